From an optimization exercise on the open Yosys and OpenROAD flow, aimed at small area; shortcuts taken in it are not production practice.
At most, simulation tests tie the RTL to the original design; equivalence was not proved.
Runs are listed by start time; runs that overlapped did not see each other's results, and the first one shown may already differ from the original design.
Not every run is shown, and edits may drop behaviour that the tests do not exercise.
No functional check of the RTL was part of runs 10, 15 and 16.

<file path="flow/config.mk">
export PLATFORM = sky130hd
export DESIGN_NAME = eth_tx_top
export DESIGN_NICKNAME = eth_tx_top
export VERILOG_FILES = /design/flow/design.v
export SDC_FILE = /design/flow/constraint.sdc
export NUM_CORES = 4
export LEC_CHECK = 0
export CAP_MARGIN = 20
export CORE_MARGIN = 2
export CORE_UTILIZATION = 40
export SLEW_MARGIN = 20
</file>
<file path="flow/constraint.sdc">
create_clock -name core_clock -period 5.0 [get_ports {clk}]
set_input_delay 1.0000 -clock core_clock [delete_from_list [all_inputs] [get_ports {clk}]]
set_output_delay 1.0000 -clock core_clock [all_outputs]
set_load 0.01 [all_outputs]
</file>
<file path="flow/design.v">
package eth_tx_pkg;
    localparam logic [47:0] board_mac       = 48'h00_11_22_33_44_55;
    localparam logic [31:0] board_ip        = {8'd192, 8'd168, 8'd1, 8'd10};
    localparam logic [47:0] default_des_mac = 48'hff_ff_ff_ff_ff_ff;   
    localparam logic [31:0] default_des_ip  = {8'd192, 8'd168, 8'd1, 8'd102};
    localparam logic [15:0] board_port      = 16'd1234;
    localparam logic [15:0] des_port        = 16'd5678;
    localparam logic [15:0] ip_ethertype    = 16'h0800;
    localparam logic [15:0] arp_ethertype   = 16'h0806;
    localparam logic [15:0] arp_htype       = 16'h0001;
    localparam logic [15:0] arp_hlen_plen   = 16'h0604;
    localparam logic [15:0] ip_ver_tos      = 16'h4500;
    localparam logic [7:0]  ip_ttl          = 8'h80;
    localparam logic [7:0]  ip_proto_udp    = 8'd17;
    localparam logic [15:0] ip_flags_df     = 16'h4000;
    localparam logic [31:0] crc_poly        = 32'hedb8_8320;  
    localparam logic [16:0] csum_raw        = {1'b0, ip_ver_tos} + {1'b0, ip_flags_df} +
                                              {1'b0, ip_ttl, ip_proto_udp} +
                                              {1'b0, board_ip[31:16]} + {1'b0, board_ip[15:0]};
    localparam logic [15:0] csum_const      = csum_raw[15:0] + {15'd0, csum_raw[16]};
endpackage
`timescale 1ns/10ps
import eth_tx_pkg::*;
module crc32_gen
(
    input  logic        clk,
    input  logic        en,
    input  logic [7:0]  data,
    output logic [31:0] crc_reg
);
    function automatic logic [31:0] crc_tab(input logic [7:0] d);
        logic [31:0] r;
        r = {24'd0, d};
        for (int i = 0; i < 8; i++) begin
            r = r[0] ? ((r >> 1) ^ crc_poly) : (r >> 1);
        end
        crc_tab = r;
    endfunction
    logic [7:0] idx;
    assign idx = (crc_reg[7:0] ^ data) & {8{en}};
    always_ff @(posedge clk) begin
        crc_reg <= ({8'h00, crc_reg[31:8]} ^ crc_tab(idx)) | {{8{!en}}, 24'd0};
    end
endmodule
`timescale 1ns/10ps
import eth_tx_pkg::*;
module eth_tx_top
(
    input  logic        clk,
    input  logic        rst_n,
    input  logic        tx_start,
    input  logic [1:0]  tx_kind,
    input  logic        arp_op,
    input  logic [47:0] des_mac,
    input  logic [31:0] des_ip,
    input  logic [15:0] payload_len,
    input  logic [7:0]  payload_data,
    output logic        rdy,
    output logic [1:0]  busy_kind,
    output logic        payload_req,
    output logic        gmii_tx_en,
    output logic [7:0]  gmii_txd
);
    logic [6:0]  k;
    logic        idle;
    logic        accept;
    logic        is_udp;
    logic        arp_op_r;
    logic        use_given;
    logic        mac_nz, ip_nz;
    logic [7:0]  ring [10];      
    logic [10:0] rem;            
    logic        more;
    logic        req_d;
    logic [15:0] ip_ident;
    logic [7:0]  acc_hi, acc_lo;
    logic        acc_c;
    logic [8:0]  acc_sum;
    logic [7:0]  csum_in;
    logic [7:0]  fb;
    logic [7:0]  hdr;
    logic [7:0]  txd_r;
    logic [31:0] crc;
    logic        crc_en;
    logic [10:0] body_len;
    logic [10:0] len_sum;
    logic [7:0]  tap0, tap6, tap8;
    assign idle      = (k == 7'd0);
    assign accept    = idle && tx_start && tx_kind[0];
    assign rdy       = !tx_start && idle;
    assign busy_kind = idle ? 2'd0 : {is_udp, 1'b1};
    assign more      = is_udp && (rem != 11'd0);
    always_ff @(posedge clk) begin
        if (!rst_n) begin
            k <= 7'd0;
        end else if (idle) begin
            k <= {6'd0, accept};
        end else if (k == 7'd86) begin
            k <= 7'd0;
        end else if (!(k == 7'd68 && more)) begin
            k <= k + 7'd1;
        end
    end
    always_ff @(posedge clk) begin
        if (idle) begin
            is_udp    <= tx_kind[1];
            arp_op_r  <= arp_op;
        end
    end
    always_ff @(posedge clk) begin
        if (idle) begin
            mac_nz <= 1'b0;
            ip_nz  <= 1'b0;
        end else begin
            if ((ring[0] != 8'd0 && k >= 7'd1 && k <= 7'd4) ||
                (ring[8] != 8'd0 && k >= 7'd1 && k <= 7'd2))
                mac_nz <= 1'b1;
            if (ring[0] != 8'd0 && k >= 7'd5 && k <= 7'd8)
                ip_nz <= 1'b1;
        end
    end
    assign use_given = mac_nz && ip_nz;
    always_ff @(posedge clk) begin
        if (idle) begin
            ring[0] <= des_mac[31:24];
            ring[1] <= des_mac[23:16];
            ring[2] <= des_mac[15:8];
            ring[3] <= des_mac[7:0];
            ring[4] <= des_ip[31:24];
            ring[5] <= des_ip[23:16];
            ring[6] <= des_ip[15:8];
            ring[7] <= des_ip[7:0];
            ring[8] <= des_mac[47:40];
            ring[9] <= des_mac[39:32];
        end else begin
            for (int i = 0; i < 9; i++) ring[i] <= ring[i + 1];
            ring[9] <= ring[0];
        end
    end
    always_comb begin
        tap0 = ring[0];
        tap6 = ring[6];
        tap8 = ring[8];
        if (!use_given) begin
            case (k)
                7'd15:   tap0 = default_des_ip[31:24];
                7'd16:   tap0 = default_des_ip[23:16];
                7'd17:   tap0 = default_des_ip[15:8];
                7'd18:   tap0 = default_des_ip[7:0];
                default: tap0 = 8'hff;
            endcase
            case (k)
                7'd39:   tap6 = default_des_ip[31:24];
                7'd40:   tap6 = default_des_ip[23:16];
                7'd41:   tap6 = default_des_ip[15:8];
                default: tap6 = default_des_ip[7:0];
            endcase
            case (k)
                7'd47:   tap8 = default_des_ip[31:24];
                7'd48:   tap8 = default_des_ip[23:16];
                7'd49:   tap8 = default_des_ip[15:8];
                7'd50:   tap8 = default_des_ip[7:0];
                default: tap8 = 8'hff;
            endcase
        end
    end
    always_ff @(posedge clk) begin
        if (idle) begin
            rem <= payload_len[10:0];
        end else begin
            rem <= rem - {10'd0, payload_req};
        end
    end
    assign payload_req = more && (k >= 7'd50) && (k <= 7'd68);
    always_ff @(posedge clk) begin
        req_d <= payload_req;
    end
    assign body_len = (rem < 11'd18) ? 11'd18 : rem;
    assign len_sum  = body_len + (k[5] ? 11'd8 : 11'd28);
    always_ff @(posedge clk) begin
        if (!rst_n) begin
            ip_ident <= 16'd0;
        end else if (k == 7'd70 && is_udp) begin
            ip_ident <= ip_ident + 16'd1;
        end
    end
    always_comb begin
        case (k)
            7'd15, 7'd16, 7'd17, 7'd18: csum_in = tap0;
            7'd25:   csum_in = {5'd0, len_sum[10:8]};
            7'd26:   csum_in = len_sum[7:0];
            7'd27:   csum_in = ip_ident[15:8];
            7'd28:   csum_in = ip_ident[7:0];
            default: csum_in = 8'h00;
        endcase
    end
    assign acc_sum = {1'b0, acc_hi} + {1'b0, csum_in} + {8'd0, acc_c};
    always_ff @(posedge clk) begin
        if (idle) begin
            acc_hi <= csum_const[15:8];
            acc_lo <= csum_const[7:0];
            acc_c  <= 1'b0;
        end else begin
            acc_hi <= acc_lo;
            acc_lo <= acc_sum[7:0];
            acc_c  <= acc_sum[8];
        end
    end
    always_comb begin
        hdr = 8'h00;
        if (k >= 7'd1 && k <= 7'd7) hdr = 8'h55;
        else if (k == 7'd8) hdr = 8'hd5;
        else if (k >= 7'd9 && k <= 7'd14) hdr = tap0;
        else if (k == 7'd15) hdr = board_mac[47:40];
        else if (k == 7'd16) hdr = board_mac[39:32];
        else if (k == 7'd17) hdr = board_mac[31:24];
        else if (k == 7'd18) hdr = board_mac[23:16];
        else if (k == 7'd19) hdr = board_mac[15:8];
        else if (k == 7'd20) hdr = board_mac[7:0];
        else if (k == 7'd21) hdr = 8'h08;
        else if (k == 7'd22) hdr = is_udp ? 8'h00 : 8'h06;
        else if (is_udp) begin
            case (k)
                7'd23: hdr = ip_ver_tos[15:8];
                7'd24: hdr = ip_ver_tos[7:0];
                7'd25: hdr = {5'd0, len_sum[10:8]};
                7'd26: hdr = len_sum[7:0];
                7'd27: hdr = ip_ident[15:8];
                7'd28: hdr = ip_ident[7:0];
                7'd29: hdr = ip_flags_df[15:8];
                7'd30: hdr = ip_flags_df[7:0];
                7'd31: hdr = ip_ttl;
                7'd32: hdr = ip_proto_udp;
                7'd33, 7'd34: hdr = ~acc_hi;
                7'd35: hdr = board_ip[31:24];
                7'd36: hdr = board_ip[23:16];
                7'd37: hdr = board_ip[15:8];
                7'd38: hdr = board_ip[7:0];
                7'd39, 7'd40, 7'd41, 7'd42: hdr = tap6;
                7'd43: hdr = board_port[15:8];
                7'd44: hdr = board_port[7:0];
                7'd45: hdr = des_port[15:8];
                7'd46: hdr = des_port[7:0];
                7'd47: hdr = {5'd0, len_sum[10:8]};
                7'd48: hdr = len_sum[7:0];
                default: hdr = 8'h00;
            endcase
        end else begin
            case (k)
                7'd23: hdr = arp_htype[15:8];
                7'd24: hdr = arp_htype[7:0];
                7'd25: hdr = ip_ethertype[15:8];
                7'd26: hdr = ip_ethertype[7:0];
                7'd27: hdr = arp_hlen_plen[15:8];
                7'd28: hdr = arp_hlen_plen[7:0];
                7'd29: hdr = 8'h00;
                7'd30: hdr = arp_op_r ? 8'h02 : 8'h01;
                7'd31: hdr = board_mac[47:40];
                7'd32: hdr = board_mac[39:32];
                7'd33: hdr = board_mac[31:24];
                7'd34: hdr = board_mac[23:16];
                7'd35: hdr = board_mac[15:8];
                7'd36: hdr = board_mac[7:0];
                7'd37: hdr = board_ip[31:24];
                7'd38: hdr = board_ip[23:16];
                7'd39: hdr = board_ip[15:8];
                7'd40: hdr = board_ip[7:0];
                7'd41, 7'd42, 7'd43, 7'd44, 7'd45, 7'd46, 7'd47, 7'd48, 7'd49, 7'd50:
                       hdr = tap8;
                default: hdr = 8'h00;
            endcase
        end
    end
    always_ff @(posedge clk) begin
        fb <= req_d ? payload_data : hdr;
    end
    assign crc_en = (k >= 7'd10) && (k <= 7'd69);
    crc32_gen u_crc (
        .clk     (clk),
        .en      (crc_en),
        .data    (fb),
        .crc_reg (crc)
    );
    always_ff @(posedge clk) begin
        txd_r <= (k >= 7'd70 && k <= 7'd73) ? ~crc[7:0] : fb;
    end
    assign gmii_tx_en = (k >= 7'd3) && (k <= 7'd74);
    assign gmii_txd   = gmii_tx_en ? txd_r : 8'h00;
endmodule
</file>
<file path="flow/run.sh">
#!/bin/bash
# synth_recipe.tcl (not shown) runs the flow's synth.tcl, then flattens the netlist and writes it again
# the make line also repeats each setting of config.mk as NAME=value (left out here)
make -C /OpenROAD-flow-scripts/flow DESIGN_CONFIG=/design/flow/config.mk WORK_HOME=/design/flow/orfs CLKGATE_MAP_FILE= SYNTH_SCRIPT=/design/flow/synth_recipe.tcl finish
</file>
==> results.toml, run 1 <==
[status]
status = "complete, no violations"

[yosys]
ys_ff_latch = 184
synth_top_area_share_pct = 38.3
ys_seq_area_share_pct = 39.0
synth_ff_type = "dfxtp_1"
syn_inst = 1169
ys_top_cells_by_area = "dfxtp_1, nand2_1, xnor2_1, xor2_1, nor2_1"
yosys.area.top_type = "dfxtp_1"
yosys.cell_types.count = 98
avgSynthCellArea_sq_um = 8.13
async_flop_share_pct = 0
synth_warnings = 3
post_synth_instance_area_sq_um = 9500
syn_nets = 1298
synth-edff-count = 2

[clock_network]
postCtsHoldBufs = 0
root_buffer = "clkbuf_16"
cts_resized = 0
clkSinkCount = 184
cts_setup_buffers = 0
clk_latency_ps = 450
cts_htree_levels = 4
clock_path_buffers = 2
clkSlewWorstSetupHoldPaths_ps = 90
cts_buffers = 17
cts_tree = "built"

[timing]
slew_violations = 0
whs_ps = 415
fmax_ghz = 0.213
fin_tns_setup_ps = 0
tightest_slew_ps = 1060
final-setup-viol-count = 0
final.period_utilization_pct = 94.1
finalHoldViolCount = 0
clock_skew_ps = 16.5
fin_crit_ps = 4710
rsz0062_at_grt = "false"
slew_headroom_pct = 29.1

[die]
start_util_pct = 40.6
dieHeight_microns = 158
io_pins = 123
die_w_microns = 158
rows = 56
core_area_sq_um = 23400
die_area_sq_um = 25000

[routing]
post_drt_wl_per_cell_microns = 17.9
drt_wl_total_microns = 28600
dr.pass1.iters = 6
vias_per_cell = 5.25
drcViolationCount = 0
vias = 8379
drt_iter0_markers = 766
ant_nets = 0

[layout]
mostFrequentLayoutCells = "nand2_1, dfxtp_1, clkdlybuf4s50_1"
diodes = 0
layout-drive-gt1-share_pct = 7.90
finish.net_count = 1394
final_common_cell = "nand2_1"
syn2layout_area_growth_pct = 22.1
largest_reg_flops = 80
fillers = 2331

[min_path]
hold_path.class = "flip-flop to flip-flop"
hold_depth = 1
holdPathEnd = "acc_hi[2]"
hp-start = "acc_lo[2]"

[critical_path]
r2r-end = "acc_c"
reg2regPathDepth = 22
cp-start-kind = "flip-flop"
critPathRequiredTime_ps = 5310
critical_path_arrival_ps = 5010
cp-end-kind = "flip-flop"
path_class = "flip-flop to flip-flop"
reg2reg_from = "rem[6]"
worst-path-max-fanout = 9
reg2reg_slack_ps = 290

[grt]
grt_pass1_wl_microns = 44500
grt_max_degree = 91
antenna_found_initial = 0
track_usage_pct = 23.3
grt_overflow_total = 0
grt_pass1_vias = 8046

[placed_design]
port_buffers = 117
dpl.hpwl_microns = 21400
gp_congestion = 1.03

[job]
drv_cap = 0
-- through the flow --
step / worst slack, ps / utilization, % / area (sq um) / instances
finish: 295 / 49.6 / 11600 / 1597
global route: 0.657 / 49.6 / 11600 / 1597
CTS: 205 / 49.6 / 11600 / 1597
detailed placement: 220 / 46.9 / 11000 / 1565
global placement: 324 / 46.9 / 11000 / 1565
floorplan: 607 / - / 9500 / 1169
-- kinds of logic (layout without fill, tap and decap cells) --
family	Yosys count	in the layout	synth area share [%]
muxes	14	14	1.53
buffers and inverters	95	204	4.45
DFF	184	184	39.0
AOI/OAI and AO/OA	196	196	14.9
and+or+nand+nor	554	554	27.2
adders and majority gates	19	19	2.66
xor gates and xnor gates	107	107	10.3
-- per-layer routing --
layer  wire length (microns)  vias to the layer above  share of wire (%)  track usage (%)
li1                        -                     4134                  -                -
met1                   13000                     3868                 46             31.8
met2                   12600                      312                 44             36.0
met3                    2030                       65                7.1             4.93
met4                     988                        0                3.4             9.18
met5                       0                        -                  0                0
-- final cells by class --
| class | count | area (sq um) | area share [%] |
|---|---|---|---|
| Tap cell | 319 | 399 | 3.44 |
| Inverter | 29 | 110 | 0.949 |
| Clock buffer | 17 | 425 | 3.66 |
| Sequential cell | 184 | 3700 | 31.9 |
| Multi-Input combinational cell | 890 | 5390 | 46.4 |
| Timing Repair Buffer | 143 | 1370 | 11.8 |
| Clock inverter | 15 | 213 | 1.83 |
-- critical path: stages (launching register included) --
cell,delay [ps]
dfxtp_1,410
or4_4,490
nor4_4,220
and2b_2,260
ha_1,200
inv_1,60
ha_1,160
nor2b_1,80
o2111ai_1,220
xnor2_1,120
a222oi_1,340
o21ai_0,170
a21oi_1,200
fa_1,220
inv_1,60
fa_1,400
a21o_1,180
a21oi_1,200
o21ai_0,100
a21oi_1,220
o21bai_1,90
a21oi_1,140
nor2_1,50
-- synthesized netlist by cell type, types with 3 or more instances --
| library cell | number |
|---|---|
| nand2_1 | 321 |
| dfxtp_1 | 182 |
| xnor2_1 | 75 |
| nor2_1 | 61 |
| o21ai_0 | 45 |
| clkbuf_1 | 42 |
| a21oi_1 | 37 |
| and2_1 | 32 |
| nand3_1 | 31 |
| inv_1 | 28 |
| xor2_1 | 28 |
| and3_1 | 19 |
| ha_1 | 17 |
| nand2b_1 | 15 |
| buf_2 | 14 |
| a31oi_1 | 12 |
| nor3_1 | 11 |
| o211ai_1 | 11 |
| mux2i_1 | 10 |
| nor2b_1 | 10 |
| a22oi_1 | 9 |
| nor4_1 | 8 |
| o22ai_1 | 6 |
| o31ai_1 | 6 |
| or3_1 | 6 |
| a32oi_1 | 5 |
| buf_4 | 5 |
| o2111ai_1 | 5 |
| buf_6 | 4 |
| mux2_2 | 4 |
| o21a_1 | 4 |
| o21ai_1 | 4 |
| o221ai_1 | 4 |
| or2_2 | 4 |
| a211oi_1 | 3 |
| a222oi_1 | 3 |
| a2bb2oi_1 | 3 |
| and3b_1 | 3 |
| nand4_1 | 3 |
-- worst max path at each step --
stage	start	endpoint	slack [ps]	depth (start not counted)
final	rem[6]	acc_c	290	22
after global placement	rem[6]	acc_c	320	22
after floorplan	rem[8]	acc_c	610	23
after CTS	rem[6]	acc_c	210	22
after detailed placement	rem[8]	acc_c	220	22
after global routing	rem[6]	acc_c	0.7	22
Power of run 1 is not shown: the default activity estimate is doubtful for this run.
==> run 2, diff against run 1 <==
==> flow/design.v (replaced) <==
package eth_tx_pkg;
    localparam logic [47:0] board_mac       = 48'h00_11_22_33_44_55;
    localparam logic [31:0] board_ip        = {8'd192, 8'd168, 8'd1, 8'd10};
    localparam logic [47:0] default_des_mac = 48'hff_ff_ff_ff_ff_ff;   
    localparam logic [31:0] default_des_ip  = {8'd192, 8'd168, 8'd1, 8'd102};
    localparam logic [15:0] board_port      = 16'd1234;
    localparam logic [15:0] des_port        = 16'd5678;
    localparam logic [15:0] ip_ethertype    = 16'h0800;
    localparam logic [15:0] arp_ethertype   = 16'h0806;
    localparam logic [15:0] arp_htype       = 16'h0001;
    localparam logic [15:0] arp_hlen_plen   = 16'h0604;
    localparam logic [15:0] ip_ver_tos      = 16'h4500;
    localparam logic [7:0]  ip_ttl          = 8'h80;
    localparam logic [7:0]  ip_proto_udp    = 8'd17;
    localparam logic [15:0] ip_flags_df     = 16'h4000;
    localparam logic [31:0] crc_poly        = 32'hedb8_8320;  
    localparam logic [16:0] csum_raw        = {1'b0, ip_ver_tos} + {1'b0, ip_flags_df} +
                                              {1'b0, ip_ttl, ip_proto_udp} +
                                              {1'b0, board_ip[31:16]} + {1'b0, board_ip[15:0]};
    localparam logic [15:0] csum_const      = csum_raw[15:0] + {15'd0, csum_raw[16]};
endpackage
`timescale 1ns/10ps
import eth_tx_pkg::*;
module crc32_gen
(
    input  logic        clk,
    input  logic        en,
    input  logic [7:0]  data,
    output logic [31:0] crc_reg
);
    logic [43:0] t;
    logic [31:0] tab;
    assign t[7:0] = (crc_reg[7:0] ^ data) & {8{en}};
    assign t[8] = t[0] ^ t[5];
    assign t[9] = t[1] ^ t[7];
    assign t[10] = t[3] ^ t[6];
    assign t[11] = t[2] ^ t[10];
    assign t[12] = t[4] ^ t[7];
    assign t[13] = t[6] ^ t[8];
    assign t[14] = t[0] ^ t[4];
    assign t[15] = t[1] ^ t[2];
    assign t[16] = t[1] ^ t[8];
    assign t[17] = t[3] ^ t[4];
    assign t[18] = t[6] ^ t[9];
    assign t[19] = t[2] ^ t[3];
    assign t[20] = t[4] ^ t[13];
    assign t[21] = t[5] ^ t[11];
    assign t[22] = t[10] ^ t[12];
    assign t[23] = t[2] ^ t[12];
    assign t[24] = t[9] ^ t[17];
    assign t[25] = t[0] ^ t[3];
    assign t[26] = t[1] ^ t[14];
    assign t[27] = t[5] ^ t[15];
    assign t[28] = t[0] ^ t[11];
    assign t[29] = t[4] ^ t[5];
    assign t[30] = t[6] ^ t[15];
    assign t[31] = t[7] ^ t[19];
    assign t[32] = t[14] ^ t[19];
    assign t[33] = t[16] ^ t[17];
    assign t[34] = t[15] ^ t[20];
    assign t[35] = t[9] ^ t[21];
    assign t[36] = t[5] ^ t[23];
    assign t[37] = t[8] ^ t[23];
    assign t[38] = t[11] ^ t[16];
    assign t[39] = t[9] ^ t[11];
    assign t[40] = t[39] ^ t[14];
    assign t[41] = t[5] ^ t[24];
    assign t[42] = t[9] ^ t[13];
    assign t[43] = t[0] ^ t[18];
    assign tab[0] = t[2];
    assign tab[1] = t[25];
    assign tab[2] = t[26];
    assign tab[3] = t[27];
    assign tab[4] = t[28];
    assign tab[5] = t[24];
    assign tab[6] = t[29];
    assign tab[7] = t[13];
    assign tab[8] = t[18];
    assign tab[9] = t[7];
    assign tab[10] = t[2];
    assign tab[11] = t[3];
    assign tab[12] = t[14];
    assign tab[13] = t[16];
    assign tab[14] = t[30];
    assign tab[15] = t[31];
    assign tab[16] = t[32];
    assign tab[17] = t[33];
    assign tab[18] = t[34];
    assign tab[19] = t[35];
    assign tab[20] = t[22];
    assign tab[21] = t[36];
    assign tab[22] = t[21];
    assign tab[23] = t[22];
    assign tab[24] = t[37];
    assign tab[25] = t[38];
    assign tab[26] = t[40];
    assign tab[27] = t[41];
    assign tab[28] = t[20];
    assign tab[29] = t[42];
    assign tab[30] = t[43];
    assign tab[31] = t[9];
    always_ff @(posedge clk) begin
        crc_reg <= ({8'h00, crc_reg[31:8]} ^ tab) | {{8{!en}}, 24'd0};
    end
endmodule
`timescale 1ns/10ps
import eth_tx_pkg::*;
module eth_tx_top
(
    input  logic        clk,
    input  logic        rst_n,
    input  logic        tx_start,
    input  logic [1:0]  tx_kind,
    input  logic        arp_op,
    input  logic [47:0] des_mac,
    input  logic [31:0] des_ip,
    input  logic [15:0] payload_len,
    input  logic [7:0]  payload_data,
    output logic        rdy,
    output logic [1:0]  busy_kind,
    output logic        payload_req,
    output logic        gmii_tx_en,
    output logic [7:0]  gmii_txd
);
    logic [6:0]  k;
    logic        idle;
    logic        accept;
    logic        is_udp;
    logic        arp_op_r;
    logic        mac_nz, ip_nz;
    logic        use_dflt;
    logic [7:0]  ring [10];      
    logic [7:0]  tap0;
    logic [7:0]  dflt;
    logic [10:0] rem;            
    logic        more;
    logic        req_d;
    logic [15:0] ip_ident;
    logic [10:0] body_len;
    logic [10:0] len_sum;
    logic [7:0]  acc_hi, acc_lo;
    logic        acc_c;
    logic [8:0]  acc_sum;
    logic        csum_win;
    logic [7:0]  var_byte;
    logic [7:0]  hdr;
    logic [7:0]  fb;
    logic [7:0]  txd_r;
    logic [31:0] crc;
    logic        crc_en;
    assign idle      = (k == 7'd0);
    assign accept    = idle && tx_start && tx_kind[0];
    assign rdy       = !tx_start && idle;
    assign busy_kind = idle ? 2'd0 : {is_udp, 1'b1};
    assign more      = is_udp && (rem != 11'd0);
    always_ff @(posedge clk) begin
        if (!rst_n) begin
            k <= 7'd0;
        end else if (idle) begin
            k <= {6'd0, accept};
        end else if (k == 7'd86) begin
            k <= 7'd0;
        end else if (!(k == 7'd68 && more)) begin
            k <= k + 7'd1;
        end
    end
    logic [7:0] ld [10];
    assign ld[0] = des_mac[31:24];
    assign ld[1] = des_mac[23:16];
    assign ld[2] = des_mac[15:8];
    assign ld[3] = des_mac[7:0];
    assign ld[4] = des_ip[31:24];
    assign ld[5] = des_ip[23:16];
    assign ld[6] = des_ip[15:8];
    assign ld[7] = des_ip[7:0];
    assign ld[8] = des_mac[47:40];
    assign ld[9] = des_mac[39:32];
    always_ff @(posedge clk) begin
        is_udp   <= (tx_kind[1] && accept) || (is_udp && !idle);
        arp_op_r <= (arp_op && accept) || (arp_op_r && !idle);
    end
    always_ff @(posedge clk) begin
        for (int i = 0; i < 9; i++) ring[i] <= (ld[i] & {8{accept}}) | (ring[i + 1] & {8{!idle}});
        ring[9] <= (ld[9] & {8{accept}}) | (tap0 & {8{!idle}});
    end
    always_ff @(posedge clk) begin
        if (idle) begin
            mac_nz <= 1'b0;
            ip_nz  <= 1'b0;
        end else begin
            if ((ring[0] != 8'd0 && k >= 7'd1 && k <= 7'd4) ||
                (ring[8] != 8'd0 && k >= 7'd1 && k <= 7'd2))
                mac_nz <= 1'b1;
            if (ring[0] != 8'd0 && k >= 7'd5 && k <= 7'd8)
                ip_nz <= 1'b1;
        end
    end
    always_comb begin
        case (k)
            7'd15:   dflt = default_des_ip[31:24];
            7'd16:   dflt = default_des_ip[23:16];
            7'd17:   dflt = default_des_ip[15:8];
            7'd18:   dflt = default_des_ip[7:0];
            default: dflt = 8'hff;
        endcase
    end
    assign use_dflt = !(mac_nz && ip_nz) && (k >= 7'd9) && (k <= 7'd18);
    assign tap0     = use_dflt ? dflt : ring[0];
    always_ff @(posedge clk) begin
        rem <= (payload_len[10:0] & {11{accept}}) | ((rem - {10'd0, payload_req}) & {11{!idle}});
    end
    assign payload_req = more && (k >= 7'd50) && (k <= 7'd68);
    always_ff @(posedge clk) begin
        req_d <= payload_req;
    end
    logic       short_len, add20, lc3, lc4, lc5;
    assign short_len = (rem[10:5] == 6'd0) && !(rem[4] && (rem[3] || rem[2] || rem[1]));
    assign body_len  = short_len ? 11'd18 : rem;
    assign add20       = !k[5];
    assign len_sum[1:0] = body_len[1:0];
    assign len_sum[2]   = body_len[2] ^ add20;
    assign lc3          = body_len[2] && add20;
    assign len_sum[3]   = !(body_len[3] ^ lc3);
    assign lc4          = body_len[3] || lc3;
    assign len_sum[4]   = body_len[4] ^ add20 ^ lc4;
    assign lc5          = (body_len[4] && add20) || (body_len[4] && lc4) || (add20 && lc4);
    assign len_sum[10:5] = body_len[10:5] + {5'd0, lc5};
    always_ff @(posedge clk) begin
        if (!rst_n) begin
            ip_ident <= 16'd0;
        end else if (k == 7'd70 && is_udp) begin
            ip_ident <= ip_ident + 16'd1;
        end
    end
    logic s_tap0, s_lenh, s_lenl, s_idh, s_idl, s_acc, s_r6, s_r8;
    assign s_tap0 = (k >= 7'd9) && (k <= 7'd18);
    assign s_lenh = is_udp && (k == 7'd25 || k == 7'd47);
    assign s_lenl = is_udp && (k == 7'd26 || k == 7'd48);
    assign s_idh  = is_udp && (k == 7'd27);
    assign s_idl  = is_udp && (k == 7'd28);
    assign s_acc  = is_udp && (k == 7'd33 || k == 7'd34);
    assign s_r6   = is_udp && (k >= 7'd39) && (k <= 7'd42);
    assign s_r8   = !is_udp && (k >= 7'd41) && (k <= 7'd50);
    assign var_byte = ({8{s_tap0}} & tap0) |
                      ({8{s_lenh}} & {5'd0, len_sum[10:8]}) |
                      ({8{s_lenl}} & len_sum[7:0]) |
                      ({8{s_idh}}  & ip_ident[15:8]) |
                      ({8{s_idl}}  & ip_ident[7:0]) |
                      ({8{s_acc}}  & ~acc_hi) |
                      ({8{s_r6}}   & ring[6]) |
                      ({8{s_r8}}   & ring[8]);
    assign csum_win = (k >= 7'd15 && k <= 7'd18) || (k >= 7'd25 && k <= 7'd28);
    assign acc_sum  = {1'b0, acc_hi} + {1'b0, var_byte & {8{csum_win}}} + {8'd0, acc_c};
    always_ff @(posedge clk) begin
        acc_hi <= acc_lo;
        if (k == 7'd0) begin
            acc_lo <= csum_const[7:0];
            acc_c  <= 1'b0;
        end else if (k == 7'd1) begin
            acc_lo <= csum_const[15:8];
            acc_c  <= 1'b0;
        end else begin
            acc_lo <= acc_sum[7:0];
            acc_c  <= acc_sum[8];
        end
    end
    logic [7:0] cb;
    always_comb begin
        cb = 8'h00;
        case (k)
            7'd1, 7'd2, 7'd3, 7'd4, 7'd5, 7'd6, 7'd7: cb = 8'h55;
            7'd8:  cb = 8'hd5;
            7'd15: cb = board_mac[47:40];
            7'd16: cb = board_mac[39:32];
            7'd17: cb = board_mac[31:24];
            7'd18: cb = board_mac[23:16];
            7'd19: cb = board_mac[15:8];
            7'd20: cb = board_mac[7:0];
            7'd21: cb = 8'h08;
            7'd22: cb = is_udp ? 8'h00 : 8'h06;
            default: begin
                if (is_udp) begin
                    case (k)
                        7'd23: cb = ip_ver_tos[15:8];
                        7'd24: cb = ip_ver_tos[7:0];
                        7'd29: cb = ip_flags_df[15:8];
                        7'd30: cb = ip_flags_df[7:0];
                        7'd31: cb = ip_ttl;
                        7'd32: cb = ip_proto_udp;
                        7'd35: cb = board_ip[31:24];
                        7'd36: cb = board_ip[23:16];
                        7'd37: cb = board_ip[15:8];
                        7'd38: cb = board_ip[7:0];
                        7'd43: cb = board_port[15:8];
                        7'd44: cb = board_port[7:0];
                        7'd45: cb = des_port[15:8];
                        7'd46: cb = des_port[7:0];
                        default: cb = 8'h00;
                    endcase
                end else begin
                    case (k)
                        7'd23: cb = arp_htype[15:8];
                        7'd24: cb = arp_htype[7:0];
                        7'd25: cb = ip_ethertype[15:8];
                        7'd26: cb = ip_ethertype[7:0];
                        7'd27: cb = arp_hlen_plen[15:8];
                        7'd28: cb = arp_hlen_plen[7:0];
                        7'd29: cb = 8'h00;
                        7'd30: cb = arp_op_r ? 8'h02 : 8'h01;
                        7'd31: cb = board_mac[47:40];
                        7'd32: cb = board_mac[39:32];
                        7'd33: cb = board_mac[31:24];
                        7'd34: cb = board_mac[23:16];
                        7'd35: cb = board_mac[15:8];
                        7'd36: cb = board_mac[7:0];
                        7'd37: cb = board_ip[31:24];
                        7'd38: cb = board_ip[23:16];
                        7'd39: cb = board_ip[15:8];
                        7'd40: cb = board_ip[7:0];
                        default: cb = 8'h00;
                    endcase
                end
            end
        endcase
    end
    assign hdr = cb | (var_byte & {8{!(k >= 7'd15 && k <= 7'd18)}});
    always_ff @(posedge clk) begin
        fb <= hdr | (payload_data & {8{req_d}});
    end
    assign crc_en = (k >= 7'd10) && (k <= 7'd69);
    crc32_gen u_crc (
        .clk     (clk),
        .en      (crc_en),
        .data    (fb),
        .crc_reg (crc)
    );
    always_ff @(posedge clk) begin
        txd_r <= fb | (~crc[7:0] & {8{k >= 7'd70 && k <= 7'd73}});
    end
    assign gmii_tx_en = (k >= 7'd3) && (k <= 7'd74);
    assign gmii_txd   = gmii_tx_en ? txd_r : 8'h00;
endmodule
==> flow/flow/run.sh (new file) <==
#!/bin/bash
# The standard layout, with the port buffers as buf_1 and a clock tree of clkbuf_8
# without dummy loads; make's full output goes to standard_flow.log here
set -euo pipefail
export BUFFER_PORTS_ARGS="-buffer_cell sky130_fd_sc_hd__buf_1"
export CTS_ARGS="-sink_clustering_enable -repair_clock_nets -dont_use_dummy_load -buf_list sky130_fd_sc_hd__clkbuf_8"
bash standard.sh > standard_flow.log 2>&1
==> flow/standard.sh (new file) <==
#!/bin/bash
# synth_recipe.tcl (not shown) runs the flow's synth.tcl, then flattens the netlist and writes it again
# the make line also repeats each setting of config.mk as NAME=value (left out here)
make -C /OpenROAD-flow-scripts/flow DESIGN_CONFIG=/design/flow/config.mk WORK_HOME=/design/flow/orfs CLKGATE_MAP_FILE= SYNTH_SCRIPT=/design/flow/synth_recipe.tcl "${@:-finish}"
--- a/flow/config.mk
+++ b/flow/config.mk
@@ -5,7 +5,8 @@
 export SDC_FILE = /design/flow/constraint.sdc
 export NUM_CORES = 4
 export LEC_CHECK = 0
-export CAP_MARGIN = 20
+export CAP_MARGIN = 0
 export CORE_MARGIN = 2
 export CORE_UTILIZATION = 40
-export SLEW_MARGIN = 20
+export CTS_BUF_LIST = sky130_fd_sc_hd__clkbuf_4
+export SLEW_MARGIN = 0
removed: flow/run.sh
==> results.toml, run 2 <==
[routing]
dr.pass1.iters = 6
vias_per_cell = 5.58
post_drt_wl_per_cell_microns = 19.1
ant_nets = 0
drt_iter0_markers = 644
vias = 7427
drcViolationCount = 0
drt_wl_total_microns = 25400

[timing]
finalHoldViolCount = 0
final-setup-viol-count = 0
slew_violations = 0
whs_ps = 314
fmax_ghz = 0.217
fin_crit_ps = 4600
slew_headroom_pct = 24.2
final.period_utilization_pct = 92.0
setup_ws_ps = 401
tightest_slew_ps = 1130
clock_skew_ps = 46.9
fin_tns_setup_ps = 0

[yosys]
synth_warnings = 4
synth-edff-count = 0
async_flop_share_pct = 0
synth.most_common_cell = "dfxtp_1"
ys_seq_area_share_pct = 42.2
syn_inst = 945
synth.top_cells.by_count = "dfxtp_1, nand2_1, a22o_1"
synth_compound_area_share_pct = 22.2
yosys.area.top_type = "dfxtp_1"
post_synth_instance_area_sq_um = 8730
syn_nets = 1079
avgSynthCellArea_sq_um = 9.24
muxShareOfSynthArea_pct = 0.588
synth_top_area_share_pct = 42.2
synthAdderAreaFrac_pct = 3.70
synth_ff_type = "dfxtp_1"
yosys.cell_types.count = 81
yosys.area_share.simple_pct = 17.5
ys_ff_latch = 184
synth_comb_area_leader = "compound AO/OA/AOI/OAI gates"
ys_top_cells_by_area = "dfxtp_1, a22o_1, xnor2_1, nand2_1, xor2_1"
synth_xor_area_share_pct = 9.98

[layout]
finish.net_count = 1187
final_common_cell = "dfxtp_1"
mostFrequentLayoutCells = "dfxtp_1, buf_1, nand2_1"
syn2layout_area_growth_pct = 12.0
diodes = 0
layout-drive-gt1-share_pct = 6.47
design_area_sq_um = 9780
largest_reg_flops = 80

[critical_path]
cp_slowest_cell = "dfxtp_1"
critPathRequiredTime_ps = 5340
critPathMaxStageDelay_ps = 410
worst-path-max-fanout = 7
cp-end-kind = "flip-flop"
cp-start-kind = "flip-flop"
crit_path_cell_trace = "nor4_4 -> nand2_1 -> o21a_1 -> ha_1 -> inv_1 -> ha_1 -> fa_1 -> inv_1 -> ha_1 -> and3_1 -> xor2_1 -> a222oi_1 -> nor4b_4 -> or2_1 -> fa_1 -> fa_1 -> nor2b_1 -> o21ai_0 -> a21boi_1 -> o21ai_0 -> a21boi_1 -> o31a_1"
path_class = "flip-flop to flip-flop"
critical_path_arrival_ps = 4940

[grt]
grt_overflow_total = 0
antenna_found_initial = 0
grt_pass1_vias = 7029
track_usage_pct = 22.0
grt_pass1_wl_microns = 38800
grt_max_degree = 68

[die]
io_pins = 123
dieHeight_microns = 152
die_area_sq_um = 23000
rows = 54
start_util_pct = 40.4
die_w_microns = 152
core_area_sq_um = 21600

[clock_network]
cts_htree_levels = 4
postCtsHoldBufs = 0
root_buffer = "clkbuf_8"
clock_path_buffers = 2
clkSinkCount = 184
clk_latency_ps = 470
clkSlewWorstSetupHoldPaths_ps = 100
cts_buffers = 17
cts_setup_buffers = 0
cts_tree = "built"
cts_resized = 0

[job]
drv_cap = 0

[min_path]
hold_path.class = "flip-flop to flip-flop"

[placed_design]
dpl.hpwl_microns = 19000
gp_congestion = 0.962
dp_slack_ps = 44.3
placed_area_sq_um = 9510
port_buffers = 117

[status]
status = "complete, no violations"
[run 2: cell types whose count changed in the layout (fill, tap and decap cells not counted), sizes merged, moves of 11 or more]
| cell | before | now |
|---|---|---|
| and2 | 33 | 22 |
| buf | 26 | 147 |
| clkdlybuf4s50 | 117 | 0 |
| nand2 | 322 | 83 |
| xnor2 | 76 | 61 |
| inv | 37 | 22 |
| o21bai | 1 | 13 |
| a22o | 2 | 75 |
[run 2: cell families after synthesis]
logic type / Yosys count
and+or+nand+nor: 297
AOI/OAI and AO/OA: 257
DFF: 184
xor gates and xnor gates: 97
buffers and inverters: 81
adders and majority gates: 24
muxes: 5
[run 2: stage by stage]
| step | cells | utilization (%) |
|---|---|---|
| 2_1_floorplan | 945 | - |
| 3_3_place_gp | 1314 | 44.0 |
| 3_5_place_dp | 1314 | 44.0 |
| 4_1_cts | 1331 | 45.1 |
| 5_1_grt | 1331 | 45.2 |
| 6_report | 1331 | 45.2 |
[run 2: layout make-up]
type / instances / area, sq um
repair buffers: 147 / 677
multi-input cells: 680 / 4750
fillers: 2151 / 11800
inverters: 23 / 86.3
clock buffers: 17 / 234
flip-flops and latches: 184 / 3680
well taps: 280 / 350
[run 2: critical path: cells and delay by family (launching register included)]
family	cells	cell delay [ps]
AO/OA/AOI/OAI	7	1560
buffers and inverters	2	90
AND/OR/NAND/NOR	6	1220
flip-flops	1	410
adder cells (fa/ha/maj)	6	1070
XOR/XNOR	1	140
[run 2: layer usage]
layer	wire length, microns	vias to the layer above	GRT usage (%)
met3	1670	55	3.92
met4	741	0	7.92
li1	-	3601	-
met5	0	-	0
met2	11700	286	34.8
met1	11300	3485	30.2
[run 2: final timing paths]
path | startpoint | endpoint | slack (ps) | cells past startpoint
setup reg to reg | rem[6] | acc_c | 400 | 22
hold reg to reg | acc_lo[3] | acc_hi[3] | 310 | 0
setup / recovery | rem[6] | acc_c | 400 | 22
hold / removal | acc_lo[3] | acc_hi[3] | 310 | 0
Power of run 2 is not shown: the default activity estimate is doubtful for this run.
==> run 3, diff against run 2 <==
--- a/flow/config.mk
+++ b/flow/config.mk
@@ -8,5 +8,5 @@
 export CAP_MARGIN = 0
 export CORE_MARGIN = 2
 export CORE_UTILIZATION = 40
-export CTS_BUF_LIST = sky130_fd_sc_hd__clkbuf_4
+export GPL_TIMING_DRIVEN = 0
 export SLEW_MARGIN = 0
==> results.toml, run 3 <==
[yosys]
syn_inst = 945
yosys.area_share.simple_pct = 17.5
synth.top_cells.by_count = "dfxtp_1, nand2_1, a22o_1"
async_flop_share_pct = 0
synth_top_area_share_pct = 42.2
muxShareOfSynthArea_pct = 0.588
synth_warnings = 4
post_synth_instance_area_sq_um = 8730
synth_xor_area_share_pct = 9.98
syn_nets = 1079
synth_ff_type = "dfxtp_1"
ys_ff_latch = 184
synthAdderAreaFrac_pct = 3.70
yosys.cell_types.count = 81
synth_compound_area_share_pct = 22.2
synth_comb_area_leader = "compound AO/OA/AOI/OAI gates"
avgSynthCellArea_sq_um = 9.24
synth.most_common_cell = "dfxtp_1"
synth-edff-count = 0
yosys.area.top_type = "dfxtp_1"
ys_seq_area_share_pct = 42.2
ys_top_cells_by_area = "dfxtp_1, a22o_1, xnor2_1, nand2_1, xor2_1"

[critical_path]
cp-end-kind = "flip-flop"
crit_path_cell_trace = "clkbuf_2 -> inv_1 -> ha_1 -> buf_2 -> or4_4 -> a22o_1 -> and2_1 -> buf_2 -> a222oi_1 -> nor4b_4 -> or2_1 -> fa_2 -> fa_1 -> nor2b_1 -> o21ai_1 -> a21boi_1 -> o21ai_1 -> a21boi_1 -> o31a_1"
reg2regPathDepth = 19
reg2reg_from = "k[1]"
cp_slowest_cell = "a222oi_1"
worst-path-max-fanout = 10
critical_path_arrival_ps = 5060
critPathRequiredTime_ps = 5300
critPathMaxStageDelay_ps = 480
reg2reg_slack_ps = 240
r2r-end = "acc_c"
path_class = "flip-flop to flip-flop"
cp-start-kind = "flip-flop"

[clock_network]
clk_latency_ps = 470
postCtsHoldBufs = 0
cts_tree = "built"
clock_path_buffers = 2
clkSinkCount = 184
cts_htree_levels = 4
clkSlewWorstSetupHoldPaths_ps = 80
root_buffer = "clkbuf_8"
cts_buffers = 17

[timing]
slew_violations = 0
final.period_utilization_pct = 95.2
final-setup-viol-count = 0
tightest_slew_ps = 1180
slew_headroom_pct = 20.3
fin_crit_ps = 4760
clock_skew_ps = 61.0
fmax_ghz = 0.210
finalHoldViolCount = 0

[grt]
grt_use_met3_pct = 6.20
grtUsageMet2_pct = 33.9
grt_pass1_vias = 7124
grt_use_met1_pct = 34.9
antenna_found_initial = 0
grt_overflow_total = 0
grt_max_degree = 23
track_usage_pct = 23.8
busiest_layer = "met1"
grt_pass1_wl_microns = 41300

[die]
die_w_microns = 152
dieHeight_microns = 152
core_area_sq_um = 21600
die_area_sq_um = 23000
start_util_pct = 40.4
io_pins = 123
rows = 54

[min_path]
hold_path.class = "flip-flop to flip-flop"
hp-start = "acc_lo[7]"
holdPathEnd = "acc_hi[7]"
hold_depth = 0

[layout]
mostFrequentLayoutCells = "dfxtp_1, buf_1, nand2_1"
finish.net_count = 1216
largest_reg_flops = 80
layout-drive-gt1-share_pct = 6.57
syn2layout_area_growth_pct = 12.9
diodes = 0
final_common_cell = "dfxtp_1"
fin_util_pct = 45.6

[routing]
drt_iter0_markers = 672
post_drt_wl_per_cell_microns = 19.8
drt_wl_total_microns = 27000
dr.pass1.iters = 5
ant_nets = 0
vias = 7583
vias_per_cell = 5.58
drcViolationCount = 0

[status]
status = "complete, no violations"

[placed_design]
dpl.hpwl_microns = 20700
gp_congestion = 0.958
port_buffers = 117

[job]
drv_cap = 0
run 3: repair_timing:
action	4_1_cts	5_1_grt
hold endpoints to repair	0	0
setup endpoints to repair	5	4
gates resized for setup	10	14
setup buffers	2	2
pin swaps	4	11
run 3: final cells by class:
| cell class | count | area, sq um |
|---|---|---|
| plain buffers | 55 | 240 |
| clock buffers | 17 | 234 |
| fillers | 2190 | 11800 |
| inverters | 23 | 90.1 |
| multi-input cells | 680 | 4770 |
| flip-flops and latches | 184 | 3690 |
| well taps | 280 | 350 |
| repair buffers | 121 | 469 |
run 3: critical path, delay by kind of cell (launching register included):
family,cells,cell delay (ps)
fa+ha+maj,3,620
buf+inv,4,830
compound gates,7,1560
simple gates,5,1160
flops,1,450
run 3: worst max path at each step:
| stage | startpoint | end | slack, ps | depth (start not counted) |
|---|---|---|---|---|
| finish | k[1] | acc_c | 240 | 19 |
| global route | rem[9] | acc_lo[7] | -7 | 23 |
| CTS | rem[8] | acc_c | 20 | 23 |
| detailed placement | rem[7] | acc_c | -580 | 23 |
| global placement | k[1] | acc_c | -560 | 19 |
| floorplan | rem[7] | acc_lo[6] | 550 | 23 |
run 3: cells by family (layout without fill, tap and decap cells):
family / after synthesis / after routing
xor+xnor: 97 / 97
compound gates: 257 / 257
mux: 5 / 5
fa+ha+maj: 24 / 24
simple gates: 297 / 297
buf+inv: 81 / 216
flops: 184 / 184
run 3: layer usage:
layer  part of all wire (%)  routed length [microns]  vias up
met5                      0                        0        -
met4                    2.3                      634        0
met3                    6.9                     1850       36
met2                     44                    11900      255
met1                     47                    12600     3647
li1                       -                        -     3645
run 3: stage by stage:
stage | setup slack (ps) | hold slack (ps) | cell area, sq um | TNS [ps] | std cells
6_report | 241 | 301 | 9850 | 0 | 1360
4_1_cts | 23.0 | 304 | 9820 | 0 | 1361
3_3_place_gp | -558 | 311 | 9520 | -1870 | 1342
2_1_floorplan | 549 | 310 | 8730 | 0 | 945
5_1_grt | -6.66 | 304 | 9850 | -6.66 | 1360
3_5_place_dp | -580 | 314 | 9520 | -1880 | 1342
Power of run 3 is not shown: the default activity estimate is doubtful for this run.
==> run 4, diff against run 3 <==
==> flow/flow/run.sh (replaced) <==
#!/bin/bash
# Synthesis as the standard one but with an area-oriented abc script (flow/area.abc),
# then the standard layout with buf_1 port buffers and a clkbuf_8 clock tree without
# dummy loads. Each make run's full output goes to its own log here.
set -euo pipefail
W=$PWD
export FLOW_ABC_SCRIPT=$W/flow/area.abc
make -C "$FLOW_HOME" DESIGN_CONFIG=$W/config.mk WORK_HOME=$W/orfs CLKGATE_MAP_FILE= \
  SYNTH_SCRIPT=$W/flow/synth_area.tcl synth > synth_flow.log 2>&1
export BUFFER_PORTS_ARGS="-buffer_cell sky130_fd_sc_hd__buf_1"
export CTS_ARGS="-sink_clustering_enable -repair_clock_nets -dont_use_dummy_load -buf_list sky130_fd_sc_hd__clkbuf_8"
bash standard.sh > standard_flow.log 2>&1
==> flow/flow/area.abc (new file) <==
strash
&get -n
&fraig -x
&put
scorr
dc2
balance
rewrite
refactor
balance
rewrite
rewrite -z
balance
refactor -z
rewrite -z
balance
strash
&get -n
&dch -f
&nf -R 1000 -p
&put
==> flow/flow/synth_area.tcl (new file) <==
# synth_recipe.tcl with one change: abc maps the combinational logic with flow/area.abc
# (an area-recovering script) in place of ORFS's speed script. Registers are untouched.
proc synth {args} { yosys synth -nofsm -noshare {*}$args }
proc abc {args} {
  set i [lsearch -exact $args -script]
  if { $i >= 0 } {
    set args [lreplace $args [expr {$i + 1}] [expr {$i + 1}] $::env(FLOW_ABC_SCRIPT)]
  }
  yosys abc {*}$args
}
source $::env(SCRIPTS_DIR)/synth.tcl
# left out here: clear keep_hierarchy, flatten, clean up, hide names made inside functions, write 1_2_yosys.v
--- a/flow/config.mk
+++ b/flow/config.mk
@@ -8,5 +8,4 @@
 export CAP_MARGIN = 0
 export CORE_MARGIN = 2
 export CORE_UTILIZATION = 40
-export GPL_TIMING_DRIVEN = 0
 export SLEW_MARGIN = 0
==> results.toml, run 4 <==
[status]
status = "complete, no violations"

[yosys]
ys_seq_area_share_pct = 46.8
synth.most_common_cell = "dfxtp_1"
synth_ff_type = "dfxtp_1"
async_flop_share_pct = 0
yosys.cell_types.count = 49
synth.top_cells.by_count = "dfxtp_1, nand2_1, a22o_1"
ys_ff_latch = 184
synth-edff-count = 0
ys_top_cells_by_area = "dfxtp_1, a22o_1, xnor2_1, o21ai_0, nand2_1"
post_synth_instance_area_sq_um = 7880
synth_warnings = 4
syn_nets = 970
yosys.area.top_type = "dfxtp_1"
syn_inst = 836
synth_top_area_share_pct = 46.8
avgSynthCellArea_sq_um = 9.42

[critical_path]
worstPathBufferInverterCount = 3
critical_path_arrival_ps = 5140
critPathMaxStageDelay_ps = 400
cp_slowest_cell = "or3_4"
worst-path-max-fanout = 3
cp-start-kind = "flip-flop"
cp-end-kind = "flip-flop"
critPathRequiredTime_ps = 5370
cpLargestDelayFamily = "simple AND/OR/NAND/NOR gates"
path_class = "flip-flop to flip-flop"

[routing]
met3_length_microns = 1470
vias = 7090
drt_iter0_markers = 513
highest_layer = "met4"
dr.pass1.iters = 7
drcViolationCount = 0
wirelength_met1_microns = 10700
met2_length_microns = 10500
post_drt_wl_per_cell_microns = 18.1
vias_per_cell = 5.55
ant_nets = 0
drt_wl_total_microns = 23100

[timing]
slew_violations = 0
fmax_ghz = 0.210
final-setup-viol-count = 0
slew_headroom_pct = 39.0
fin_crit_ps = 4770
final.period_utilization_pct = 95.4
tightest_slew_ps = 916
finalHoldViolCount = 0
fin_tns_setup_ps = 0
clock_skew_ps = 38.2

[layout]
final_common_cell = "dfxtp_1"
layout-drive-gt1-share_pct = 8.69
syn2layout_area_growth_pct = 18.5
mostFrequentLayoutCells = "dfxtp_1, buf_1, nand2_1"
fillers = 1943
diodes = 0
design_area_sq_um = 9330
finish.net_count = 1149
largest_reg_flops = 80

[clock_network]
cts_tree = "built"
cts_buffers = 17
clock_path_buffers = 2
cts_htree_levels = 4
root_buffer = "clkbuf_8"
postCtsHoldBufs = 0
clkSinkCount = 184
clk_latency_ps = 470
clkSlewWorstSetupHoldPaths_ps = 80

[die]
io_pins = 123
die_w_microns = 144
rows = 51
die_area_sq_um = 20800
start_util_pct = 40.6
dieHeight_microns = 144
core_area_sq_um = 19400

[grt]
grt_max_degree = 70
track_usage_pct = 22.3
grt_pass1_wl_microns = 35600
antenna_found_initial = 0
grt_pass1_vias = 6598
grt_overflow_total = 0

[job]
drv_cap = 0

[placed_design]
placed_area_sq_um = 8950
port_buffers = 117
dpl.hpwl_microns = 17400
gp_congestion = 0.963

[min_path]
hold_path.class = "flip-flop to flip-flop"
run 4: routing by layer:
| layer | GRT usage (%) | vias up |
|---|---|---|
| met4 | 7.05 | 0 |
| met1 | 30.7 | 3361 |
| li1 | - | 3437 |
| met3 | 5.30 | 35 |
| met5 | 0 | - |
| met2 | 34.4 | 257 |
run 4: kinds of logic (layout without fill, tap and decap cells):
family                     after synthesis  count (layout)  share of synthesized area [%]
DFF                                    184             184                           46.8
xor gates and xnor gates                72              72                           8.01
muxes                                    1               1                          0.127
and+or+nand+nor                        260             260                           15.8
buffers and inverters                   19             196                          0.906
AOI/OAI and AO/OA                      276             276                           24.3
adders and majority gates               24              24                           4.10
run 4: layout make-up:
cell class,instances,area [sq um],share of cell area (%)
clock buffers,17,234,2.51
flip-flops and latches,184,3680,39.5
multi-input cells,633,4230,45.3
inverters,17,63.8,0.684
well taps,265,332,3.55
repair buffers,162,790,8.46
run 4: through the flow:
step	util (%)	setup WS, ps	hold slack (ps)	std cells
after floorplan	-	306	310	836
after global placement	46.2	40.0	311	1256
after detailed placement	46.2	-56.0	312	1256
after CTS	47.4	10.6	328	1273
after global routing	48.1	-72.8	332	1278
final	48.1	228	328	1278
run 4: worst reg2reg max path, delay by kind of cell, from the launching register on:
kind / cells / cell delay, ps
AO/OA/AOI/OAI: 8 / 1120
XOR/XNOR: 1 / 150
adder cells (fa/ha/maj): 6 / 1110
buffers and inverters: 3 / 130
flip-flops: 1 / 330
AND/OR/NAND/NOR: 12 / 1850
run 4: final timing paths:
kind	endpoint	cells past startpoint	start	slack, ps
worst max register to register	acc_lo[7]	30	rem[8]	230
worst max-delay path	acc_lo[7]	30	rem[8]	230
worst min register to register	acc_hi[5]	0	acc_lo[5]	330
worst min-delay path	acc_hi[5]	0	acc_lo[5]	330
run 4: what timing repair did:
action                     in CTS  in global routing
resized for setup               2                 34
setup endpoints to repair       1                  3
setup buffers                   0                  5
pin swaps                       0                 17
Power of run 4 is not shown: the default activity estimate is doubtful for this run.
==> run 5, diff against run 4 <==
--- a/flow/design.v
+++ b/flow/design.v
@@ -157,10 +157,10 @@
         if (!rst_n) begin
             k <= 7'd0;
         end else if (idle) begin
-            k <= {6'd0, accept};
-        end else if (k == 7'd86) begin
+            k <= accept ? 7'd22 : 7'd0;
+        end else if (k == 7'd107) begin
             k <= 7'd0;
-        end else if (!(k == 7'd68 && more)) begin
+        end else if (!(k == 7'd89 && more)) begin
             k <= k + 7'd1;
         end
     end
@@ -188,35 +188,35 @@
             mac_nz <= 1'b0;
             ip_nz  <= 1'b0;
         end else begin
-            if ((ring[0] != 8'd0 && k >= 7'd1 && k <= 7'd4) ||
-                (ring[8] != 8'd0 && k >= 7'd1 && k <= 7'd2))
+            if ((ring[0] != 8'd0 && k >= 7'd22 && k <= 7'd25) ||
+                (ring[8] != 8'd0 && k >= 7'd22 && k <= 7'd23))
                 mac_nz <= 1'b1;
-            if (ring[0] != 8'd0 && k >= 7'd5 && k <= 7'd8)
+            if (ring[0] != 8'd0 && k >= 7'd26 && k <= 7'd29)
                 ip_nz <= 1'b1;
         end
     end
     always_comb begin
         case (k)
-            7'd15:   dflt = default_des_ip[31:24];
-            7'd16:   dflt = default_des_ip[23:16];
-            7'd17:   dflt = default_des_ip[15:8];
-            7'd18:   dflt = default_des_ip[7:0];
+            7'd36:   dflt = default_des_ip[31:24];
+            7'd37:   dflt = default_des_ip[23:16];
+            7'd38:   dflt = default_des_ip[15:8];
+            7'd39:   dflt = default_des_ip[7:0];
             default: dflt = 8'hff;
         endcase
     end
-    assign use_dflt = !(mac_nz && ip_nz) && (k >= 7'd9) && (k <= 7'd18);
+    assign use_dflt = !(mac_nz && ip_nz) && (k >= 7'd30) && (k <= 7'd39);
     assign tap0     = use_dflt ? dflt : ring[0];
     always_ff @(posedge clk) begin
         rem <= (payload_len[10:0] & {11{accept}}) | ((rem - {10'd0, payload_req}) & {11{!idle}});
     end
-    assign payload_req = more && (k >= 7'd50) && (k <= 7'd68);
+    assign payload_req = more && (k >= 7'd71) && (k <= 7'd89);
     always_ff @(posedge clk) begin
         req_d <= payload_req;
     end
     logic       short_len, add20, lc3, lc4, lc5;
     assign short_len = (rem[10:5] == 6'd0) && !(rem[4] && (rem[3] || rem[2] || rem[1]));
     assign body_len  = short_len ? 11'd18 : rem;
-    assign add20       = !k[5];
+    assign add20       = k[1];
     assign len_sum[1:0] = body_len[1:0];
     assign len_sum[2]   = body_len[2] ^ add20;
     assign lc3          = body_len[2] && add20;
@@ -228,19 +228,19 @@
     always_ff @(posedge clk) begin
         if (!rst_n) begin
             ip_ident <= 16'd0;
-        end else if (k == 7'd70 && is_udp) begin
+        end else if (k == 7'd91 && is_udp) begin
             ip_ident <= ip_ident + 16'd1;
         end
     end
     logic s_tap0, s_lenh, s_lenl, s_idh, s_idl, s_acc, s_r6, s_r8;
-    assign s_tap0 = (k >= 7'd9) && (k <= 7'd18);
-    assign s_lenh = is_udp && (k == 7'd25 || k == 7'd47);
-    assign s_lenl = is_udp && (k == 7'd26 || k == 7'd48);
-    assign s_idh  = is_udp && (k == 7'd27);
-    assign s_idl  = is_udp && (k == 7'd28);
-    assign s_acc  = is_udp && (k == 7'd33 || k == 7'd34);
-    assign s_r6   = is_udp && (k >= 7'd39) && (k <= 7'd42);
-    assign s_r8   = !is_udp && (k >= 7'd41) && (k <= 7'd50);
+    assign s_tap0 = (k >= 7'd30) && (k <= 7'd39);
+    assign s_lenh = is_udp && (k == 7'd46 || k == 7'd68);
+    assign s_lenl = is_udp && (k == 7'd47 || k == 7'd69);
+    assign s_idh  = is_udp && (k == 7'd48);
+    assign s_idl  = is_udp && (k == 7'd49);
+    assign s_acc  = is_udp && (k == 7'd54 || k == 7'd55);
+    assign s_r6   = is_udp && (k >= 7'd60) && (k <= 7'd63);
+    assign s_r8   = !is_udp && (k >= 7'd62) && (k <= 7'd71);
     assign var_byte = ({8{s_tap0}} & tap0) |
                       ({8{s_lenh}} & {5'd0, len_sum[10:8]}) |
                       ({8{s_lenl}} & len_sum[7:0]) |
@@ -249,14 +249,14 @@
                       ({8{s_acc}}  & ~acc_hi) |
                       ({8{s_r6}}   & ring[6]) |
                       ({8{s_r8}}   & ring[8]);
-    assign csum_win = (k >= 7'd15 && k <= 7'd18) || (k >= 7'd25 && k <= 7'd28);
+    assign csum_win = (k >= 7'd36);
     assign acc_sum  = {1'b0, acc_hi} + {1'b0, var_byte & {8{csum_win}}} + {8'd0, acc_c};
     always_ff @(posedge clk) begin
         acc_hi <= acc_lo;
         if (k == 7'd0) begin
             acc_lo <= csum_const[7:0];
             acc_c  <= 1'b0;
-        end else if (k == 7'd1) begin
+        end else if (k == 7'd22) begin
             acc_lo <= csum_const[15:8];
             acc_c  <= 1'b0;
         end else begin
@@ -268,75 +268,75 @@
     always_comb begin
         cb = 8'h00;
         case (k)
-            7'd1, 7'd2, 7'd3, 7'd4, 7'd5, 7'd6, 7'd7: cb = 8'h55;
-            7'd8:  cb = 8'hd5;
-            7'd15: cb = board_mac[47:40];
-            7'd16: cb = board_mac[39:32];
-            7'd17: cb = board_mac[31:24];
-            7'd18: cb = board_mac[23:16];
-            7'd19: cb = board_mac[15:8];
-            7'd20: cb = board_mac[7:0];
-            7'd21: cb = 8'h08;
-            7'd22: cb = is_udp ? 8'h00 : 8'h06;
+            7'd22, 7'd23, 7'd24, 7'd25, 7'd26, 7'd27, 7'd28: cb = 8'h55;
+            7'd29:  cb = 8'hd5;
+            7'd36: cb = board_mac[47:40];
+            7'd37: cb = board_mac[39:32];
+            7'd38: cb = board_mac[31:24];
+            7'd39: cb = board_mac[23:16];
+            7'd40: cb = board_mac[15:8];
+            7'd41: cb = board_mac[7:0];
+            7'd42: cb = 8'h08;
+            7'd43: cb = is_udp ? 8'h00 : 8'h06;
             default: begin
                 if (is_udp) begin
                     case (k)
-                        7'd23: cb = ip_ver_tos[15:8];
-                        7'd24: cb = ip_ver_tos[7:0];
-                        7'd29: cb = ip_flags_df[15:8];
-                        7'd30: cb = ip_flags_df[7:0];
-                        7'd31: cb = ip_ttl;
-                        7'd32: cb = ip_proto_udp;
-                        7'd35: cb = board_ip[31:24];
-                        7'd36: cb = board_ip[23:16];
-                        7'd37: cb = board_ip[15:8];
-                        7'd38: cb = board_ip[7:0];
-                        7'd43: cb = board_port[15:8];
-                        7'd44: cb = board_port[7:0];
-                        7'd45: cb = des_port[15:8];
-                        7'd46: cb = des_port[7:0];
+                        7'd44: cb = ip_ver_tos[15:8];
+                        7'd45: cb = ip_ver_tos[7:0];
+                        7'd50: cb = ip_flags_df[15:8];
+                        7'd51: cb = ip_flags_df[7:0];
+                        7'd52: cb = ip_ttl;
+                        7'd53: cb = ip_proto_udp;
+                        7'd56: cb = board_ip[31:24];
+                        7'd57: cb = board_ip[23:16];
+                        7'd58: cb = board_ip[15:8];
+                        7'd59: cb = board_ip[7:0];
+                        7'd64: cb = board_port[15:8];
+                        7'd65: cb = board_port[7:0];
+                        7'd66: cb = des_port[15:8];
+                        7'd67: cb = des_port[7:0];
                         default: cb = 8'h00;
                     endcase
                 end else begin
                     case (k)
-                        7'd23: cb = arp_htype[15:8];
-                        7'd24: cb = arp_htype[7:0];
-                        7'd25: cb = ip_ethertype[15:8];
-                        7'd26: cb = ip_ethertype[7:0];
-                        7'd27: cb = arp_hlen_plen[15:8];
-                        7'd28: cb = arp_hlen_plen[7:0];
-                        7'd29: cb = 8'h00;
-                        7'd30: cb = arp_op_r ? 8'h02 : 8'h01;
-                        7'd31: cb = board_mac[47:40];
-                        7'd32: cb = board_mac[39:32];
-                        7'd33: cb = board_mac[31:24];
-                        7'd34: cb = board_mac[23:16];
-                        7'd35: cb = board_mac[15:8];
-                        7'd36: cb = board_mac[7:0];
-                        7'd37: cb = board_ip[31:24];
-                        7'd38: cb = board_ip[23:16];
-                        7'd39: cb = board_ip[15:8];
-                        7'd40: cb = board_ip[7:0];
+                        7'd44: cb = arp_htype[15:8];
+                        7'd45: cb = arp_htype[7:0];
+                        7'd46: cb = ip_ethertype[15:8];
+                        7'd47: cb = ip_ethertype[7:0];
+                        7'd48: cb = arp_hlen_plen[15:8];
+                        7'd49: cb = arp_hlen_plen[7:0];
+                        7'd50: cb = 8'h00;
+                        7'd51: cb = arp_op_r ? 8'h02 : 8'h01;
+                        7'd52: cb = board_mac[47:40];
+                        7'd53: cb = board_mac[39:32];
+                        7'd54: cb = board_mac[31:24];
+                        7'd55: cb = board_mac[23:16];
+                        7'd56: cb = board_mac[15:8];
+                        7'd57: cb = board_mac[7:0];
+                        7'd58: cb = board_ip[31:24];
+                        7'd59: cb = board_ip[23:16];
+                        7'd60: cb = board_ip[15:8];
+                        7'd61: cb = board_ip[7:0];
                         default: cb = 8'h00;
                     endcase
                 end
             end
         endcase
     end
-    assign hdr = cb | (var_byte & {8{!(k >= 7'd15 && k <= 7'd18)}});
-    always_ff @(posedge clk) begin
-        fb <= hdr | (payload_data & {8{req_d}});
-    end
-    assign crc_en = (k >= 7'd10) && (k <= 7'd69);
+    assign hdr = cb | (var_byte & {8{!(k >= 7'd36 && k <= 7'd39)}});
+    logic [7:0] fb_d;
+    assign fb_d   = hdr | (payload_data & {8{req_d}}) | (~crc[7:0] & {8{k >= 7'd90 && k <= 7'd93}});
+    assign crc_en = (k >= 7'd30) && (k <= 7'd89);
     crc32_gen u_crc (
         .clk     (clk),
         .en      (crc_en),
-        .data    (fb),
+        .data    (fb_d),
         .crc_reg (crc)
     );
     always_ff @(posedge clk) begin
-        txd_r <= fb | (~crc[7:0] & {8{k >= 7'd70 && k <= 7'd73}});
+        fb    <= fb_d;
+        txd_r <= fb;
     end
-    assign gmii_tx_en = (k >= 7'd3) && (k <= 7'd74);
+    assign gmii_tx_en = (k >= 7'd24) && (k <= 7'd95);
     assign gmii_txd   = gmii_tx_en ? txd_r : 8'h00;
 endmodule
==> results.toml, run 5 <==
[status]
status = "complete, no violations"

[min_path]
hp-start = "acc_lo[7]"
hold_depth = 0
holdPathEnd = "acc_hi[7]"
hold_path.class = "flip-flop to flip-flop"

[die]
start_util_pct = 41.1
die_area_sq_um = 20500
io_pins = 123
die_w_microns = 143
rows = 50
dieHeight_microns = 143
core_area_sq_um = 18900

[layout]
diodes = 0
fin_util_pct = 49.0
syn2layout_area_growth_pct = 19.3
design_area_sq_um = 9270
largest_reg_flops = 80
mostFrequentLayoutCells = "dfxtp_1, buf_1, a22o_1"
final_common_cell = "dfxtp_1"
layout-drive-gt1-share_pct = 8.94
finish.net_count = 1140
fillers = 1887

[critical_path]
reg2reg_from = "rem[6]"
r2r-end = "acc_lo[7]"
critPathRequiredTime_ps = 5370
cp_slowest_cell = "fa_1"
cp-end-kind = "flip-flop"
critical_path_arrival_ps = 5090
cp-start-kind = "flip-flop"
critPathMaxStageDelay_ps = 360
reg2reg_slack_ps = 280
path_class = "flip-flop to flip-flop"
reg2regPathDepth = 30
worst-path-max-fanout = 3

[grt]
antenna_found_initial = 0
grt_use_met1_pct = 29.5
grt_overflow_total = 0
busiest_layer = "met2"
grt_max_degree = 97
track_usage_pct = 21.8
grt_pass1_wl_microns = 34100
grt_pass1_vias = 6412
grt_use_met3_pct = 4.63
grtUsageMet2_pct = 35.4

[timing]
fmax_ghz = 0.212
setup_ws_ps = 280
slew_violations = 0
tightest_slew_ps = 1100
slew_headroom_pct = 26.8
final-setup-viol-count = 0
final.period_utilization_pct = 94.4
clock_skew_ps = 38.4
finalHoldViolCount = 0
rsz0062_at_grt = "false"
fin_crit_ps = 4720

[yosys]
yosys.area.top_type = "dfxtp_1"
synth.top_cells.by_count = "dfxtp_1, a22o_1, nand2_1"
ys_top_cells_by_area = "dfxtp_1, a22o_1, xnor2_1, o21ai_0, nand2_1"
yosys.cell_types.count = 54
synth_warnings = 4
synth.most_common_cell = "dfxtp_1"
ys_ff_latch = 184
avgSynthCellArea_sq_um = 9.48
post_synth_instance_area_sq_um = 7770
synth_top_area_share_pct = 47.4
ys_seq_area_share_pct = 47.4
synth_ff_type = "dfxtp_1"
syn_inst = 819
synth-edff-count = 0
syn_nets = 950
async_flop_share_pct = 0

[routing]
post_drt_wl_per_cell_microns = 17.7
vias_per_cell = 5.50
drcViolationCount = 0
drt_wl_total_microns = 22500
dr.pass1.iters = 5
drt_iter0_markers = 641
vias = 6965
ant_nets = 0

[clock_network]
postCtsHoldBufs = 0
cts_tree = "built"
cts_htree_levels = 4
clk_latency_ps = 470
root_buffer = "clkbuf_8"
clock_path_buffers = 2
clkSinkCount = 184
clkSlewWorstSetupHoldPaths_ps = 90
cts_buffers = 17

[placed_design]
placed_area_sq_um = 8930
dp_slack_ps = -85.4
dpl.hpwl_microns = 16600
gp_congestion = 0.953
port_buffers = 117

[job]
drv_cap = 0
==> run 5: cell types whose count changed after synthesis, moves of 5 or more <==
cell      previous run  this run
xnor2_1             50        41
nor4_1              10         4
a31oi_1             14         8
a21oi_1             47        37
xor2_1              22        30
o21bai_1            11         1
a22oi_1             15         2
nand3_1             12        22
nor2b_1             13        18
o22ai_1              2        12
==> run 5: how the worst max path moves through the flow <==
stage	start	to	slack, ps	cells after the start
after floorplan	k[1]	acc_lo[7]	240	23
after global placement	rem[5]	acc_lo[7]	20	30
after detailed placement	rem[5]	acc_lo[7]	-90	30
after CTS	rem[5]	acc_lo[7]	40	30
after global routing	rem[6]	acc_lo[7]	10	30
final	rem[6]	acc_lo[7]	280	30
==> run 5: cell families after synthesis <==
group                      Yosys count  synth area share, %
AOI/OAI and AO/OA                  252                 22.9
xor gates and xnor gates            71                 8.01
adders and majority gates           21                 3.67
buffers and inverters               19                0.918
DFF                                184                 47.4
muxes                                2                0.274
and+or+nand+nor                    270                 16.8
==> run 5: worst max-delay path, delay by kind of cell (launching register included) <==
family | cells | cell delay [ps]
xor gates and xnor gates | 1 | 180
adders and majority gates | 6 | 1300
AOI/OAI and AO/OA | 8 | 1160
and+or+nand+nor | 12 | 1460
buffers and inverters | 3 | 190
DFF | 1 | 350
==> run 5: routing by layer <==
metal | vias up | share of wire [%]
met5 | - | 0
met4 | 0 | 1.9
met3 | 40 | 7.1
met2 | 259 | 46
met1 | 3280 | 45
li1 | 3386 | -
==> run 5: cell type report <==
| class | count | area (sq um) | share of cell area, % |
|---|---|---|---|
| multi-input cells | 616 | 4100 | 44.2 |
| flip-flops and latches | 184 | 3690 | 39.8 |
| repair buffers | 173 | 860 | 9.28 |
| well taps | 260 | 325 | 3.51 |
| clock buffers | 17 | 234 | 2.52 |
| inverters | 17 | 65.1 | 0.702 |
==> run 5: timing repair <==
| item | 4_1_cts | 5_1_grt |
|---|---|---|
| setup buffers | 0 | 3 |
| hold endpoints to repair | 0 | 0 |
| endpoints found under the setup margin | 3 | 9 |
| pin swaps | 0 | 5 |
| gates resized for setup | 2 | 19 |
==> run 5: metrics by stage <==
step                hold WS, ps  setup TNS (ps)  cells
floorplan                   310               0    819
global placement            310               0   1247
detailed placement          314           -85.4   1247
CTS                         304               0   1264
global route                315               0   1267
finish                      307               0   1267
Power of run 5 is not shown: the default activity estimate is doubtful for this run.
==> run 6, diff against run 5 <==
==> flow/design.v: back to that of run 2 <==
==> flow/flow/run.sh (replaced) <==
#!/bin/bash
# Synthesis as the standard one but with an area-oriented abc script (flow/area.abc),
# then the standard layout with buf_1 port buffers and a clkbuf_8 clock tree without
# dummy loads; global placement keeps no resizer changes. Each make run's full output goes to its own log here.
set -euo pipefail
W=$PWD
export FLOW_ABC_SCRIPT=$W/flow/area.abc
make -C "$FLOW_HOME" DESIGN_CONFIG=$W/config.mk WORK_HOME=$W/orfs CLKGATE_MAP_FILE= \
  SYNTH_SCRIPT=$W/flow/synth_area.tcl synth > synth_flow.log 2>&1
export BUFFER_PORTS_ARGS="-buffer_cell sky130_fd_sc_hd__buf_1"
export GPL_KEEP_OVERFLOW=0
export CTS_ARGS="-sink_clustering_enable -repair_clock_nets -dont_use_dummy_load -buf_list sky130_fd_sc_hd__clkbuf_8"
bash standard.sh > standard_flow.log 2>&1
==> results.toml, run 6 <==
[routing]
post_drt_wl_per_cell_microns = 18.0
drt_iter0_markers = 571
drt_wl_total_microns = 22500
vias = 6966
drcViolationCount = 0
dr.pass1.iters = 7
ant_nets = 0
vias_per_cell = 5.60

[die]
rows = 51
die_area_sq_um = 20800
dieHeight_microns = 144
start_util_pct = 40.6
core_area_sq_um = 19400
io_pins = 123
die_w_microns = 144

[timing]
clock_skew_ps = 36.4
fin_crit_ps = 4780
final.period_utilization_pct = 95.5
slew_violations = 0
slew_headroom_pct = 38.2
setup_ws_ps = 225
fin_tns_setup_ps = 0
tightest_slew_ps = 926
finalHoldViolCount = 0
fmax_ghz = 0.209
final-setup-viol-count = 0

[critical_path]
r2r-end = "acc_lo[7]"
critical_path_arrival_ps = 5160
cp-start-kind = "flip-flop"
reg2regPathDepth = 30
critPathRequiredTime_ps = 5380
worstSetupStartpoint = "rem[6]"
path_class = "flip-flop to flip-flop"
reg2reg_from = "rem[6]"
reg2reg_slack_ps = 220
cp-end-kind = "flip-flop"
setup.worst_path.end = "acc_lo[7]"
worst-path-max-fanout = 7
critPathMaxStageDelay_ps = 410
cp_slowest_cell = "or3_4"

[yosys]
synth_warnings = 4
synth_ff_type = "dfxtp_1"
synth-edff-count = 0
synth_top_area_share_pct = 46.8
ys_ff_latch = 184
synth.most_common_cell = "dfxtp_1"
async_flop_share_pct = 0
avgSynthCellArea_sq_um = 9.42
yosys.cell_types.count = 49
ys_top_cells_by_area = "dfxtp_1, a22o_1, xnor2_1, o21ai_0, nand2_1"
yosys.area.top_type = "dfxtp_1"
synth.top_cells.by_count = "dfxtp_1, nand2_1, a22o_1"
post_synth_instance_area_sq_um = 7880
syn_inst = 836
ys_seq_area_share_pct = 46.8
syn_nets = 970

[clock_network]
root_buffer = "clkbuf_8"
postCtsHoldBufs = 0
clkSlewWorstSetupHoldPaths_ps = 80
cts_htree_levels = 4
cts_buffers = 17
cts_tree = "built"
clkSinkCount = 184
clk_latency_ps = 470
clock_path_buffers = 2

[layout]
layout-drive-gt1-share_pct = 6.63
final_common_cell = "dfxtp_1"
syn2layout_area_growth_pct = 16.4
largest_reg_flops = 80
design_area_sq_um = 9170
fillers = 1932
mostFrequentLayoutCells = "dfxtp_1, buf_1, nand2_1"
diodes = 0
finish.net_count = 1116
fin_util_pct = 47.3

[placed_design]
placed_area_sq_um = 8700
port_buffers = 117
dp_slack_ps = -249
dpl.hpwl_microns = 16700
gp_congestion = 0.940

[grt]
grt_pass1_vias = 6316
grt_pass1_wl_microns = 34100
grt_max_degree = 50
antenna_found_initial = 0
grt_overflow_total = 0
track_usage_pct = 21.4

[job]
drv_cap = 0

[min_path]
hp-start = "acc_lo[5]"
hold_path.class = "flip-flop to flip-flop"
hold_depth = 0

[status]
status = "complete, no violations"
==> run 6: cells by family (layout without fill, tap and decap cells) <==
| logic type | after synthesis | count (layout) | share of synthesized area, % |
|---|---|---|---|
| compound gates | 276 | 276 | 24.3 |
| flops | 184 | 184 | 46.8 |
| buf+inv | 19 | 163 | 0.906 |
| simple gates | 260 | 260 | 15.8 |
| fa+ha+maj | 24 | 24 | 4.10 |
| mux | 1 | 1 | 0.127 |
| xor+xnor | 72 | 72 | 8.01 |
==> run 6: layer usage <==
metal	global-route usage, %	wire, microns	vias up
li1	-	-	3367
met1	28.9	9990	3255
met2	32.6	10100	298
met3	5.60	1740	46
met4	8.84	674	0
met5	0	0	-
==> run 6: how the worst min path moves through the flow <==
stage,slack [ps],end
floorplan,310,acc_hi[0]
global placement,310,acc_hi[7]
detailed placement,310,acc_hi[2]
CTS,330,acc_hi[1]
global route,340,acc_hi[0]
finish,330,acc_hi[5]
==> run 6: final cells by class <==
class,count,area (sq um),share of cell area (%)
multi-input combinational,633,4280,46.7
sequential,184,3690,40.3
timing repair buffer,129,562,6.13
inverter,17,65.1,0.710
tap,265,332,3.62
clock buffer,17,234,2.55
==> run 6: through the flow <==
step | std cells | hold WS (ps)
after floorplan | 836 | 310
after global placement | 1216 | 310
after detailed placement | 1219 | 312
after CTS | 1237 | 332
after global routing | 1245 | 336
final | 1245 | 330
==> run 6: timing repair <==
action / CTS / global route
gates resized for setup: 9 / 39
gates cloned: 0 / 0
endpoints found under the setup margin: 3 / 4
pin swaps: 1 / 18
setup buffers: 1 / 8
==> run 6: critical path: cells and delay by family, from the launching register on <==
kind	cells	cell delay, ps
AOI/OAI and AO/OA	8	1140
xor gates and xnor gates	1	160
adders and majority gates	6	1050
buffers and inverters	3	130
DFF	1	370
and+or+nand+nor	12	1810
Power of run 6 is not shown: the default activity estimate is doubtful for this run.
==> run 7, diff against run 6 <==
==> flow/flow/run.sh (replaced) <==
#!/bin/bash
# Synthesis as the standard one but with an area-oriented abc script (flow/area.abc),
# then the standard layout with buf_1 port buffers and a clkbuf_8 clock tree without
# dummy loads. Each make run's full output goes to its own log here.
set -euo pipefail
W=$PWD
export FLOW_ABC_SCRIPT=$W/flow/area.abc
make -C "$FLOW_HOME" DESIGN_CONFIG=$W/config.mk WORK_HOME=$W/orfs CLKGATE_MAP_FILE= \
  SYNTH_SCRIPT=$W/flow/synth_area.tcl synth > synth_flow.log 2>&1
export BUFFER_PORTS_ARGS="-buffer_cell sky130_fd_sc_hd__buf_1"
export CTS_ARGS="-sink_clustering_enable -repair_clock_nets -dont_use_dummy_load -buf_list sky130_fd_sc_hd__clkbuf_8"
bash standard.sh > standard_flow.log 2>&1
--- a/flow/config.mk
+++ b/flow/config.mk
@@ -8,4 +8,5 @@
 export CAP_MARGIN = 0
 export CORE_MARGIN = 2
 export CORE_UTILIZATION = 40
+export GPL_TIMING_DRIVEN = 0
 export SLEW_MARGIN = 0
==> results.toml, run 7 <==
[critical_path]
r2r-end = "acc_c"
setup.worst_path.end = "acc_c"
path_class = "flip-flop to flip-flop"
cp-start-kind = "flip-flop"
critical_path_arrival_ps = 5160
reg2reg_from = "rem[6]"
reg2reg_slack_ps = 180
cp-end-kind = "flip-flop"
reg2regPathDepth = 27
critPathRequiredTime_ps = 5340
worstSetupStartpoint = "rem[6]"
worst-path-max-fanout = 4

[die]
io_pins = 123
rows = 51
die_w_microns = 144
dieHeight_microns = 144
start_util_pct = 40.6
die_area_sq_um = 20800
core_area_sq_um = 19400

[routing]
drt_iter0_markers = 762
post_drt_wl_per_cell_microns = 18.0
drcViolationCount = 0
dr.pass1.iters = 5
vias_per_cell = 5.55
ant_nets = 0
drt_wl_total_microns = 22500
vias = 6921

[yosys]
ys_ff_latch = 184
synth_top_area_share_pct = 46.8
ys_seq_area_share_pct = 46.8
avgSynthCellArea_sq_um = 9.42
ys_top_cells_by_area = "dfxtp_1, a22o_1, xnor2_1, o21ai_0, nand2_1"
synth.top_cells.by_count = "dfxtp_1, nand2_1, a22o_1"
yosys.area.top_type = "dfxtp_1"
synth-edff-count = 0
syn_nets = 970
synth_warnings = 4
synth_ff_type = "dfxtp_1"
syn_inst = 836
async_flop_share_pct = 0
yosys.cell_types.count = 49
synth.most_common_cell = "dfxtp_1"
post_synth_instance_area_sq_um = 7880

[timing]
slew_headroom_pct = 35.4
clock_skew_ps = 32.4
finalHoldViolCount = 0
tightest_slew_ps = 967
whs_ps = 327
setup_ws_ps = 185
rsz0062_at_grt = "true"
fin_crit_ps = 4820
final.period_utilization_pct = 96.3
fmax_ghz = 0.208
final-setup-viol-count = 0
slew_violations = 0

[layout]
final_common_cell = "dfxtp_1"
layout-drive-gt1-share_pct = 7.03
final_cells = 1246
largest_reg_flops = 80
fin_util_pct = 47.4
syn2layout_area_growth_pct = 16.7
finish.net_count = 1117
mostFrequentLayoutCells = "dfxtp_1, buf_1, nand2_1"
diodes = 0

[job]
drv_cap = 0

[clock_network]
postCtsHoldBufs = 0
cts_tree = "built"
cts_buffers = 17
clkSlewWorstSetupHoldPaths_ps = 100
clock_path_buffers = 2
clk_latency_ps = 480
cts_htree_levels = 4
root_buffer = "clkbuf_8"
clkSinkCount = 184

[placed_design]
dp_slack_ps = -404
gp_congestion = 0.972
port_buffers = 117
dpl.hpwl_microns = 16800
placed_cells = 1221

[grt]
grt_overflow_total = 0
grt_max_degree = 50
track_usage_pct = 21.6
antenna_found_initial = 0
grt_pass1_wl_microns = 34400
grt_pass1_vias = 6520

[min_path]
hold_path.class = "flip-flop to flip-flop"

[status]
status = "complete, no violations"
[run 7: cell counts after synthesis]
Identical to the previous run, type by type.
[run 7: through the flow]
step	area, sq um	setup TNS [ps]
floorplan	7880	0
global placement	8650	-115680
detailed placement	8710	-1050
CTS	9020	0
global route	9200	-147
finish	9200	0
[run 7: per-layer routing]
layer,part of all wire [%],GRT usage [%],wire length [microns],vias up
li1,-,-,-,3364
met1,45,29.6,10200,3236
met2,44,32.4,9990,283
met3,7.7,5.76,1730,38
met4,2.3,8.23,522,0
met5,0,0,0,-
[run 7: cell type report]
type	instances	area, sq um
timing repair buffer	128	554
tap	265	332
inverter	17	65.1
fill	1937	10200
multi-input combinational	633	4310
clock buffer	17	234
buffer	2	7.51
sequential	184	3690
[run 7: cells by family (layout without fill, tap and decap cells)]
family	Yosys count	count (layout)	share of synthesized area [%]
xor+xnor	72	72	8.01
mux	1	1	0.127
fa+ha+maj	24	24	4.10
buf+inv	19	164	0.906
simple gates	260	260	15.8
flops	184	184	46.8
compound gates	276	276	24.3
[run 7: repair_timing]
action / in CTS / in global routing
gates resized for setup: 15 / 42
pin swaps: 3 / 17
setup endpoints to repair: 4 / 4
setup buffers: 3 / 5
endpoints found under the hold margin: 0 / 0
[run 7: worst max-delay path, stage by stage (launching register included)]
cell      delay (ps)
dfxtp_4          370
or3_4            420
nor4_4           230
nand2_1          120
and2_4           190
ha_4             150
inv_2             60
ha_4             130
fa_2             190
inv_2             40
ha_4             170
a31oi_1          210
nor3_2            70
a311oi_2         300
o211ai_1         160
a21oi_2          170
or2_0            170
fa_2             260
fa_2             210
nor2b_2           40
o21ai_1          130
nand2b_1          90
and2_0           180
o21ai_1          130
nand2b_1         100
a21o_1           190
a21oi_1          170
nor2_1            50
[run 7: worst min-delay path by stage]
stage | slack, ps | end | cells after the start | start
after floorplan | 310 | acc_hi[0] | 0 | acc_lo[0]
after global placement | 310 | acc_hi[2] | 0 | acc_lo[2]
after detailed placement | 320 | acc_hi[4] | 0 | acc_lo[4]
after CTS | 330 | acc_hi[1] | 0 | acc_lo[1]
after global routing | 340 | acc_hi[2] | 0 | acc_lo[2]
final | 330 | acc_hi[1] | 0 | acc_lo[1]
Power of run 7 is not shown: the default activity estimate is doubtful for this run.
==> run 8, diff against run 7 <==
==> flow/design.v: back to that of run 5 <==
==> flow/flow/run.sh (replaced) <==
#!/bin/bash
# Synthesis as the standard one but with an area-oriented abc script (flow/area.abc),
# then the standard layout with buf_1 port buffers and a clkbuf_8 clock tree without
# dummy loads; global placement keeps no resizer changes. Each make run's full output goes to its own log here.
set -euo pipefail
W=$PWD
export FLOW_ABC_SCRIPT=$W/flow/area.abc
make -C "$FLOW_HOME" DESIGN_CONFIG=$W/config.mk WORK_HOME=$W/orfs CLKGATE_MAP_FILE= \
  SYNTH_SCRIPT=$W/flow/synth_area.tcl synth > synth_flow.log 2>&1
export BUFFER_PORTS_ARGS="-buffer_cell sky130_fd_sc_hd__buf_1"
export GPL_KEEP_OVERFLOW=0
export CTS_ARGS="-sink_clustering_enable -repair_clock_nets -dont_use_dummy_load -buf_list sky130_fd_sc_hd__clkbuf_8"
bash standard.sh > standard_flow.log 2>&1
--- a/flow/config.mk
+++ b/flow/config.mk
@@ -8,5 +8,4 @@
 export CAP_MARGIN = 0
 export CORE_MARGIN = 2
 export CORE_UTILIZATION = 40
-export GPL_TIMING_DRIVEN = 0
 export SLEW_MARGIN = 0
==> results.toml, run 8 <==
[critical_path]
cp-end-kind = "flip-flop"
reg2reg_from = "rem[6]"
worstPathBufferInverterCount = 3
critPathMaxStageDelay_ps = 370
reg2regPathDepth = 30
reg2reg_slack_ps = 200
path_class = "flip-flop to flip-flop"
worst-path-max-fanout = 3
r2r-end = "acc_lo[7]"
cp-start-kind = "flip-flop"
cp_slowest_cell = "dfxtp_4"
critical_path_arrival_ps = 5190
critPathRequiredTime_ps = 5390
cpLargestDelayFamily = "simple AND/OR/NAND/NOR gates"

[grt]
track_usage_pct = 21.4
grt_pass1_wl_microns = 33900
grt_use_met1_pct = 28.7
busiest_layer = "met2"
grt_max_degree = 85
grt_pass1_vias = 6352
grt_overflow_total = 0
grtUsageMet2_pct = 35.0
grt_use_met3_pct = 4.63
antenna_found_initial = 0

[yosys]
ys_top_cells_by_area = "dfxtp_1, a22o_1, xnor2_1, o21ai_0, nand2_1"
syn_inst = 819
avgSynthCellArea_sq_um = 9.48
synth_compound_area_share_pct = 22.9
synthAdderAreaFrac_pct = 3.67
ys_ff_latch = 184
synth_top_area_share_pct = 47.4
synth_xor_area_share_pct = 8.01
yosys.cell_types.count = 54
synth_ff_type = "dfxtp_1"
synth-edff-count = 0
synth.most_common_cell = "dfxtp_1"
async_flop_share_pct = 0
post_synth_instance_area_sq_um = 7770
muxShareOfSynthArea_pct = 0.274
yosys.area.top_type = "dfxtp_1"
yosys.area_share.simple_pct = 16.8
synth_warnings = 4
synth_comb_area_leader = "compound AO/OA/AOI/OAI gates"
ys_seq_area_share_pct = 47.4
syn_nets = 950
synth.top_cells.by_count = "dfxtp_1, a22o_1, nand2_1"

[clock_network]
cts_htree_levels = 4
postCtsHoldBufs = 0
root_buffer = "clkbuf_8"
cts_buffers = 17
clock_path_buffers = 2
clk_latency_ps = 480
cts_tree = "built"
clkSinkCount = 184
clkSlewWorstSetupHoldPaths_ps = 90

[die]
dieHeight_microns = 143
die_w_microns = 143
rows = 50
io_pins = 123
die_area_sq_um = 20500
core_area_sq_um = 18900
start_util_pct = 41.1

[layout]
layout-drive-gt1-share_pct = 8.56
finish.net_count = 1103
fillers = 1885
diodes = 0
mostFrequentLayoutCells = "dfxtp_1, buf_1, a22o_1"
largest_reg_flops = 80
syn2layout_area_growth_pct = 18.2
final_common_cell = "dfxtp_1"

[timing]
final.period_utilization_pct = 96.0
clock_skew_ps = 40.4
whs_ps = 326
fin_crit_ps = 4800
slew_headroom_pct = 7.48
finalHoldViolCount = 0
final-setup-viol-count = 0
tightest_slew_ps = 1370
fin_tns_setup_ps = 0
rsz0062_at_grt = "true"
slew_violations = 0
fmax_ghz = 0.208
setup_ws_ps = 198

[routing]
vias_per_cell = 5.52
drcViolationCount = 0
drt_wl_total_microns = 22000
drt_iter0_markers = 540
ant_nets = 0
dr.pass1.iters = 9
post_drt_wl_per_cell_microns = 17.9
vias = 6790

[min_path]
hold_depth = 0
hp-start = "acc_lo[3]"
holdPathEnd = "acc_hi[3]"
hold_path.class = "flip-flop to flip-flop"

[placed_design]
dp_slack_ps = -1490
gp_congestion = 0.943
port_buffers = 117
dpl.hpwl_microns = 15800

[status]
status = "complete, no violations"

[job]
drv_cap = 0
==> run 8: kinds of logic after synthesis <==
family	count (synthesis)
buffers and inverters	19
XOR/XNOR	71
flip-flops	184
multiplexers	2
AO/OA/AOI/OAI	252
AND/OR/NAND/NOR	270
adder cells (fa/ha/maj)	21
==> run 8: through the flow <==
| step | cell area (sq um) | std cells | util [%] |
|---|---|---|---|
| finish | 9180 | 1230 | 48.6 |
| global route | 9180 | 1230 | 48.6 |
| CTS | 8990 | 1221 | 47.6 |
| detailed placement | 8600 | 1198 | 45.5 |
| global placement | 8520 | 1194 | 45.1 |
| floorplan | 7770 | 819 | - |
==> run 8: what timing repair did <==
action,in CTS,in global routing
resized for setup,23,40
pin swaps,5,11
setup buffers,6,9
setup endpoints to repair,37,24
==> run 8: area by class of cell <==
| type | count | area (sq um) | area share (%) |
|---|---|---|---|
| flip-flops and latches | 184 | 3690 | 40.2 |
| multi-input cells | 616 | 4260 | 46.4 |
| clock buffers | 17 | 234 | 2.55 |
| inverters | 17 | 66.3 | 0.722 |
| well taps | 260 | 325 | 3.54 |
| repair buffers | 136 | 607 | 6.61 |
==> run 8: per-layer routing <==
| metal | share of wire, % | vias up |
|---|---|---|
| met2 | 46 | 239 |
| met4 | 1.9 | 0 |
| li1 | - | 3297 |
| met3 | 6.8 | 33 |
| met5 | 0 | - |
| met1 | 45 | 3221 |
==> run 8: how the worst max path moves through the flow <==
stage / startpoint / to / depth (start not counted)
2_1_floorplan: k[1] / acc_lo[7] / 23
3_5_place_dp: k[1] / u_crc.crc_reg[26] / 17
6_report: rem[6] / acc_lo[7] / 30
3_3_place_gp: k[6] / u_crc.crc_reg[26] / 15
4_1_cts: rem[5] / acc_lo[7] / 30
5_1_grt: rem[6] / acc_lo[7] / 30
Power of run 8 is not shown: the default activity estimate is doubtful for this run.
==> run 9, diff against run 8 <==
--- a/flow/design.v
+++ b/flow/design.v
@@ -214,7 +214,11 @@
         req_d <= payload_req;
     end
     logic       short_len, add20, lc3, lc4, lc5;
-    assign short_len = (rem[10:5] == 6'd0) && !(rem[4] && (rem[3] || rem[2] || rem[1]));
+    always_ff @(posedge clk) begin
+        short_len <= (accept && payload_len[10:5] == 6'd0 &&
+                      !(payload_len[4] && (payload_len[3] || payload_len[2] || payload_len[1]))) ||
+                     (short_len && !idle);
+    end
     assign body_len  = short_len ? 11'd18 : rem;
     assign add20       = k[1];
     assign len_sum[1:0] = body_len[1:0];
==> results.toml, run 9 <==
[status]
status = "complete, no violations"

[job]
drv_cap = 0

[timing]
final.period_utilization_pct = 93.8
fin_crit_ps = 4690
slew_headroom_pct = 38.5
final-setup-viol-count = 0
tightest_slew_ps = 923
slew_violations = 0
finalHoldViolCount = 0
clock_skew_ps = 56.0
fmax_ghz = 0.213
rsz0062_at_grt = "true"

[grt]
grt_overflow_total = 0
grt_max_degree = 70
antenna_found_initial = 0
track_usage_pct = 20.9
grt_pass1_vias = 6156
grt_pass1_wl_microns = 32900

[yosys]
async_flop_share_pct = 0
synth_ff_type = "dfxtp_1"
muxShareOfSynthArea_pct = 0.639
synth_compound_area_share_pct = 22.2
synth_top_area_share_pct = 47.3
syn_inst = 838
synth_xor_area_share_pct = 7.94
synth.most_common_cell = "dfxtp_1"
yosys.area.top_type = "dfxtp_1"
yosys.cell_types.count = 52
ys_ff_latch = 185
post_synth_instance_area_sq_um = 7830
synth_warnings = 4
synth_comb_area_leader = "compound AO/OA/AOI/OAI gates"
synthAdderAreaFrac_pct = 3.64
synth.top_cells.by_count = "dfxtp_1, nand2_1, nor2_1"
ys_top_cells_by_area = "dfxtp_1, a22o_1, xnor2_1, nand2_1, o21ai_0"
synth-edff-count = 0
syn_nets = 969
yosys.area_share.simple_pct = 17.3
avgSynthCellArea_sq_um = 9.34
ys_seq_area_share_pct = 47.3

[routing]
drcViolationCount = 0
post_drt_wl_per_cell_microns = 17.1
drt_wl_total_microns = 21200
vias_per_cell = 5.42
vias = 6731
dr.pass1.iters = 5
drt_iter0_markers = 726
ant_nets = 0

[clock_network]
cts_tree = "built"
clk_latency_ps = 480
clkSinkCount = 185
postCtsHoldBufs = 0
root_buffer = "clkbuf_8"
cts_htree_levels = 4
cts_buffers = 17
clock_path_buffers = 2
clkSlewWorstSetupHoldPaths_ps = 90

[critical_path]
critPathRequiredTime_ps = 5280
cp-end-kind = "flip-flop"
worst-path-max-fanout = 11
path_class = "flip-flop to flip-flop"
cp-start-kind = "flip-flop"
critical_path_arrival_ps = 4970

[min_path]
hold_path.class = "flip-flop to flip-flop"

[layout]
design_area_sq_um = 9040
layout-drive-gt1-share_pct = 4.71
finish.net_count = 1109
mostFrequentLayoutCells = "dfxtp_1, buf_1, nand2_1"
diodes = 0
final_common_cell = "dfxtp_1"
largest_reg_flops = 80
syn2layout_area_growth_pct = 15.5

[die]
rows = 51
start_util_pct = 40.5
io_pins = 123
dieHeight_microns = 144
die_w_microns = 144
core_area_sq_um = 19300
die_area_sq_um = 20700

[placed_design]
dpl.hpwl_microns = 15700
placed_area_sq_um = 8680
port_buffers = 117
gp_congestion = 0.888
-- run 9: changes by cell type after synthesis, moves of 5 or more --
cell,before,now
a22o_1,78,73
a22oi_1,2,8
and2_0,14,21
and3_1,13,8
nand2_1,75,85
nand2b_1,10,5
nor2_1,72,79
nor2b_1,18,10
nor3_1,12,24
o21ai_0,58,63
-- run 9: kinds of logic after synthesis --
kind of cell             Yosys count
AND/OR/NAND/NOR                  287
AO/OA/AOI/OAI                    249
flip-flops                       185
XOR/XNOR                          71
adder cells (fa/ha/maj)           21
buffers and inverters             20
multiplexers                       5
-- run 9: layout make-up --
type                       count  area [sq um]
fill                        1910         10300
tap                          265           332
sequential                   185          3710
timing repair buffer         121           509
clock buffer                  17           234
inverter                      20          76.3
multi-input combinational    633          4180
-- run 9: what timing repair did --
| action | in CTS | in global routing |
|---|---|---|
| setup buffers | 1 | 0 |
| resized for setup | 10 | 19 |
| setup endpoints to repair | 32 | 24 |
| pin swaps | 1 | 1 |
-- run 9: final timing paths --
check,start,to,slack [ps],depth (start not counted)
worst min register to register,acc_lo[2],acc_hi[2],320,0
worst max-delay path,k[0],u_crc.crc_reg[26],310,18
worst min-delay path,acc_lo[2],acc_hi[2],320,0
worst max register to register,k[0],u_crc.crc_reg[26],310,18
-- run 9: per-stage QoR --
stage | instances | worst slack [ps] | TNS, ps | hold slack, ps | util, %
2_1_floorplan | 838 | 344 | 0 | 310 | -
3_3_place_gp | 1220 | -1900 | -105980 | 310 | 44.5
3_5_place_dp | 1223 | -926 | -11940 | 312 | 44.9
4_1_cts | 1241 | 11.7 | 0 | 321 | 46.3
5_1_grt | 1241 | -56.6 | -61.6 | 331 | 46.8
6_report | 1241 | 311 | 0 | 319 | 46.8
-- run 9: metal layers --
| layer | GRT usage, % | part of all wire, % | wire length (microns) |
|---|---|---|---|
| met5 | 0 | 0 | 0 |
| met4 | 7.07 | 1.7 | 357 |
| met3 | 4.60 | 6.1 | 1300 |
| met2 | 32.2 | 46 | 9660 |
| met1 | 29.0 | 47 | 9850 |
-- run 9: critical path, cell delays in order, from the launching register on --
cell and delay (ps):
dfxtp_2 490, clkinv_1 170, ha_1 320, o21ai_0 300, nand2b_1 260, nand2_1 200
nor4_2 420, or2_0 210, nor3_1 70, a21oi_1 200, a21oi_1 60, o21ai_0 180
o21bai_1 250, o21ai_0 190, a21oi_4 360, mux2i_2 450, xnor2_2 190, nand2_1 90
o211ai_1 90
Power of run 9 is not shown: the default activity estimate is doubtful for this run.
==> run 10, diff against run 9 <==
--- a/flow/design.v
+++ b/flow/design.v
@@ -328,18 +328,18 @@
         endcase
     end
     assign hdr = cb | (var_byte & {8{!(k >= 7'd36 && k <= 7'd39)}});
-    logic [7:0] fb_d;
-    assign fb_d   = hdr | (payload_data & {8{req_d}}) | (~crc[7:0] & {8{k >= 7'd90 && k <= 7'd93}});
-    assign crc_en = (k >= 7'd30) && (k <= 7'd89);
+    always_ff @(posedge clk) begin
+        fb <= hdr | (payload_data & {8{req_d}});
+    end
+    assign crc_en = (k >= 7'd31) && (k <= 7'd90);
     crc32_gen u_crc (
         .clk     (clk),
         .en      (crc_en),
-        .data    (fb_d),
+        .data    (fb),
         .crc_reg (crc)
     );
     always_ff @(posedge clk) begin
-        fb    <= fb_d;
-        txd_r <= fb;
+        txd_r <= fb | (~crc[7:0] & {8{k >= 7'd91 && k <= 7'd94}});
     end
     assign gmii_tx_en = (k >= 7'd24) && (k <= 7'd95);
     assign gmii_txd   = gmii_tx_en ? txd_r : 8'h00;
==> results.toml, run 10 <==
[status]
status = "complete, no violations"

[layout]
layout-drive-gt1-share_pct = 5.27
finish.net_count = 1100
seq_area_sq_um = 3720
final_common_cell = "dfxtp_1"
syn2layout_area_growth_pct = 16.2
mostFrequentLayoutCells = "dfxtp_1, buf_1, a22o_1"
largest_reg_flops = 80
multiInputGateArea_sq_um = 4150
diodes = 0
fillers = 1935

[die]
die_area_sq_um = 20700
core_area_sq_um = 19300
dieHeight_microns = 144
io_pins = 123
die_w_microns = 144
rows = 51
start_util_pct = 40.4

[grt]
grt_max_degree = 81
grt_overflow_total = 0
track_usage_pct = 21.0
grt_pass1_wl_microns = 33500
grt_pass1_vias = 6200
antenna_found_initial = 0

[timing]
clock_skew_ps = 55.7
finalHoldViolCount = 0
fmax_ghz = 0.212
rsz0062_at_grt = "false"
setup_ws_ps = 273
final.period_utilization_pct = 94.5
fin_crit_ps = 4730
final-setup-viol-count = 0
tightest_slew_ps = 964
slew_violations = 0
slew_headroom_pct = 35.7

[critical_path]
r2r-end = "acc_lo[7]"
worst-path-max-fanout = 17
crit_top_cell = "o21ai_0"
reg2reg_from = "k[3]"
cp-start-kind = "flip-flop"
reg2regPathDepth = 20
path_class = "flip-flop to flip-flop"
worstPathBufferInverterCount = 0
cpLargestDelayFamily = "simple AND/OR/NAND/NOR gates"
cp_slowest_cell = "nor2_1"
critPathRequiredTime_ps = 5370
critical_path_arrival_ps = 5100
critPathMaxStageDelay_ps = 750
cp-end-kind = "flip-flop"
crit_path_cell_trace = "nor2_1 -> nand2_1 -> nor3b_2 -> a221oi_1 -> o21ai_0 -> a21oi_1 -> o21ai_0 -> a21oi_2 -> nor2_1 -> ha_1 -> a21o_1 -> a21o_1 -> and2_0 -> o21ai_0 -> nand2b_1 -> and2_0 -> o21a_1 -> nor2_1 -> a21oi_1 -> o21ai_0"
reg2reg_slack_ps = 270

[yosys]
synth_top_area_share_pct = 47.4
avgSynthCellArea_sq_um = 9.50
yosys.area.top_type = "dfxtp_1"
ys_top_cells_by_area = "dfxtp_1, a22o_1, xnor2_1, o21ai_0, nand2_1"
yosys.cell_types.count = 47
ys_seq_area_share_pct = 47.4
async_flop_share_pct = 0
synth_warnings = 4
synth.most_common_cell = "dfxtp_1"
syn_inst = 823
synth.top_cells.by_count = "dfxtp_1, a22o_1, nand2_1"
post_synth_instance_area_sq_um = 7820
ys_ff_latch = 185
synth_ff_type = "dfxtp_1"
syn_nets = 954
synth-edff-count = 0

[min_path]
holdPathEnd = "acc_hi[3]"
hp-start = "acc_lo[3]"
hold_path.class = "flip-flop to flip-flop"
hold_depth = 0

[routing]
drcViolationCount = 0
post_drt_wl_per_cell_microns = 17.6
vias = 6826
ant_nets = 0
drt_iter0_markers = 497
dr.pass1.iters = 8
drt_wl_total_microns = 21700
vias_per_cell = 5.54

[clock_network]
clk_latency_ps = 480
cts_htree_levels = 4
clkSinkCount = 185
postCtsHoldBufs = 0
root_buffer = "clkbuf_8"
clkSlewWorstSetupHoldPaths_ps = 70
cts_buffers = 17
cts_tree = "built"
clock_path_buffers = 2

[placed_design]
dpl.hpwl_microns = 16200
port_buffers = 117
dp_slack_ps = -1510
gp_congestion = 0.912

[job]
drv_cap = 0
run 10: changes by cell type after synthesis, sizes merged, moves of 8 or more:
cell / delta
nand2: -12
nor2b: +10
and2: -9
nor2: -9
nor3: -9
xnor2: +9
xor2: -9
o21bai: +8
run 10: how the worst max path moves through the flow:
stage | startpoint | to | cells after the start
2_1_floorplan | k[1] | acc_c | 20
5_1_grt | k[1] | acc_lo[7] | 24
3_5_place_dp | k[1] | acc_lo[7] | 20
3_3_place_gp | k[3] | short_len | 6
6_report | k[3] | acc_lo[7] | 20
4_1_cts | k[4] | acc_lo[7] | 24
run 10: metrics by stage:
stage | setup TNS, ps | util [%] | hold slack, ps | cell area, sq um | cells
global placement | -178080 | 44.5 | 311 | 8600 | 1205
floorplan | 0 | - | 310 | 7830 | 823
detailed placement | -8410 | 45.2 | 314 | 8730 | 1211
finish | 0 | 47.0 | 324 | 9090 | 1232
global route | 0 | 47.0 | 336 | 9090 | 1232
CTS | 0 | 46.6 | 323 | 9010 | 1229
run 10: cell type report:
| class | count | area share (%) |
|---|---|---|
| Clock buffer | 17 | 2.57 |
| Timing Repair Buffer | 127 | 6.57 |
| Tap cell | 265 | 3.65 |
| Inverter | 16 | 0.661 |
| Multi-Input combinational cell | 622 | 45.7 |
| Sequential cell | 185 | 40.9 |
run 10: timing repair:
item,CTS,global route
setup buffers,1,3
pin swaps,1,2
gates cloned,0,0
gates resized for setup,10,19
setup endpoints to repair,9,4
run 10: kinds of logic (layout without fill, tap and decap cells):
kind of cell / after synthesis / in the layout / synth area share, %
AO/OA/AOI/OAI: 271 / 271 / 24.4
XOR/XNOR: 71 / 71 / 7.95
flip-flops: 185 / 185 / 47.4
adder cells (fa/ha/maj): 21 / 21 / 3.65
AND/OR/NAND/NOR: 259 / 259 / 15.8
buffers and inverters: 16 / 160 / 0.768
run 10: worst register-to-register path: stages (launching register included):
cell and delay (ps):
dfxtp_2 430, nor2_1 760, nand2_1 230, nor3b_2 630, a221oi_1 160, o21ai_0 230, a21oi_1 80, o21ai_0 140
a21oi_2 110, nor2_1 240, ha_1 270, a21o_1 150, a21o_1 170, and2_0 170, o21ai_0 160, nand2b_1 90
and2_0 170, o21a_1 170, nor2_1 130, a21oi_1 80, o21ai_0 100
run 10: per-layer routing:
metal | vias to the layer above | GRT usage [%] | wire length [microns]
met1 | 3177 | 29.9 | 10200
li1 | 3340 | - | -
met3 | 40 | 4.77 | 1540
met5 | - | 0 | 0
met4 | 0 | 7.48 | 431
met2 | 269 | 31.1 | 9510
Power of run 10 is not shown: the default activity estimate is doubtful for this run.
==> run 11, diff against run 10 <==
--- a/flow/design.v
+++ b/flow/design.v
@@ -328,18 +328,18 @@
         endcase
     end
     assign hdr = cb | (var_byte & {8{!(k >= 7'd36 && k <= 7'd39)}});
-    always_ff @(posedge clk) begin
-        fb <= hdr | (payload_data & {8{req_d}});
-    end
-    assign crc_en = (k >= 7'd31) && (k <= 7'd90);
+    logic [7:0] fb_d;
+    assign fb_d   = hdr | (payload_data & {8{req_d}}) | (~crc[7:0] & {8{k >= 7'd90 && k <= 7'd93}});
+    assign crc_en = (k >= 7'd30) && (k <= 7'd89);
     crc32_gen u_crc (
         .clk     (clk),
         .en      (crc_en),
-        .data    (fb),
+        .data    (fb_d),
         .crc_reg (crc)
     );
     always_ff @(posedge clk) begin
-        txd_r <= fb | (~crc[7:0] & {8{k >= 7'd91 && k <= 7'd94}});
+        fb    <= fb_d;
+        txd_r <= fb;
     end
     assign gmii_tx_en = (k >= 7'd24) && (k <= 7'd95);
     assign gmii_txd   = gmii_tx_en ? txd_r : 8'h00;
--- a/flow/config.mk
+++ b/flow/config.mk
@@ -7,5 +7,5 @@
 export LEC_CHECK = 0
 export CAP_MARGIN = 0
 export CORE_MARGIN = 2
-export CORE_UTILIZATION = 40
+export CORE_UTILIZATION = 55
 export SLEW_MARGIN = 0
==> results.toml, run 11 <==
[status]
status = "complete, no violations"

[grt]
grt_overflow_total = 0
grt_pass1_vias = 6542
antenna_found_initial = 0
track_usage_pct = 28.5
grt_pass1_wl_microns = 33000
grt_max_degree = 98

[die]
core_area_sq_um = 13900
dieHeight_microns = 123
die_w_microns = 123
start_util_pct = 56.4
rows = 43
io_pins = 123
die_area_sq_um = 15200

[clock_network]
clkSinkCount = 185
clkSlewWorstSetupHoldPaths_ps = 90
cts_setup_buffers = 0
cts_buffers = 17
cts_tree = "built"
clk_latency_ps = 460
clock_path_buffers = 2
cts_htree_levels = 4
root_buffer = "clkbuf_8"

[layout]
mostFrequentLayoutCells = "dfxtp_1, buf_1, nand2_1"
largest_reg_flops = 80
syn2layout_area_growth_pct = 13.8
fillers = 1249
seq_area_sq_um = 3710
multiInputGateArea_sq_um = 4190
layout-drive-gt1-share_pct = 4.83
final_common_cell = "dfxtp_1"
diodes = 0
finish.net_count = 1107

[yosys]
synth.top_cells.by_count = "dfxtp_1, nand2_1, nor2_1"
ys_seq_area_share_pct = 47.3
synth_ff_type = "dfxtp_1"
async_flop_share_pct = 0
synth-edff-count = 0
synth_warnings = 4
syn_nets = 969
ys_top_cells_by_area = "dfxtp_1, a22o_1, xnor2_1, nand2_1, o21ai_0"
yosys.cell_types.count = 52
synth.most_common_cell = "dfxtp_1"
syn_inst = 838
yosys.area.top_type = "dfxtp_1"
avgSynthCellArea_sq_um = 9.34
post_synth_instance_area_sq_um = 7830
ys_ff_latch = 185
synth_top_area_share_pct = 47.3

[job]
drv_cap = 0

[critical_path]
worstPathBufferInverterCount = 1
crit_top_cell = "o21ai_0"
critPathRequiredTime_ps = 5290
cp-end-kind = "flip-flop"
critical_path_arrival_ps = 5140
cpLargestDelayFamily = "compound AO/OA/AOI/OAI gates"
cp-start-kind = "flip-flop"
worst-path-max-fanout = 11
path_class = "flip-flop to flip-flop"
cp_slowest_cell = "dfxtp_2"
crit_path_cell_trace = "clkinv_1 -> ha_1 -> o21ai_0 -> nand2b_1 -> nand2_1 -> nor4_2 -> or2_0 -> nor3_1 -> a21oi_1 -> a21oi_1 -> o21ai_0 -> o21bai_1 -> o21ai_0 -> a21oi_4 -> mux2i_2 -> xnor2_1 -> o211ai_1"
critPathMaxStageDelay_ps = 510

[min_path]
hold_path.class = "flip-flop to flip-flop"

[routing]
drcViolationCount = 0
dr.pass1.iters = 6
ant_nets = 0
vias_per_cell = 6.02
post_drt_wl_per_cell_microns = 18.4
drt_iter0_markers = 533
vias = 6947
drt_wl_total_microns = 21200

[timing]
fin_crit_ps = 4850
fmax_ghz = 0.206
slew_headroom_pct = 32.6
final.period_utilization_pct = 97.1
slew_violations = 0
fin_tns_setup_ps = 0
rsz0062_at_grt = "true"
clock_skew_ps = 31.4
tightest_slew_ps = 1010
finalHoldViolCount = 0
final-setup-viol-count = 0

[placed_design]
gp_congestion = 0.913
port_buffers = 117
dpl.hpwl_microns = 15800
## run 11: cell types whose count changed after synthesis, moves of 5 or more
cell	delta
nor2b_1	-10
nor2_1	+9
nor3_1	+9
o21bai_1	-8
a21oi_1	-6
xnor2_1	-9
xor2_1	+9
and2_0	+9
nand2_1	+12
and3_1	-6
mux2i_1	+5
o21ai_0	+5
## run 11: worst paths after layout
kind                            cells past startpoint  startpoint                 to  slack, ps
worst max register to register                     17        k[0]  u_crc.crc_reg[26]        150
worst min-delay path                                0   acc_lo[0]          acc_hi[0]        320
worst min register to register                      0   acc_lo[0]          acc_hi[0]        320
worst max-delay path                               17        k[0]  u_crc.crc_reg[26]        150
## run 11: routing by layer
layer / track usage, % / wire (microns) / vias to the layer above / share of wire, %
met5: 0 / 0 / - / 0
met3: 5.58 / 1650 / 37 / 7.8
met2: 46.6 / 10000 / 285 / 47
met1: 37.9 / 9110 / 3289 / 43
li1: - / - / 3336 / -
met4: 9.66 / 456 / 0 / 2.1
## run 11: through the flow
stage / util (%) / worst slack [ps] / hold slack (ps) / instances / instance area, sq um
2_1_floorplan: - / 344 / 310 / 838 / 7840
6_report: 64.2 / 147 / 321 / 1154 / 8910
3_3_place_gp: 61.2 / -1530 / 311 / 1135 / 8500
3_5_place_dp: 61.6 / -717 / 314 / 1137 / 8550
4_1_cts: 63.5 / 31.0 / 321 / 1154 / 8820
5_1_grt: 64.2 / -60.5 / 322 / 1154 / 8910
## run 11: kinds of logic after synthesis
family	after synthesis	synth area share [%]
AOI/OAI and AO/OA	249	22.2
xor gates and xnor gates	71	7.94
adders and majority gates	21	3.64
buffers and inverters	20	0.959
DFF	185	47.3
muxes	5	0.639
and+or+nand+nor	287	17.3
## run 11: area by class of cell
type                       instances  area share (%)
timing repair buffer             119            5.32
sequential                       185            41.7
clock buffer                      17            2.63
multi-input combinational        633            47.0
inverter                          20           0.857
tap                              180            2.53
## run 11: what timing repair did
item / 4_1_cts / 5_1_grt
endpoints found under the setup margin: 29 / 22
resized for setup: 12 / 20
hold buffers: 0 / 0
Power of run 11 is not shown: the default activity estimate is doubtful for this run.
==> run 12, diff against run 11 <==
--- a/flow/config.mk
+++ b/flow/config.mk
@@ -7,5 +7,5 @@
 export LEC_CHECK = 0
 export CAP_MARGIN = 0
 export CORE_MARGIN = 2
-export CORE_UTILIZATION = 55
+export CORE_UTILIZATION = 48
 export SLEW_MARGIN = 0
==> results.toml, run 12 <==
[die]
core_area_sq_um = 15900
rows = 46
die_w_microns = 132
dieHeight_microns = 132
start_util_pct = 49.1
die_area_sq_um = 17400
io_pins = 123

[critical_path]
reg2regPathDepth = 17
critical_path_arrival_ps = 5090
reg2reg_from = "short_len"
path_class = "flip-flop to flip-flop"
cp-start-kind = "flip-flop"
r2r-end = "u_crc.crc_reg[25]"
worst-path-max-fanout = 7
crit_path_cell_trace = "clkinv_1 -> nand2_1 -> ha_1 -> clkinv_1 -> fa_1 -> ha_1 -> ha_1 -> a222oi_1 -> o211ai_1 -> a211oi_2 -> o221ai_1 -> xor2_1 -> nand2_1 -> o22a_1 -> xnor2_1 -> xor2_1 -> nand2_1"
cp_slowest_cell = "a222oi_1"
critPathRequiredTime_ps = 5300
cp-end-kind = "flip-flop"
critPathMaxStageDelay_ps = 450
reg2reg_slack_ps = 210

[layout]
syn2layout_area_growth_pct = 15.5
finish.net_count = 1114
diodes = 0
mostFrequentLayoutCells = "dfxtp_1, buf_1, nand2_1"
layout-drive-gt1-share_pct = 5.71
largest_reg_flops = 80
final_common_cell = "dfxtp_1"

[routing]
post_drt_wl_per_cell_microns = 18.3
drcViolationCount = 0
ant_nets = 0
wirelength_met1_microns = 10200
highest_layer = "met4"
dr.pass1.iters = 5
vias = 6876
drt_wl_total_microns = 22000
met3_length_microns = 1270
drt_iter0_markers = 630
vias_per_cell = 5.74
met2_length_microns = 9930

[yosys]
ys_seq_area_share_pct = 47.3
syn_inst = 838
avgSynthCellArea_sq_um = 9.34
ys_ff_latch = 185
ys_top_cells_by_area = "dfxtp_1, a22o_1, xnor2_1, nand2_1, o21ai_0"
synth.top_cells.by_count = "dfxtp_1, nand2_1, nor2_1"
post_synth_instance_area_sq_um = 7830
synth_warnings = 4
yosys.cell_types.count = 52
synth_ff_type = "dfxtp_1"
synth.most_common_cell = "dfxtp_1"
async_flop_share_pct = 0
synth_top_area_share_pct = 47.3
synth-edff-count = 0
yosys.area.top_type = "dfxtp_1"
syn_nets = 969

[min_path]
hold_depth = 0
hold_path.class = "flip-flop to flip-flop"
holdPathEnd = "acc_hi[5]"
hp-start = "acc_lo[5]"

[grt]
track_usage_pct = 25.1
grt_pass1_wl_microns = 34500
antenna_found_initial = 0
grt_overflow_total = 0
grt_pass1_vias = 6671
grt_max_degree = 85

[timing]
slew_headroom_pct = 33.6
fmax_ghz = 0.209
fin_tns_setup_ps = 0
final.period_utilization_pct = 95.8
rsz0062_at_grt = "false"
fin_crit_ps = 4790
slew_violations = 0
clock_skew_ps = 33.1
final-setup-viol-count = 0
finalHoldViolCount = 0
tightest_slew_ps = 993

[clock_network]
postCtsHoldBufs = 0
clkSinkCount = 185
clkSlewWorstSetupHoldPaths_ps = 80
clock_path_buffers = 2
cts_buffers = 17
clk_latency_ps = 450
root_buffer = "clkbuf_8"
cts_tree = "built"
cts_htree_levels = 4

[job]
drv_cap = 0

[placed_design]
gp_congestion = 0.907
dpl.hpwl_microns = 16300
port_buffers = 117

[status]
status = "complete, no violations"
run 12: critical path: cells and delay by family, from the launching register on:
kind,cells,cell delay (ps)
AOI/OAI and AO/OA,5,1570
xor gates and xnor gates,3,890
adders and majority gates,4,1060
buffers and inverters,2,290
DFF,1,420
and+or+nand+nor,3,410
run 12: metal layers:
metal,track usage [%],vias up
li1,-,3347
met1,34.5,3224
met2,39.4,252
met3,5.44,53
met4,8.33,0
met5,0,-
run 12: layout make-up:
class / count / area, sq um
fillers: 1492 / 6900
multi-input cells: 633 / 4200
flip-flops and latches: 185 / 3710
repair buffers: 126 / 547
well taps: 216 / 270
clock buffers: 17 / 234
inverters: 20 / 76.3
run 12: worst max-delay path by stage:
stage	from	endpoint	slack (ps)	depth (start not counted)
2_1_floorplan	k[1]	busy_kind[1]	340	6
3_3_place_gp	k[1]	busy_kind[1]	-1650	7
3_5_place_dp	k[1]	u_crc.crc_reg[26]	-1120	14
4_1_cts	k[0]	u_crc.crc_reg[26]	40	17
5_1_grt	k[1]	acc_c	20	19
6_report	short_len	u_crc.crc_reg[25]	210	17
run 12: cell families (layout without fill, tap and decap cells):
family                     count (synthesis)  in the layout  synth area share, %
and+or+nand+nor                          287            287                 17.3
DFF                                      185            185                 47.3
adders and majority gates                 21             21                 3.64
xor gates and xnor gates                  71             71                 7.94
buffers and inverters                     20            163                0.959
muxes                                      5              5                0.639
AOI/OAI and AO/OA                        249            249                 22.2
run 12: stage by stage:
step | worst slack [ps] | hold slack [ps] | util, % | cell area (sq um) | instances
global route | 22.4 | 336 | 56.7 | 9040 | 1197
global placement | -1650 | 310 | 53.6 | 8540 | 1171
CTS | 38.4 | 329 | 55.9 | 8910 | 1191
detailed placement | -1120 | 313 | 54.1 | 8620 | 1174
finish | 209 | 327 | 56.7 | 9040 | 1197
floorplan | 344 | 310 | - | 7840 | 838
run 12: timing repair:
item,CTS,global route
setup endpoints to repair,31,26
setup buffers,0,6
gates resized for setup,16,19
pin swaps,0,1
Power of run 12 is not shown: the default activity estimate is doubtful for this run.
==> run 13, diff against run 12 <==
--- a/flow/config.mk
+++ b/flow/config.mk
@@ -7,5 +7,5 @@
 export LEC_CHECK = 0
 export CAP_MARGIN = 0
 export CORE_MARGIN = 2
-export CORE_UTILIZATION = 48
+export CORE_UTILIZATION = 65
 export SLEW_MARGIN = 0
==> results.toml, run 13 <==
[status]
status = "complete, no violations"

[clock_network]
clkSinkCount = 185
clock_path_buffers = 2
clk_latency_ps = 470
postCtsHoldBufs = 0
root_buffer = "clkbuf_8"
clkSlewWorstSetupHoldPaths_ps = 90
cts_htree_levels = 4
cts_buffers = 17
cts_tree = "built"

[timing]
slew_violations = 0
fmax_ghz = 0.209
tightest_slew_ps = 1080
final.period_utilization_pct = 95.5
fin_tns_setup_ps = 0
final-setup-viol-count = 0
fin_crit_ps = 4780
slew_headroom_pct = 28.0
finalHoldViolCount = 0
clock_skew_ps = 28.6
setup_ws_ps = 223

[yosys]
yosys.area.top_type = "dfxtp_1"
synth-edff-count = 0
synth_comb_area_leader = "compound AO/OA/AOI/OAI gates"
async_flop_share_pct = 0
syn_inst = 838
synth_xor_area_share_pct = 7.94
synth_compound_area_share_pct = 22.2
syn_nets = 969
yosys.area_share.simple_pct = 17.3
synth.top_cells.by_count = "dfxtp_1, nand2_1, nor2_1"
ys_seq_area_share_pct = 47.3
synthAdderAreaFrac_pct = 3.64
synth_top_area_share_pct = 47.3
yosys.cell_types.count = 52
synth_warnings = 4
avgSynthCellArea_sq_um = 9.34
synth_ff_type = "dfxtp_1"
ys_ff_latch = 185
synth.most_common_cell = "dfxtp_1"
ys_top_cells_by_area = "dfxtp_1, a22o_1, xnor2_1, nand2_1, o21ai_0"
muxShareOfSynthArea_pct = 0.639
post_synth_instance_area_sq_um = 7830

[critical_path]
reg2regPathDepth = 18
reg2reg_slack_ps = 220
critPathMaxStageDelay_ps = 490
worst-path-max-fanout = 7
cp-end-kind = "flip-flop"
cp_slowest_cell = "o22ai_1"
worstPathBufferInverterCount = 2
r2r-end = "u_crc.crc_reg[24]"
reg2reg_from = "short_len"
worstSetupStartpoint = "short_len"
critPathRequiredTime_ps = 5320
critical_path_depth = 18
cpLargestDelayFamily = "compound AO/OA/AOI/OAI gates"
critical_path_arrival_ps = 5090
cp-start-kind = "flip-flop"
path_class = "flip-flop to flip-flop"
crit_path_cell_trace = "clkinv_1 -> nand2_1 -> ha_1 -> clkinv_1 -> fa_1 -> ha_1 -> ha_1 -> xnor2_1 -> a221oi_1 -> o221a_1 -> nor2_1 -> a221oi_2 -> a21o_1 -> nand2_1 -> o22ai_1 -> xor2_1 -> xor2_1 -> nand2_1"
setup.worst_path.end = "u_crc.crc_reg[24]"

[die]
die_w_microns = 114
dieHeight_microns = 114
die_area_sq_um = 12900
start_util_pct = 66.0
rows = 40
core_area_sq_um = 11900
io_pins = 123

[placed_design]
gp_congestion = 1.01
port_buffers = 117
dp_slack_ps = -830
dpl.hpwl_microns = 15300
placed_cells = 1103

[routing]
dr.pass1.iters = 6
ant_nets = 0
vias_per_cell = 6.23
drt_wl_total_microns = 21200
drcViolationCount = 0
post_drt_wl_per_cell_microns = 18.9
drt_iter0_markers = 614
vias = 7013

[job]
drv_cap = 0

[grt]
antenna_found_initial = 0
grt_max_degree = 98
track_usage_pct = 32.6
grt_overflow_total = 0
grt_pass1_wl_microns = 33100
grt_pass1_vias = 6668

[min_path]
hp-start = "fb[2]"
hold_depth = 0
hold_path.class = "flip-flop to flip-flop"

[layout]
layout-drive-gt1-share_pct = 5.11
mostFrequentLayoutCells = "dfxtp_1, buf_1, nand2_1"
diodes = 0
syn2layout_area_growth_pct = 13.6
final_cells = 1125
fillers = 891
final_common_cell = "dfxtp_1"
largest_reg_flops = 80
finish.net_count = 1111
## run 13: worst min-delay path by stage
stage,slack (ps),end
floorplan,310,acc_hi[0]
detailed placement,310,acc_hi[6]
CTS,320,txd_r[2]
global route,320,txd_r[2]
global placement,310,acc_hi[6]
finish,320,txd_r[2]
## run 13: final cells by class
type                       count  area (sq um)  area share [%]
clock buffer                  17           234            2.63
multi-input combinational    633          4190            47.1
timing repair buffer         123           497            5.58
inverter                      20          77.6           0.872
tap                          147           184            2.07
sequential                   185          3710            41.7
## run 13: what timing repair did
action / CTS / global route
gates resized for setup: 14 / 18
endpoints found under the setup margin: 30 / 18
pin swaps: 0 / 2
setup buffers: 0 / 5
## run 13: per-layer routing
metal	GRT usage, %	share of wire (%)
met1	42.6	42
met4	11.6	2.7
met3	7.44	7.7
met5	0	0
met2	53.4	47
## run 13: per-stage QoR
step / hold slack, ps / utilization, % / cell area, sq um
6_report: 319 / 75.0 / 8890
5_1_grt: 319 / 75.0 / 8890
4_1_cts: 317 / 74.0 / 8770
3_5_place_dp: 312 / 71.6 / 8490
3_3_place_gp: 310 / 71.3 / 8460
2_1_floorplan: 310 / - / 7840
## run 13: kinds of logic (layout without fill, tap and decap cells)
kind of cell             after synthesis  after routing
AO/OA/AOI/OAI                        249            249
AND/OR/NAND/NOR                      287            287
flip-flops                           185            185
adder cells (fa/ha/maj)               21             21
buffers and inverters                 20            160
multiplexers                           5              5
XOR/XNOR                              71             71
Power of run 13 is not shown: the default activity estimate is doubtful for this run.
==> run 14, diff against run 13 <==
--- a/flow/flow/area.abc
+++ b/flow/flow/area.abc
@@ -17,5 +17,5 @@
 strash
 &get -n
 &dch -f
-&nf -R 1000 -p
+&nf -R 1000 -p -C 32 -F 10
 &put
--- a/flow/config.mk
+++ b/flow/config.mk
@@ -7,5 +7,5 @@
 export LEC_CHECK = 0
 export CAP_MARGIN = 0
 export CORE_MARGIN = 2
-export CORE_UTILIZATION = 65
+export CORE_UTILIZATION = 55
 export SLEW_MARGIN = 0
==> results.toml, run 14 <==
[clock_network]
clk_latency_ps = 460
cts_tree = "built"
cts_htree_levels = 4
postCtsHoldBufs = 0
cts_buffers = 17
clkSinkCount = 185
clkSlewWorstSetupHoldPaths_ps = 90
clock_path_buffers = 2
root_buffer = "clkbuf_8"

[timing]
final.period_utilization_pct = 96.3
fmax_ghz = 0.208
slew_violations = 0
final-setup-viol-count = 0
slew_headroom_pct = 24.0
setup_ws_ps = 186
tightest_slew_ps = 1140
finalHoldViolCount = 0
rsz0062_at_grt = "false"
fin_crit_ps = 4810
clock_skew_ps = 33.3
whs_ps = 305

[critical_path]
cp-end-kind = "flip-flop"
crit_top_cell = "ha_1"
r2r-end = "u_crc.crc_reg[26]"
cp_slowest_cell = "dfxtp_1"
reg2reg_from = "short_len"
critical_path_arrival_ps = 5110
reg2reg_slack_ps = 190
reg2regPathDepth = 20
cp-start-kind = "flip-flop"
critPathRequiredTime_ps = 5300
worst-path-max-fanout = 8
critPathMaxStageDelay_ps = 460
path_class = "flip-flop to flip-flop"
crit_path_cell_trace = "nor2b_1 -> ha_1 -> clkinv_1 -> ha_1 -> clkinv_1 -> fa_1 -> ha_1 -> ha_1 -> xnor2_1 -> o221ai_1 -> a211oi_2 -> nor2_1 -> a211oi_2 -> a21o_1 -> nand2_1 -> o22ai_4 -> xor2_2 -> xnor2_1 -> xnor2_1 -> nand2_1"

[routing]
ant_nets = 0
vias = 6966
drt_iter0_markers = 839
drt_wl_total_microns = 21600
drcViolationCount = 0
post_drt_wl_per_cell_microns = 18.9
vias_per_cell = 6.09
dr.pass1.iters = 5

[layout]
finish.net_count = 1096
diodes = 0
final_common_cell = "dfxtp_1"
mostFrequentLayoutCells = "dfxtp_1, buf_1, nand2_1"
syn2layout_area_growth_pct = 15.1
layout-drive-gt1-share_pct = 6.13
largest_reg_flops = 80

[grt]
grt_pass1_wl_microns = 32700
grt_overflow_total = 0
antenna_found_initial = 0
grt_pass1_vias = 6451
grt_max_degree = 79
track_usage_pct = 28.2

[yosys]
synth.top_cells.by_count = "dfxtp_1, nand2_1, a22o_1"
synth.most_common_cell = "dfxtp_1"
post_synth_instance_area_sq_um = 7790
synth-edff-count = 0
yosys.cell_types.count = 49
ys_ff_latch = 185
yosys.area.top_type = "dfxtp_1"
ys_seq_area_share_pct = 47.6
avgSynthCellArea_sq_um = 9.50
synth_warnings = 4
syn_inst = 820
synth_top_area_share_pct = 47.6
async_flop_share_pct = 0
synth_ff_type = "dfxtp_1"
ys_top_cells_by_area = "dfxtp_1, a22o_1, xnor2_1, nand2_1, nor2_1"
syn_nets = 951

[job]
drv_cap = 0

[min_path]
holdPathEnd = "acc_hi[1]"
hold_path.class = "flip-flop to flip-flop"
hp-start = "acc_lo[1]"
hold_depth = 0

[placed_design]
dpl.hpwl_microns = 15500
gp_congestion = 0.959
dp_slack_ps = -958
port_buffers = 117

[die]
start_util_pct = 56.1
core_area_sq_um = 13900
rows = 43
dieHeight_microns = 123
die_area_sq_um = 15100
die_w_microns = 123
io_pins = 123

[status]
status = "complete, no violations"
-- run 14: cell types whose count changed after synthesis, sizes merged, moves of 3 or more --
cell,previous run,this run
a221oi,5,1
a211oi,2,9
a222oi,3,8
a22oi,8,1
nand2,85,78
o21ai,63,53
clkinv,20,17
xor2,26,29
nor3b,8,11
nor2,79,71
nor3,24,20
o221ai,2,6
-- run 14: worst max-delay path by stage --
stage | start | endpoint | depth (start not counted)
2_1_floorplan | k[1] | acc_c | 21
3_3_place_gp | k[2] | busy_kind[1] | 6
3_5_place_dp | k[1] | u_crc.crc_reg[26] | 17
4_1_cts | k[4] | acc_c | 22
5_1_grt | short_len | u_crc.crc_reg[26] | 19
6_report | short_len | u_crc.crc_reg[26] | 20
-- run 14: area by class of cell --
type | count | area (sq um)
fill | 1164 | 4920
inverter | 17 | 68.8
tap | 180 | 225
clock buffer | 17 | 234
sequential | 185 | 3710
timing repair buffer | 125 | 527
multi-input combinational | 619 | 4190
-- run 14: cell families (layout without fill, tap and decap cells) --
| logic type | after synthesis | in the layout | synth area share [%] |
|---|---|---|---|
| adders and majority gates | 21 | 21 | 3.66 |
| buffers and inverters | 17 | 159 | 0.819 |
| AOI/OAI and AO/OA | 252 | 253 | 22.9 |
| DFF | 185 | 185 | 47.6 |
| and+or+nand+nor | 269 | 269 | 16.4 |
| xor gates and xnor gates | 72 | 72 | 8.10 |
| muxes | 4 | 4 | 0.530 |
-- run 14: metal layers --
layer  vias to the layer above  track usage [%]  part of all wire, %
met5                         -                0                    0
met1                      3330             36.5                   43
met2                       290             46.0                   47
met4                         0             8.74                  2.0
li1                       3304                -                    -
met3                        42             7.38                  7.9
-- run 14: what timing repair did --
item / CTS / global route
gates resized for setup: 17 / 21
endpoints found under the setup margin: 39 / 28
setup buffers: 4 / 2
cloned: 0 / 1
pin swaps: 1 / 0
-- run 14: critical path, delay by kind of cell (launching register included) --
family / cells / cell delay [ps]
flip-flops: 1 / 460
adder cells (fa/ha/maj): 5 / 1120
AO/OA/AOI/OAI: 5 / 1530
AND/OR/NAND/NOR: 4 / 480
XOR/XNOR: 4 / 950
buffers and inverters: 2 / 110
-- run 14: through the flow --
| step | setup TNS (ps) | util, % | std cells | instance area (sq um) |
|---|---|---|---|---|
| floorplan | 0 | - | 820 | 7800 |
| global placement | -143910 | 61.0 | 1117 | 8460 |
| detailed placement | -19000 | 61.4 | 1119 | 8520 |
| CTS | 0 | 63.8 | 1140 | 8860 |
| global route | 0 | 64.6 | 1143 | 8960 |
| finish | 0 | 64.6 | 1143 | 8960 |
Power of run 14 is not shown: the default activity estimate is doubtful for this run.
==> run 15, diff against run 14 <==
--- a/flow/design.v
+++ b/flow/design.v
@@ -328,18 +328,18 @@
         endcase
     end
     assign hdr = cb | (var_byte & {8{!(k >= 7'd36 && k <= 7'd39)}});
-    logic [7:0] fb_d;
-    assign fb_d   = hdr | (payload_data & {8{req_d}}) | (~crc[7:0] & {8{k >= 7'd90 && k <= 7'd93}});
-    assign crc_en = (k >= 7'd30) && (k <= 7'd89);
+    always_ff @(posedge clk) begin
+        fb <= hdr | (payload_data & {8{req_d}});
+    end
+    assign crc_en = (k >= 7'd31) && (k <= 7'd90);
     crc32_gen u_crc (
         .clk     (clk),
         .en      (crc_en),
-        .data    (fb_d),
+        .data    (fb),
         .crc_reg (crc)
     );
     always_ff @(posedge clk) begin
-        fb    <= fb_d;
-        txd_r <= fb;
+        txd_r <= fb | (~crc[7:0] & {8{k >= 7'd91 && k <= 7'd94}});
     end
     assign gmii_tx_en = (k >= 7'd24) && (k <= 7'd95);
     assign gmii_txd   = gmii_tx_en ? txd_r : 8'h00;
--- a/flow/flow/area.abc
+++ b/flow/flow/area.abc
@@ -17,5 +17,5 @@
 strash
 &get -n
 &dch -f
-&nf -R 1000 -p -C 32 -F 10
+&nf -R 1000 -p
 &put
==> results.toml, run 15 <==
[clock_network]
cts_buffers = 17
clkSlewWorstSetupHoldPaths_ps = 80
root_buffer = "clkbuf_8"
clkSinkCount = 185
clock_path_buffers = 2
cts_tree = "built"
cts_htree_levels = 4
clk_latency_ps = 470

[placed_design]
gp_congestion = 0.948
dpl.hpwl_microns = 17500
placed_cells = 1126
port_buffers = 117

[die]
die_w_microns = 123
dieHeight_microns = 123
die_area_sq_um = 15200
io_pins = 123
core_area_sq_um = 13900
start_util_pct = 56.3
rows = 43

[yosys]
synth_warnings = 4
async_flop_share_pct = 0
syn_nets = 954
synth_ff_type = "dfxtp_1"
synth.most_common_cell = "dfxtp_1"
yosys.area.top_type = "dfxtp_1"
post_synth_instance_area_sq_um = 7820
synth.top_cells.by_count = "dfxtp_1, a22o_1, nand2_1"
yosys.cell_types.count = 47
avgSynthCellArea_sq_um = 9.50
ys_seq_area_share_pct = 47.4
ys_ff_latch = 185
synth-edff-count = 0
synth_top_area_share_pct = 47.4
syn_inst = 823
ys_top_cells_by_area = "dfxtp_1, a22o_1, xnor2_1, o21ai_0, nand2_1"

[timing]
fin_crit_ps = 4800
fmax_ghz = 0.208
final-setup-viol-count = 0
clock_skew_ps = 37.3
tightest_slew_ps = 1100
final.period_utilization_pct = 95.9
rsz0062_at_grt = "false"
slew_headroom_pct = 26.3
whs_ps = 331
slew_violations = 0
finalHoldViolCount = 0

[grt]
grt_max_degree = 74
track_usage_pct = 30.8
antenna_found_initial = 0
grt_pass1_vias = 6707
grt_overflow_total = 0
grt_pass1_wl_microns = 35300

[critical_path]
critical_path_arrival_ps = 5100
cp-end-kind = "flip-flop"
critPathRequiredTime_ps = 5300
worst-path-max-fanout = 10
path_class = "flip-flop to flip-flop"
cp-start-kind = "flip-flop"

[routing]
dr.pass1.iters = 6
vias = 7035
post_drt_wl_per_cell_microns = 19.8
drcViolationCount = 0
ant_nets = 0
drt_iter0_markers = 648
drt_wl_total_microns = 22700
vias_per_cell = 6.13

[layout]
syn2layout_area_growth_pct = 14.5
finish.net_count = 1101
final_cells = 1148
largest_reg_flops = 80
final_common_cell = "dfxtp_1"
mostFrequentLayoutCells = "dfxtp_1, buf_1, a22o_1"
diodes = 0
layout-drive-gt1-share_pct = 5.06

[status]
status = "complete, no violations"

[job]
drv_cap = 0

[min_path]
hold_path.class = "flip-flop to flip-flop"
==> run 15: cell count changes after synthesis, sizes merged, moves of 5 or more <==
cell,delta
o21ai,+5
nor3,-5
o21bai,+6
xnor2,+11
nand2,-5
and3,+5
nor2b,+9
a22oi,+11
xor2,-12
and2,-8
a221oi,+5
==> run 15: cells by family after synthesis <==
kind of cell / synth area share (%)
AO/OA/AOI/OAI: 24.4
AND/OR/NAND/NOR: 15.8
flip-flops: 47.4
XOR/XNOR: 7.95
adder cells (fa/ha/maj): 3.65
buffers and inverters: 0.768
==> run 15: timing repair <==
action | 4_1_cts | 5_1_grt
resized for setup | 13 | 12
hold buffers | 0 | 0
setup buffers | 3 | 2
pin swaps | 2 | 2
endpoints found under the setup margin | 9 | 4
==> run 15: critical path: stages (launching register included) <==
cell and delay (ps):
dfxtp_1 530, nor2b_1 100, ha_1 190, clkinv_1 40
ha_1 140, clkinv_1 70, fa_1 360, ha_1 230
ha_1 210, nand3_1 110, xnor2_1 120, o21ai_0 140
a21oi_1 160, o21ai_0 100, a21oi_1 330, nor2_1 130
fa_1 480, a21o_1 200, a21o_1 180, and2_0 170
o21a_1 200, o21a_1 180, o21ai_0 180, a21oi_1 100
==> run 15: layout make-up <==
type,count,area (sq um)
Clock buffer,17,234
Tap cell,180,225
Inverter,16,60.1
Fill cell,1233,4920
Multi-Input combinational cell,622,4140
Sequential cell,185,3710
Timing Repair Buffer,128,588
==> run 15: routing by layer <==
metal	vias up	global-route usage (%)	routed length, microns
met5	-	0	0
met3	59	7.29	1750
met1	3311	40.7	9770
met4	0	13.1	731
li1	3330	-	-
met2	335	48.3	10500
==> run 15: path summary, 6_finish.rpt <==
check,from,to,slack [ps],cells past startpoint
setup / recovery,short_len,acc_c,200,23
hold / removal,acc_lo[4],acc_hi[4],330,0
setup reg to reg,short_len,acc_c,200,23
hold reg to reg,acc_lo[4],acc_hi[4],330,0
==> run 15: through the flow <==
stage	utilization [%]	TNS (ps)	setup WS (ps)	area [sq um]
floorplan	-	0	137	7830
global placement	61.2	-123570	-1480	8490
detailed placement	62.0	-8850	-1600	8610
CTS	64.2	0	4.44	8910
global route	64.5	0	22.7	8960
finish	64.5	0	203	8960
Power of run 15 is not shown: the default activity estimate is doubtful for this run.
==> run 16, diff against run 15 <==
--- a/flow/flow/area.abc
+++ b/flow/flow/area.abc
@@ -17,5 +17,5 @@
 strash
 &get -n
 &dch -f
-&nf -R 1000 -p
+&nf -R 1000 -p -C 32 -F 10
 &put
==> results.toml, run 16 <==
[status]
status = "complete, no violations"

[grt]
grt_pass1_vias = 6408
antenna_found_initial = 0
busiest_layer = "met2"
track_usage_pct = 28.9
grt_overflow_total = 0
grt_use_met1_pct = 40.0
grtUsageMet2_pct = 44.4
grt_use_met3_pct = 7.20
grt_pass1_wl_microns = 33500
grt_max_degree = 81

[clock_network]
cts_buffers = 17
clock_path_buffers = 2
root_buffer = "clkbuf_8"
postCtsHoldBufs = 0
cts_tree = "built"
clk_latency_ps = 460
clkSlewWorstSetupHoldPaths_ps = 70
clkSinkCount = 185
cts_htree_levels = 4

[layout]
largest_reg_flops = 80
seq_area_sq_um = 3720
mostFrequentLayoutCells = "dfxtp_1, buf_1, a22o_1"
final_cells = 1139
finish.net_count = 1092
fin_util_pct = 64.9
multiInputGateArea_sq_um = 4150
diodes = 0
layout-drive-gt1-share_pct = 6.05
syn2layout_area_growth_pct = 15.2
final_common_cell = "dfxtp_1"
fillers = 1163

[critical_path]
cp-end-kind = "flip-flop"
crit_path_cell_trace = "ha_4 -> nand2_1 -> nor2_4 -> and2_2 -> nor2_1 -> a21o_2 -> a21oi_4 -> o21ai_1 -> a31oi_1 -> nor2_1 -> a221oi_2 -> or2_1 -> fa_1 -> clkinv_1 -> fa_1 -> a21o_1 -> a21o_1 -> and2_0 -> o21a_1 -> o21a_1 -> o21ai_0 -> a21oi_1"
path_class = "flip-flop to flip-flop"
cpLargestDelayFamily = "compound AO/OA/AOI/OAI gates"
critical_path_arrival_ps = 4950
worst-path-max-fanout = 14
cp-start-kind = "flip-flop"
worstPathBufferInverterCount = 1
critPathMaxStageDelay_ps = 450
critPathRequiredTime_ps = 5290
cp_slowest_cell = "dfxtp_4"

[yosys]
synth.most_common_cell = "dfxtp_1"
syn_inst = 812
yosys.cell_types.count = 54
ys_seq_area_share_pct = 47.3
synth_warnings = 4
post_synth_instance_area_sq_um = 7820
synth.top_cells.by_count = "dfxtp_1, a22o_1, nor2_1"
synth_ff_type = "dfxtp_1"
avgSynthCellArea_sq_um = 9.63
synth_top_area_share_pct = 47.3
ys_ff_latch = 185
async_flop_share_pct = 0
yosys.area.top_type = "dfxtp_1"
synth-edff-count = 0
ys_top_cells_by_area = "dfxtp_1, a22o_1, xnor2_1, o21ai_0, nor2_1"
syn_nets = 943

[die]
start_util_pct = 56.4
dieHeight_microns = 123
die_w_microns = 123
rows = 43
die_area_sq_um = 15200
core_area_sq_um = 13900
io_pins = 123

[routing]
ant_nets = 0
vias = 7018
drt_iter0_markers = 932
vias_per_cell = 6.16
dr.pass1.iters = 8
drt_wl_total_microns = 21700
drcViolationCount = 0
post_drt_wl_per_cell_microns = 19.0

[timing]
fmax_ghz = 0.214
slew_headroom_pct = 31.2
whs_ps = 331
tightest_slew_ps = 1020
slew_violations = 0
finalHoldViolCount = 0
final-setup-viol-count = 0
clock_skew_ps = 39.0
final.period_utilization_pct = 93.3
fin_crit_ps = 4660

[placed_design]
dpl.hpwl_microns = 16100
gp_congestion = 0.981
port_buffers = 117
placed_cells = 1114

[min_path]
hold_path.class = "flip-flop to flip-flop"

[job]
drv_cap = 0
run 16: cell count changes after synthesis, moves of 3 or more:
cell	previous run	this run
a21boi_0	0	3
a21oi_1	43	35
clkinv_1	16	21
nand2_1	73	61
nand2b_1	2	6
nor2_1	70	64
nor3b_1	10	7
o22ai_1	7	1
run 16: cell families after synthesis:
group,Yosys count,share of synthesized area (%)
AOI/OAI and AO/OA,271,24.8
xor gates and xnor gates,71,7.95
adders and majority gates,21,3.65
buffers and inverters,21,1.01
DFF,185,47.3
and+or+nand+nor,243,15.2
run 16: repair_timing:
| action | in CTS | in global routing |
|---|---|---|
| gates resized for setup | 17 | 25 |
| pin swaps | 0 | 1 |
| setup endpoints to repair | 8 | 4 |
| setup buffers | 0 | 8 |
run 16: cell type report:
| cell class | instances | area share [%] |
|---|---|---|
| tap | 180 | 2.50 |
| timing repair buffer | 130 | 6.65 |
| multi-input combinational | 606 | 46.1 |
| inverter | 21 | 0.916 |
| clock buffer | 17 | 2.60 |
| sequential | 185 | 41.3 |
run 16: layer usage:
metal / routed length, microns / up-vias
met5: 0 / -
met4: 520 / 0
met3: 1760 / 53
met2: 9930 / 338
met1: 9480 / 3297
li1: - / 3330
run 16: final timing paths:
path	startpoint	to	slack, ps	cells past startpoint
min	acc_lo[7]	acc_hi[7]	330	0
max	k[1]	acc_c	340	22
min reg2reg	acc_lo[7]	acc_hi[7]	330	0
max reg2reg	k[1]	acc_c	340	22
run 16: per-stage QoR:
| step | setup WS, ps | cell area [sq um] | setup TNS, ps |
|---|---|---|---|
| after floorplan | 114 | 7820 | 0 |
| after global placement | -1140 | 8490 | -80480 |
| after detailed placement | -1180 | 8600 | -5540 |
| after CTS | 45.2 | 8880 | 0 |
| after global routing | -33.3 | 9010 | -33.3 |
| final | 337 | 9010 | 0 |
Power of run 16 is not shown: the default activity estimate is doubtful for this run.

[what the ideal ports hide]
The flow's constraints put no driver on any port. The routed layouts listed below were extracted and timed again, unchanged, in two steps. Step 1 (the two cells are an assumption about what drives the block):
set clk [get_ports {clk}]
set_driving_cell -lib_cell sky130_fd_sc_hd__clkbuf_16 $clk
set_driving_cell -lib_cell sky130_fd_sc_hd__buf_2 [delete_from_list [all_inputs] $clk]
Step 2 moves the port delays by t, midway between the first and last clock arrival at a register: inputs arrive t later, outputs are due t later. That takes back most of the time a late clock gives input paths. Slacks: ideal / step 1 / step 2; pairs: ideal / step 1.
run	shift t [ns]	setup WS [ns]	slew at the worst register clock pin (ns)
run 1	0.488	0.295 / 0.295 / 0.295	0.09 / 0.09
run 2	0.492	0.401 / 0.401 / 0.401	0.11 / 0.11
run 3	0.484	0.241 / 0.241 / 0.241	0.12 / 0.12
run 4	0.492	0.228 / 0.228 / 0.228	0.10 / 0.10
run 5	0.496	0.280 / 0.280 / 0.280	0.11 / 0.11
run 6	0.497	0.225 / 0.225 / 0.225	0.10 / 0.10
run 7	0.501	0.185 / 0.185 / 0.185	0.10 / 0.10
run 8	0.495	0.198 / 0.198 / 0.198	0.11 / 0.11
run 9	0.499	0.311 / 0.311 / 0.311	0.12 / 0.12
run 10	0.489	0.273 / 0.273 / 0.273	0.12 / 0.12
run 11	0.485	0.147 / 0.147 / 0.147	0.09 / 0.09
run 12	0.478	0.209 / 0.209 / 0.209	0.10 / 0.10
run 13	0.490	0.223 / 0.223 / 0.223	0.09 / 0.09
run 14	0.484	0.186 / 0.186 / 0.186	0.10 / 0.10
run 15	0.492	0.203 / 0.203 / 0.203	0.11 / 0.11
run 16	0.482	0.337 / 0.337 / 0.337	0.11 / 0.11
After both steps every run listed still meets setup and hold.
